This design comes from an exercise in tuning for small area, a short achievable clock period and few clock cycles per item on the open sky130 flow, not from production work.
In this exercise RTL edits were held to simulation tests only and were not proved equivalent to the original.
Order is by start time. A run may have started before the one above it ended, and the first run may already hold edits.
Not every run is shown, and edits may drop behaviour that the tests do not exercise.
Power figures rest on the tool's default switching activity, not on a simulated workload.

===== flow/run.sh =====
#!/bin/bash
# synth_recipe.tcl (not shown) runs the flow's synth.tcl, then flattens the netlist and writes it again
# the make line also repeats each setting of config.mk as NAME=value (left out here)
make -C /OpenROAD-flow-scripts/flow DESIGN_CONFIG=/design/flow/config.mk WORK_HOME=/design/flow/orfs CLKGATE_MAP_FILE= SYNTH_SCRIPT=/design/flow/synth_recipe.tcl finish

===== flow/config.mk =====
export PLATFORM = sky130hd
export DESIGN_NAME = sprite_square_expand_cull_core
export DESIGN_NICKNAME = sprite_square_expand_cull_core
export VERILOG_FILES = /design/flow/design.v
export SDC_FILE = /design/flow/constraint.sdc
export NUM_CORES = 4
export LEC_CHECK = 0
export CAP_MARGIN = 20
export CORE_MARGIN = 2
export CORE_UTILIZATION = 45
export SLEW_MARGIN = 20
export SYNTH_MEMORY_MAX_BITS = 16384

===== flow/constraint.sdc =====
create_clock -name core_clock -period 6.5 [get_ports {clk_i}]
set_input_delay 1.3000 -clock core_clock [delete_from_list [all_inputs] [get_ports {clk_i}]]
set_output_delay 1.3000 -clock core_clock [all_outputs]
set_load 0.01 [all_outputs]

===== flow/design.v =====
package ssec_pkg;
  localparam int TILE_PX                = 16;
  localparam int SPRITE_SLOTS           = 64;
  localparam int SQUARE_SLOTS           = 256;
  localparam int MAX_SQUARES_PER_SPRITE = 64;
  localparam int ActionW  = 2;
  localparam int SprIdW   = 6;
  localparam int PosW     = 16;
  localparam int LayerW   = 8;
  localparam int PixW     = 12;
  localparam int SqIdW    = 8;
  localparam int CntW     = 7;
  localparam int CfgW     = 8;
  localparam int CfgIdxW  = 1;
  localparam int OutPosW  = 16;
  localparam int InDataW  = 112;
  localparam int OutDataW = 56;
  localparam int SqAddrW  = $clog2(SQUARE_SLOTS);
  localparam int ProdW    = PosW + $clog2(TILE_PX) + 1;
  localparam int CoordW   = PosW + $clog2(TILE_PX);
  localparam logic signed [CoordW-1:0] NegTile = CoordW'(-TILE_PX);
  localparam logic [ActionW-1:0] ActPush   = 2'd0;
  localparam logic [ActionW-1:0] ActHeader = 2'd1;
  localparam logic [ActionW-1:0] ActOffset = 2'd2;
  localparam logic [CfgIdxW-1:0] CfgViewWidth  = 1'd0;
  localparam logic [CfgIdxW-1:0] CfgViewHeight = 1'd1;
  typedef struct packed {
    logic [CntW-1:0]  count;
    logic [SqIdW-1:0] base;
    logic [PixW-1:0]  width;
  } hdr_t;
  typedef struct packed {
    logic [PixW-1:0] y;
    logic [PixW-1:0] x;
  } off_t;
  typedef struct packed {
    logic [OutPosW-1:0] x;
    logic [OutPosW-1:0] y;
    logic [SqIdW-1:0]   id;
  } sq_word_t;
endpackage
module sprite_square_expand_cull_core (
  input  logic                            clk_i,
  input  logic                            rst_ni,
  input  logic                            cfg_we_i,
  input  logic [ssec_pkg::CfgIdxW-1:0]    cfg_idx_i,
  input  logic [ssec_pkg::CfgW-1:0]       cfg_wdata_i,
  input  logic                            s_axis_tvalid,
  output logic                            s_axis_tready,
  input  logic [ssec_pkg::InDataW-1:0]    s_axis_tdata,
  input  logic [ssec_pkg::ActionW-1:0]    s_axis_tuser,
  output logic                            m_axis_tvalid,
  input  logic                            m_axis_tready,
  output logic [ssec_pkg::OutDataW-1:0]   m_axis_tdata,
  output logic                            m_axis_tlast
);
  localparam int TILE_PX = ssec_pkg::TILE_PX;
  localparam int SPRITE_SLOTS = ssec_pkg::SPRITE_SLOTS;
  localparam int SQUARE_SLOTS = ssec_pkg::SQUARE_SLOTS;
  localparam int MAX_SQUARES_PER_SPRITE = ssec_pkg::MAX_SQUARES_PER_SPRITE;
  localparam int ActionW = ssec_pkg::ActionW;
  localparam int SprIdW = ssec_pkg::SprIdW;
  localparam int PosW = ssec_pkg::PosW;
  localparam int LayerW = ssec_pkg::LayerW;
  localparam int PixW = ssec_pkg::PixW;
  localparam int SqIdW = ssec_pkg::SqIdW;
  localparam int CntW = ssec_pkg::CntW;
  localparam int CfgW = ssec_pkg::CfgW;
  localparam int CfgIdxW = ssec_pkg::CfgIdxW;
  localparam int OutPosW = ssec_pkg::OutPosW;
  localparam int SqAddrW = ssec_pkg::SqAddrW;
  localparam int ProdW = ssec_pkg::ProdW;
  localparam int CoordW = ssec_pkg::CoordW;
  localparam logic signed [CoordW-1:0] NegTile = ssec_pkg::NegTile;
  localparam logic [ActionW-1:0] ActPush = ssec_pkg::ActPush;
  localparam logic [ActionW-1:0] ActHeader = ssec_pkg::ActHeader;
  localparam logic [ActionW-1:0] ActOffset = ssec_pkg::ActOffset;
  localparam logic [CfgIdxW-1:0] CfgViewWidth = ssec_pkg::CfgViewWidth;
  localparam logic [CfgIdxW-1:0] CfgViewHeight = ssec_pkg::CfgViewHeight;
  typedef ssec_pkg::hdr_t hdr_t;
  typedef ssec_pkg::off_t off_t;
  typedef ssec_pkg::sq_word_t sq_word_t;
  localparam logic [2:0] StIdle  = 3'd0;
  localparam logic [2:0] StHdr   = 3'd1;
  localparam logic [2:0] StFetch = 3'd2;
  localparam logic [2:0] StEval  = 3'd3;
  localparam logic [2:0] StFlush = 3'd4;
  logic [SprIdW-1:0]       in_id;
  logic signed [PosW-1:0]  in_pos_x, in_pos_y;
  logic [LayerW-1:0]       in_layer;
  logic                    in_flip;
  logic [PixW-1:0]         in_width;
  logic [SqIdW-1:0]        in_base;
  logic [CntW-1:0]         in_count;
  logic [SqIdW-1:0]        in_sq_index;
  logic [PixW-1:0]         in_off_x, in_off_y;
  assign in_id       = s_axis_tdata[5:0];
  assign in_pos_x    = s_axis_tdata[21:6];
  assign in_pos_y    = s_axis_tdata[37:22];
  assign in_layer    = s_axis_tdata[45:38];
  assign in_flip     = s_axis_tdata[46];
  assign in_width    = s_axis_tdata[58:47];
  assign in_base     = s_axis_tdata[66:59];
  assign in_count    = s_axis_tdata[73:67];
  assign in_sq_index = s_axis_tdata[81:74];
  assign in_off_x    = s_axis_tdata[93:82];
  assign in_off_y    = s_axis_tdata[105:94];
  logic [2:0] state_q, state_d;
  logic       in_acc;
  assign s_axis_tready = (state_q == StIdle);
  assign in_acc        = s_axis_tvalid && s_axis_tready;
  logic [CfgW-1:0] view_w_q, view_h_q;
  always_ff @(posedge clk_i or negedge rst_ni) begin
    if (!rst_ni) begin
      view_w_q <= CfgW'(20);
      view_h_q <= CfgW'(15);
    end else if (cfg_we_i) begin
      case (cfg_idx_i)
        CfgViewWidth:  view_w_q <= cfg_wdata_i;
        CfgViewHeight: view_h_q <= cfg_wdata_i;
        default: ;
      endcase
    end
  end
  logic [SPRITE_SLOTS-1:0] spr_valid_q;
  logic [CntW+SqIdW+PixW-1:0] hdr_mem [0:SPRITE_SLOTS-1];
  logic [2*PixW-1:0]           off_mem [0:SQUARE_SLOTS-1];
  hdr_t                    hdr_rd_q;
  off_t                    off_rd_q;
  logic [CntW-1:0]         cnt_sat;
  logic                    hdr_wr, off_wr;
  assign cnt_sat = (int'(in_count) > MAX_SQUARES_PER_SPRITE) ?
                   CntW'(MAX_SQUARES_PER_SPRITE) : in_count;
  assign hdr_wr  = in_acc && (s_axis_tuser == ActHeader) && (int'(in_id) < SPRITE_SLOTS);
  assign off_wr  = in_acc && (s_axis_tuser == ActOffset) && (int'(in_sq_index) < SQUARE_SLOTS);
  always_ff @(posedge clk_i or negedge rst_ni) begin
    if (!rst_ni) begin
      spr_valid_q <= '0;
    end else if (hdr_wr) begin
      spr_valid_q[in_id] <= 1'b1;
    end
  end
  always_ff @(posedge clk_i) begin
    if (hdr_wr) begin
      hdr_mem[in_id] <= {cnt_sat, in_base, in_width};
    end
    if (state_q == StIdle) begin
      hdr_rd_q <= hdr_mem[in_id];
    end
  end
  logic [SqIdW-1:0] sq_q, sq_d;
  always_ff @(posedge clk_i) begin
    if (off_wr) begin
      off_mem[in_sq_index[SqAddrW-1:0]] <= {in_off_y, in_off_x};
    end
    if (state_q == StFetch) begin
      off_rd_q <= off_mem[sq_q[SqAddrW-1:0]];
    end
  end
  logic signed [ProdW-1:0]  prod_x, prod_y, bias_x, bias_y;
  logic signed [CoordW-1:0] pix_x, pix_y;
  assign prod_x = ProdW'(in_pos_x) * $signed(ProdW'(TILE_PX));
  assign prod_y = ProdW'(in_pos_y) * $signed(ProdW'(TILE_PX));
  assign bias_x = prod_x[ProdW-1] ? ProdW'(15) : '0;
  assign bias_y = prod_y[ProdW-1] ? ProdW'(15) : '0;
  assign pix_x  = CoordW'((prod_x + bias_x) >>> 4);
  assign pix_y  = CoordW'((prod_y + bias_y) >>> 4);
  logic                     hit_q;
  logic signed [CoordW-1:0] px0_q, py0_q, basex_q, basex_d;
  logic [LayerW-1:0]        layer_q;
  logic                     flip_q;
  logic [CntW-1:0]          cnt_q, cnt_d, idx_q, idx_d;
  always_ff @(posedge clk_i) begin
    if (in_acc) begin
      px0_q   <= pix_x;
      py0_q   <= pix_y;
      layer_q <= in_layer;
      flip_q  <= in_flip;
    end
    basex_q <= basex_d;
    cnt_q   <= cnt_d;
  end
  always_ff @(posedge clk_i or negedge rst_ni) begin
    if (!rst_ni) begin
      hit_q <= 1'b0;
    end else if (in_acc) begin
      hit_q <= (s_axis_tuser == ActPush) && (int'(in_id) < SPRITE_SLOTS) && spr_valid_q[in_id];
    end
  end
  logic signed [CoordW-1:0] lim_x, lim_y, ofs_x, ofs_y, cur_x, cur_y;
  logic                     visible;
  assign lim_x   = CoordW'((int'(view_w_q) + 1) * TILE_PX);
  assign lim_y   = CoordW'((int'(view_h_q) + 1) * TILE_PX);
  assign ofs_x   = $signed({{(CoordW-PixW){1'b0}}, off_rd_q.x});
  assign ofs_y   = $signed({{(CoordW-PixW){1'b0}}, off_rd_q.y});
  assign cur_x   = flip_q ? (basex_q - ofs_x) : (basex_q + ofs_x);
  assign cur_y   = py0_q + ofs_y;
  assign visible = (cur_x > NegTile) && (cur_x < lim_x) &&
                   (cur_y > NegTile) && (cur_y < lim_y);
  sq_word_t         pend_q, pend_d, out_q, out_d;
  logic             pend_vld_q, pend_vld_d, out_vld_q, out_vld_d;
  logic             out_last_q, out_last_d;
  logic [LayerW-1:0] out_layer_q, out_layer_d;
  logic             out_flip_q, out_flip_d;
  logic             out_free;
  assign out_free = !out_vld_q || m_axis_tready;
  always_comb begin
    state_d     = state_q;
    sq_d        = sq_q;
    idx_d       = idx_q;
    cnt_d       = cnt_q;
    basex_d     = basex_q;
    pend_d      = pend_q;
    pend_vld_d  = pend_vld_q;
    out_d       = out_q;
    out_last_d  = out_last_q;
    out_layer_d = out_layer_q;
    out_flip_d  = out_flip_q;
    out_vld_d   = out_vld_q && !m_axis_tready;
    case (state_q)
      StIdle: begin
        if (in_acc && (s_axis_tuser == ActPush)) begin
          state_d = StHdr;
        end
      end
      StHdr: begin
        cnt_d   = hdr_rd_q.count;
        sq_d    = hdr_rd_q.base;
        idx_d   = '0;
        basex_d = flip_q ?
                  (px0_q + $signed({{(CoordW-PixW){1'b0}}, hdr_rd_q.width}) - $signed(CoordW'(TILE_PX)))
                  : px0_q;
        if (!hit_q || (hdr_rd_q.count == '0)) begin
          state_d = StIdle;
        end else begin
          state_d = StFetch;
        end
      end
      StFetch: begin
        state_d = StEval;
      end
      StEval: begin
        if (!(visible && pend_vld_q && !out_free)) begin
          if (visible) begin
            if (pend_vld_q) begin
              out_d       = pend_q;
              out_last_d  = 1'b0;
              out_layer_d = layer_q;
              out_flip_d  = flip_q;
              out_vld_d   = 1'b1;
            end
            pend_d     = {cur_x[OutPosW-1:0], cur_y[OutPosW-1:0], sq_q};
            pend_vld_d = 1'b1;
          end
          sq_d  = sq_q + SqIdW'(1);
          idx_d = idx_q + CntW'(1);
          state_d = (idx_d == cnt_q) ? StFlush : StFetch;
        end
      end
      StFlush: begin
        if (!pend_vld_q) begin
          state_d = StIdle;
        end else if (out_free) begin
          out_d       = pend_q;
          out_last_d  = 1'b1;
          out_layer_d = layer_q;
          out_flip_d  = flip_q;
          out_vld_d   = 1'b1;
          pend_vld_d  = 1'b0;
          state_d     = StIdle;
        end
      end
      default: begin
        state_d = StIdle;
      end
    endcase
  end
  always_ff @(posedge clk_i or negedge rst_ni) begin
    if (!rst_ni) begin
      state_q    <= StIdle;
      pend_vld_q <= 1'b0;
      out_vld_q  <= 1'b0;
    end else begin
      state_q    <= state_d;
      pend_vld_q <= pend_vld_d;
      out_vld_q  <= out_vld_d;
    end
  end
  always_ff @(posedge clk_i) begin
    sq_q        <= sq_d;
    idx_q       <= idx_d;
    pend_q      <= pend_d;
    out_q       <= out_d;
    out_last_q  <= out_last_d;
    out_layer_q <= out_layer_d;
    out_flip_q  <= out_flip_d;
  end
  assign m_axis_tvalid = out_vld_q;
  assign m_axis_tlast  = out_last_q;
  assign m_axis_tdata  = {7'd0, out_flip_q, out_q.id, out_layer_q, out_q.y, out_q.x};
endmodule

==> results by group, run 1 <==
Outcome
  – Status: complete, no violations

CTS
  – Clock slew at reported path FFs: 0.07 ns
  – Sink Count: 8,181
  – H-tree depth: 6
  – Clock Tree Buf Depth: 4
  – TritonCTS Buffers: 813
  – CTS tree: built
  – Root Driver: clkbuf_16
  – Setup bufs post-CTS: 0
  – Clock latency at the later pin of the worst-skew pair: around 1.2 ns

Layout
  – Filler instances: 53,000
  – Final Non-Filler Cells: between 20,000 and 25,000
  – Syn-to-layout area delta: 14.9%
  – Proportion of layout cells with a drive suffix above 1: approximately 29%
  – Final Util: 51.8%
  – Most frequent cells in the layout: 8,095 x edfxtp_1, 2,038 x mux4_2, 819 x clkbuf_16
  – Fin nets: 14,600
  – Most common cell after layout, fill and taps aside: edfxtp_1

Floorplanning
  – Starting Density: 45.1%
  – Cell Rows: 305
  – Die Y: between 800 and 900 µm
  – Core Area: slightly below 0.7 mm²
  – Top Ports: 187
  – Die ar.: between 0.6 and 0.7 mm²
  – Die span in x: 835 µm

Route
  – Detailed Routing Iterations Pass 1: 6
  – Average routed wire per standard cell: 35.4 µm
  – Vias: ~150k
  – ANT nets after route: 0
  – Starting DRT DRC Count: 20,700
  – Final wirelength: 861 mm
  – Drt via density: 6.20
  – # DRC: 0

Power and ir drop
  – Worst vdd ir: about 0.34 mV
  – Pleak: 109 nW
  – Pwr dens: roughly 360 mW/mm²

Logic synthesis
  – Sequential element share of the synthesized area: 79.0%
  – Top area cells in the synthesized netlist: edfxtp_1 78%, mux4_2 15%, a22oi_1 1.7%
  – Synth Area per Inst: 23.2 µm²
  – Share of the synthesized area in the top cell type: 78.3%
  – Unique masters post-synth: 75
  – Gate Count Post-Synth: around 13,000
  – Area leader, netlist: edfxtp_1
  – Post-synth EDFFs: 8,095
  – Syn Std Cell Area: 0.310 mm²
  – Yosys reg bits: 8,181
  – Number of synthesis warnings: 1
  – Asr flop ratio synth: 1.05%
  – Top FF cell, synth: edfxtp_1

Worst setup path
  – Crit path required time: roughly 7.3 ns
  – Critical Path AT: 6.92 ns
  – Startpoint Class: flip-flop
  – CP Class: reg -> reg
  – Worst setup EP type: flip-flop
  – Worst Path Max Fanout: 48

STA
  – Clk_skew: 0.141 ns
  – Fin crit period: 6.10 ns
  – Slew Viols, Final: 0
  – RSZ-0062 raised after global routing: false
  – Max Freq: 164 MHz
  – Setup TNS: 0 ns
  – Final hold violation count: 0
  – Period utilization: 93.9%
  – Setup violations, final: 0
  – Max-slew headroom: 12.5%
  – Worst Max-Slew Pin Slew: 1.31 ns

Run
  – Max-cap violations: 0

Global routing
  – Pin count of the biggest net entering global routing: 185
  – Global-route wire length before repair: 1190 mm
  – GR Overflow Total: 0
  – Vias in the first global route: 147,000
  – Overall routing resource usage: 24.3%
  – Antenna violations before repair: 91

Place
  – GPL Wtd Cong: 0.828
  – Dpl cells: approximately 23,000
  – Port bufs: 173
  – Dpl hpwl: 501 mm

Min path
  – Hold Crit Class: reg -> reg
-- per-stage QoR --
stage,total power [mW],worst slack [ns],hold WS (ns),instance area [µm²]
floorplan,72.9,0.460,0.400,310000
global placement,82.8,0.127,0.401,331000
detailed placement,82.8,0.138,0.405,331000
CTS,128,0.111,0.386,357000
global route,130,0.0638,0.391,357000
finish,127,0.395,0.387,357000
-- critical path, cell delays in order, from the launching register on --
cell	delay [ns]
edfxtp_1	0.43
nor3_1	0.42
nand2_1	0.12
nor2_2	0.24
nor2_1	0.09
xnor2_1	0.14
ha_1	0.35
a21oi_1	0.37
nand2_1	0.12
a21boi_0	0.15
xor2_1	0.34
ha_1	0.31
o21a_1	0.11
nor2_1	0.12
a2111oi_0	0.07
or2_2	0.34
o21a_1	0.21
a211o_1	0.30
nor4bb_2	0.51
buf_4	0.20
nor2_1	0.12
o21ai_4	0.29
buf_12	0.26
-- layer usage --
metal  wire [µm]  track usage (%)
met1      341000             34.4
met2      422000             39.8
met3       71200             3.76
met4       26500             6.75
met5         272                0
-- final timing paths --
| kind | startpoint | end | slack [ns] | cells past startpoint |
|---|---|---|---|---|
| worst max-delay path | off_rd_q[1] | out_q[12] | 0.40 | 22 |
| worst min-delay path | layer_q[2] | out_layer_q[2] | 0.39 | 0 |
| worst max register to register | off_rd_q[1] | out_q[12] | 0.40 | 22 |
| worst min register to register | layer_q[2] | out_layer_q[2] | 0.39 | 0 |
| max in group asynchronous | rst_ni | spr_valid_q[35] | 4.70 | 3 |
| min in group asynchronous | rst_ni | view_w_q[1] | 0.60 | 2 |
-- cell families after synthesis --
family	after synthesis	share of synthesized area (%)
flip-flops	8181	79.0
multiplexers	2071	14.9
AO/OA/AOI/OAI	1367	3.33
buffers and inverters	815	1.04
AND/OR/NAND/NOR	780	1.15
adder cells (fa/ha/maj)	85	0.350
XOR/XNOR	80	0.226
other	1	0.00121
-- cell type report --
cell class                      count  area [µm²]  area share, %
Inverter                           70         264         0.0740
Clock buffer                     1029       21300           5.98
Timing Repair Buffer              903        9410           2.64
Antenna cell                       37        92.6         0.0260
Clock inverter                    466        4210           1.18
Sequential cell                  8181      245000           68.8
Tap cell                         9210       11500           3.23
Multi-Input combinational cell   4390       64600           18.1
-- repair_timing --
action / 4_1_cts / 5_1_grt
hold buffers: 1 / 0
hold endpoints to repair: 10 / 0
setup endpoints to repair: 0 / 63
gates resized for setup: 0 / 3
-- state kept, by name, indices dropped and copies added, names as in the netlist, 16 cells and up --
register / flops
basex_q: 19
hdr_mem: 1728
hdr_rd_q: 27
off_mem: 6144
off_rd_q: 24
out_q: 40
pend_q: 40
px0_q: 16
py0_q: 16
spr_valid_q: 64
-- cells in the mapped netlist, drive strengths merged (14+ instances only) --
cell    instances
nor3           25
nand2b         14
edfxtp       8095
xnor2          41
a22oi         695
o21bai         66
nand3          65
and3           19
a221oi        103
a31oi         105
inv            70
nand2         121
nor2b          28
a22o          103
o21ai          43
nor4           53
nor2          383
a41oi         106
clkbuf        514
xor2           39
mux4         2038
a21o           20
o21a           16
ha             82
a21oi          52
mux2           22
dfrtp          80
nand4          32
buf           231
-- report_power, final --
group	switching, mW	leakage [nW]	total [mW]	internal [mW]
clock	20.1	12.4	45.4	25.3
sequential	0.304	74.0	58.9	58.6
combinational	13.3	22.7	22.5	9.23
Testbench counts, summed over its fixed seeds: cycles 74,179, squares 25,595.
==> run 2, diff against run 1 <==
==> flow/design.v (replaced) <==
package ssec_pkg;
  localparam int TILE_PX                = 16;
  localparam int SPRITE_SLOTS           = 64;
  localparam int SQUARE_SLOTS           = 256;
  localparam int MAX_SQUARES_PER_SPRITE = 64;
  localparam int ActionW  = 2;
  localparam int SprIdW   = 6;
  localparam int PosW     = 16;
  localparam int LayerW   = 8;
  localparam int PixW     = 12;
  localparam int SqIdW    = 8;
  localparam int CntW     = 7;
  localparam int CfgW     = 8;
  localparam int CfgIdxW  = 1;
  localparam int OutPosW  = 16;
  localparam int InDataW  = 112;
  localparam int OutDataW = 56;
  localparam int SqAddrW  = $clog2(SQUARE_SLOTS);
  localparam int ProdW    = PosW + $clog2(TILE_PX) + 1;
  localparam int CoordW   = PosW + $clog2(TILE_PX);
  localparam logic signed [CoordW-1:0] NegTile = CoordW'(-TILE_PX);
  localparam logic [ActionW-1:0] ActPush   = 2'd0;
  localparam logic [ActionW-1:0] ActHeader = 2'd1;
  localparam logic [ActionW-1:0] ActOffset = 2'd2;
  localparam logic [CfgIdxW-1:0] CfgViewWidth  = 1'd0;
  localparam logic [CfgIdxW-1:0] CfgViewHeight = 1'd1;
  typedef struct packed {
    logic [CntW-1:0]  count;
    logic [SqIdW-1:0] base;
    logic [PixW-1:0]  width;
  } hdr_t;
  typedef struct packed {
    logic [PixW-1:0] y;
    logic [PixW-1:0] x;
  } off_t;
  typedef struct packed {
    logic [OutPosW-1:0] x;
    logic [OutPosW-1:0] y;
    logic [SqIdW-1:0]   id;
  } sq_word_t;
endpackage
module sprite_square_expand_cull_core (
  input  logic                            clk_i,
  input  logic                            rst_ni,
  input  logic                            cfg_we_i,
  input  logic [ssec_pkg::CfgIdxW-1:0]    cfg_idx_i,
  input  logic [ssec_pkg::CfgW-1:0]       cfg_wdata_i,
  input  logic                            s_axis_tvalid,
  output logic                            s_axis_tready,
  input  logic [ssec_pkg::InDataW-1:0]    s_axis_tdata,
  input  logic [ssec_pkg::ActionW-1:0]    s_axis_tuser,
  output logic                            m_axis_tvalid,
  input  logic                            m_axis_tready,
  output logic [ssec_pkg::OutDataW-1:0]   m_axis_tdata,
  output logic                            m_axis_tlast
);
  localparam int SPRITE_SLOTS = ssec_pkg::SPRITE_SLOTS;
  localparam int BANK_SLOTS   = ssec_pkg::SQUARE_SLOTS / 2;
  localparam int CoordW       = 20;
  localparam int QD           = 8;
  logic [5:0]  in_id;
  logic [15:0] in_pos_x, in_pos_y;
  logic [7:0]  in_layer;
  logic        in_flip;
  logic [11:0] in_width;
  logic [7:0]  in_base;
  logic [6:0]  in_count;
  logic [7:0]  in_sq_index;
  logic [11:0] in_off_x, in_off_y;
  assign in_id       = s_axis_tdata[5:0];
  assign in_pos_x    = s_axis_tdata[21:6];
  assign in_pos_y    = s_axis_tdata[37:22];
  assign in_layer    = s_axis_tdata[45:38];
  assign in_flip     = s_axis_tdata[46];
  assign in_width    = s_axis_tdata[58:47];
  assign in_base     = s_axis_tdata[66:59];
  assign in_count    = s_axis_tdata[73:67];
  assign in_sq_index = s_axis_tdata[81:74];
  assign in_off_x    = s_axis_tdata[93:82];
  assign in_off_y    = s_axis_tdata[105:94];
  logic in_acc, hdr_wr, off_wr, push_acc;
  assign hdr_wr   = in_acc && (s_axis_tuser == 2'd1);
  assign off_wr   = in_acc && (s_axis_tuser == 2'd2);
  assign push_acc = in_acc && (s_axis_tuser == 2'd0);
  logic [12:0]              lim_x_q, lim_y_q;
  logic signed [CoordW-1:0] nlim_x_q;
  logic [12:0]              cfg_lim;
  assign cfg_lim = {({1'b0, cfg_wdata_i} + 9'd1), 4'd0};
  always_ff @(posedge clk_i or negedge rst_ni) begin
    if (!rst_ni) begin
      lim_x_q  <= 13'd336;
      lim_y_q  <= 13'd256;
      nlim_x_q <= -20'sd352;
    end else if (cfg_we_i) begin
      if (cfg_idx_i) begin
        lim_y_q  <= cfg_lim;
      end else begin
        lim_x_q  <= cfg_lim;
        nlim_x_q <= -20'sd16 - $signed({7'd0, cfg_lim});
      end
    end
  end
  logic [SPRITE_SLOTS-1:0]       spr_live_q;
  logic [SPRITE_SLOTS-1:0][25:0] hdr_mem;
  logic [5:0]                    cnt_m1;
  assign cnt_m1 = (in_count > 7'd64) ? 6'd63 : 6'(in_count - 7'd1);
  always_ff @(posedge clk_i or negedge rst_ni) begin
    if (!rst_ni) begin
      spr_live_q <= '0;
    end else if (hdr_wr) begin
      spr_live_q[in_id] <= (in_count != 7'd0);
    end
  end
  for (genvar i = 0; i < SPRITE_SLOTS; i++) begin : g_hdr
    always_ff @(posedge clk_i) begin
      if (hdr_wr && (in_id == 6'(i))) hdr_mem[i] <= {cnt_m1, in_base, in_width};
    end
  end
  logic [BANK_SLOTS-1:0][23:0] ev_mem, od_mem;
  logic [15:0]                 ow_hi_q, ow_lo_q;
  logic [23:0]                 ow_data_q;
  always_ff @(posedge clk_i or negedge rst_ni) begin
    if (!rst_ni) begin
      ow_hi_q <= '0;
    end else begin
      ow_hi_q <= off_wr ? (16'd1 << in_sq_index[7:4]) : 16'd0;
    end
  end
  always_ff @(posedge clk_i) begin
    if (off_wr) begin
      ow_lo_q   <= 16'd1 << in_sq_index[3:0];
      ow_data_q <= {in_off_y, in_off_x};
    end
  end
  for (genvar i = 0; i < BANK_SLOTS; i++) begin : g_off
    always_ff @(posedge clk_i) begin
      if (ow_hi_q[i / 8] && ow_lo_q[(2 * i) % 16])     ev_mem[i] <= ow_data_q;
      if (ow_hi_q[i / 8] && ow_lo_q[(2 * i + 1) % 16]) od_mem[i] <= ow_data_q;
    end
  end
  logic [25:0] hdr_rd;
  logic [5:0]  hdr_cm1;
  logic [7:0]  hdr_base;
  logic        hdr_live;
  always_comb begin
    hdr_rd = '0;
    for (int i = 0; i < SPRITE_SLOTS; i++) begin
      hdr_rd = hdr_rd | (hdr_mem[i] & {26{in_id == 6'(i)}});
    end
  end
  assign hdr_cm1  = hdr_rd[25:20];
  assign hdr_base = hdr_rd[19:12];
  assign hdr_live = spr_live_q[in_id];
  logic        busy_q;
  logic [5:0]  rem_q;       
  logic [7:0]  sq_q;        
  logic [6:0]  oa_q, ea_q;
  logic [15:0] py0_q;
  logic [11:0] width_q;
  logic [7:0]  layer_q;
  logic        flip_q;
  logic        issue, last_issue, credit_q;
  logic        hdrw_q, e_vld_q;
  logic [QD-1:0] q_th_q, q_th_d;    
  logic busy_d, hdrw_d, credit_d, drained_d, ready_q, ready_d, last_d;
  assign last_issue    = (rem_q[5:1] == 5'd0);           
  assign issue         = busy_q && credit_q;
  assign s_axis_tready = ready_q;
  assign in_acc        = s_axis_tvalid && ready_q;
  always_comb begin
    busy_d = busy_q;
    last_d = last_issue;
    hdrw_d = hdrw_q;
    if (push_acc) begin
      busy_d = hdr_live;
      last_d = (hdr_cm1[5:1] == 5'd0);
    end else if (issue) begin
      if (last_issue) busy_d = 1'b0;
      last_d = (rem_q[5:2] == 4'd0);                    
    end
    if (in_acc) hdrw_d = (s_axis_tuser == 2'd1);
  end
  assign credit_d  = issue ? !q_th_d[QD-4] : !q_th_d[QD-2];
  assign drained_d = !busy_d && !issue && !q_th_d[0];
  assign ready_d   = (!busy_d || (credit_d && last_d)) && (!hdrw_d || drained_d);
  always_ff @(posedge clk_i or negedge rst_ni) begin
    if (!rst_ni) begin
      busy_q   <= 1'b0;
      hdrw_q   <= 1'b0;
      credit_q <= 1'b1;
      ready_q  <= 1'b1;
    end else begin
      busy_q   <= busy_d;
      hdrw_q   <= hdrw_d;
      credit_q <= credit_d;
      ready_q  <= ready_d;
    end
  end
  always_ff @(posedge clk_i) begin
    if (push_acc) begin
      rem_q   <= hdr_cm1;
      sq_q    <= hdr_base;
      oa_q    <= hdr_base[7:1];
      ea_q    <= hdr_base[7:1] + 7'(hdr_base[0]);
      width_q <= hdr_rd[11:0];
      py0_q   <= in_pos_y;
      layer_q <= in_layer;
      flip_q  <= in_flip;
    end else if (issue) begin
      rem_q <= rem_q - 6'd2;
      sq_q  <= sq_q + 8'd2;
      oa_q  <= oa_q + 7'd1;
      ea_q  <= ea_q + 7'd1;
    end
  end
  logic [23:0] ev_rd, od_rd;
  assign ev_rd = ev_mem[ea_q];
  assign od_rd = od_mem[oa_q];
  logic signed [CoordW-1:0] in_px, in_py, in_ax0, in_bx0, in_pb0, in_ay, in_by;
  assign in_px  = {{(CoordW-16){in_pos_x[15]}}, in_pos_x};
  assign in_py  = {{(CoordW-16){in_pos_y[15]}}, in_pos_y};
  assign in_ax0 = in_flip ? (in_px + nlim_x_q) : (-20'sd16 - in_px);
  assign in_bx0 = in_flip ? in_px : ($signed({7'd0, lim_x_q}) - in_px);
  assign in_pb0 = in_flip ? (in_px - 20'sd16) : in_px;
  assign in_ay  = -20'sd16 - in_py;
  assign in_by  = $signed({7'd0, lim_y_q}) - in_py;
  logic        lo_any_y_q, hi_any_y_q, none_y_q;
  logic [11:0] ay_q, by_q;
  logic [11:0] axl_q, bxl_q;
  logic [15:0] pb0_q;
  logic [1:0]  axn_q, axz_q, axp_q, bxn_q, bxz_q, bxp_q;    
  logic [7:0]  in_axh, in_bxh;
  assign in_axh = in_ax0[CoordW-1:12];
  assign in_bxh = in_bx0[CoordW-1:12];
  always_ff @(posedge clk_i) begin
    if (push_acc) begin
      axl_q      <= in_ax0[11:0];
      bxl_q      <= in_bx0[11:0];
      pb0_q      <= in_pb0[15:0];
      axn_q      <= {(in_axh[7] && in_axh != 8'hff), in_axh[7]};
      axz_q      <= {(in_axh == 8'hff), (in_axh == 8'h00)};
      axp_q      <= {!in_axh[7], (!in_axh[7] && in_axh != 8'h00)};
      bxn_q      <= {(in_bxh[7] && in_bxh != 8'hff), in_bxh[7]};
      bxz_q      <= {(in_bxh == 8'hff), (in_bxh == 8'h00)};
      bxp_q      <= {!in_bxh[7], (!in_bxh[7] && in_bxh != 8'h00)};
      lo_any_y_q <= in_ay[CoordW-1];
      hi_any_y_q <= !in_by[CoordW-1] && (in_by[CoordW-2:12] != '0);
      none_y_q   <= (!in_ay[CoordW-1] && ((in_ay[CoordW-2:12] != '0) || (in_ay[11:0] == 12'hfff))) ||
                    in_by[CoordW-1] || (in_by == '0);
      ay_q       <= in_ay[11:0];
      by_q       <= in_by[11:0];
    end
  end
  logic [11:0] wadd, axs, bxs;
  logic [15:0] pbx;
  logic        axc, bxc;
  logic        lo_any_x, hi_any_x, none_x;
  assign wadd       = flip_q ? width_q : 12'd0;
  assign {axc, axs} = {1'b0, axl_q} + {1'b0, wadd};
  assign {bxc, bxs} = {1'b0, bxl_q} + {1'b0, wadd};
  assign pbx        = pb0_q + {4'd0, wadd};
  assign lo_any_x = axn_q[axc];
  assign hi_any_x = bxp_q[bxc];
  assign none_x   = axp_q[axc] || (axz_q[axc] && (axs == 12'hfff)) ||
                    bxn_q[bxc] || (bxz_q[bxc] && (bxs == 12'd0));
  logic        e_b_q, e_end_q, e_flip_q, e_none_q;
  logic        e_lax_q, e_lay_q, e_hax_q, e_hay_q;
  logic [11:0] e_ax_q, e_ay_q, e_bx_q, e_by_q;
  logic        e_par_q;                  
  logic [23:0] e_ev_q, e_od_q;           
  logic [7:0]  e_idev_q, e_idod_q, e_layer_q;
  logic [15:0] e_px_q, e_py_q;
  always_ff @(posedge clk_i or negedge rst_ni) begin
    if (!rst_ni) begin
      e_vld_q <= 1'b0;
    end else begin
      e_vld_q <= issue;
    end
  end
  always_ff @(posedge clk_i) begin
    e_b_q     <= (rem_q != 6'd0);
    e_end_q   <= last_issue;
    e_par_q   <= sq_q[0];
    e_ev_q    <= ev_rd;
    e_od_q    <= od_rd;
    e_idev_q  <= sq_q[0] ? sq_q + 8'd1 : sq_q;
    e_idod_q  <= sq_q[0] ? sq_q : sq_q + 8'd1;
    e_layer_q <= layer_q;
    e_flip_q  <= flip_q;
    e_px_q    <= pbx;
    e_py_q    <= py0_q;
    e_none_q  <= none_x || none_y_q;
    e_lax_q   <= lo_any_x;
    e_lay_q   <= lo_any_y_q;
    e_hax_q   <= hi_any_x;
    e_hay_q   <= hi_any_y_q;
    e_ax_q    <= axs;
    e_ay_q    <= ay_q;
    e_bx_q    <= bxs;
    e_by_q    <= by_q;
  end
  logic [15:0] x_ev, y_ev, x_od, y_od;
  logic        in_ev, in_od, vis_a, vis_b;
  logic [48:0] word_ev, word_od, wb;
  assign x_ev = e_flip_q ? (e_px_q - {4'd0, e_ev_q[11:0]}) : (e_px_q + {4'd0, e_ev_q[11:0]});
  assign y_ev = e_py_q + {4'd0, e_ev_q[23:12]};
  assign x_od = e_flip_q ? (e_px_q - {4'd0, e_od_q[11:0]}) : (e_px_q + {4'd0, e_od_q[11:0]});
  assign y_od = e_py_q + {4'd0, e_od_q[23:12]};
  assign in_ev = !e_none_q &&
                 (e_lax_q || (e_ev_q[11:0] > e_ax_q)) && (e_hax_q || (e_ev_q[11:0] < e_bx_q)) &&
                 (e_lay_q || (e_ev_q[23:12] > e_ay_q)) && (e_hay_q || (e_ev_q[23:12] < e_by_q));
  assign in_od = !e_none_q &&
                 (e_lax_q || (e_od_q[11:0] > e_ax_q)) && (e_hax_q || (e_od_q[11:0] < e_bx_q)) &&
                 (e_lay_q || (e_od_q[23:12] > e_ay_q)) && (e_hay_q || (e_od_q[23:12] < e_by_q));
  assign vis_a = e_vld_q && (e_par_q ? in_od : in_ev);
  assign vis_b = e_vld_q && e_b_q && (e_par_q ? in_ev : in_od);
  assign word_ev = {e_flip_q, e_idev_q, e_layer_q, y_ev, x_ev};
  assign word_od = {e_flip_q, e_idod_q, e_layer_q, y_od, x_od};
  assign wb      = e_par_q ? word_ev : word_od;
  logic [QD-1:0][48:0] q_word_q;
  logic [QD-1:0]       q_last_q;
  logic [QD-1:0]       q_wr_q, q_rd_q, q_wr1, q_wrm1;
  logic                tail_open_q;
  logic                any_vis, two_vis, retro;
  logic [48:0]         w0;
  logic                w0_last, deq, o_vld_q, o_free;
  assign any_vis = vis_a || vis_b;
  assign two_vis = vis_a && vis_b;
  assign w0      = (vis_a ^ e_par_q) ? word_ev : word_od;
  assign w0_last = e_end_q && !two_vis;
  assign retro   = e_vld_q && e_end_q && !any_vis && tail_open_q;
  assign q_wr1   = {q_wr_q[QD-2:0], q_wr_q[QD-1]};
  assign q_wrm1  = {q_wr_q[0], q_wr_q[QD-1:1]};
  assign o_free  = !o_vld_q || m_axis_tready;
  assign deq     = o_free && q_th_q[0] && (!tail_open_q || q_th_q[1]);
  always_comb begin
    q_th_d = q_th_q;
    case ({any_vis, two_vis, deq})
      3'b001:  q_th_d = {1'b0, q_th_q[QD-1:1]};
      3'b100:  q_th_d = {q_th_q[QD-2:0], 1'b1};
      3'b110:  q_th_d = {q_th_q[QD-3:0], 2'b11};
      3'b111:  q_th_d = {q_th_q[QD-2:0], 1'b1};
      default: q_th_d = q_th_q;
    endcase
  end
  always_ff @(posedge clk_i or negedge rst_ni) begin
    if (!rst_ni) begin
      q_wr_q      <= QD'(1);
      q_rd_q      <= QD'(1);
      q_th_q      <= '0;
      tail_open_q <= 1'b0;
    end else begin
      if (two_vis)      q_wr_q <= {q_wr1[QD-2:0], q_wr1[QD-1]};
      else if (any_vis) q_wr_q <= q_wr1;
      if (deq) q_rd_q <= {q_rd_q[QD-2:0], q_rd_q[QD-1]};
      q_th_q <= q_th_d;
      if (any_vis)                 tail_open_q <= !e_end_q;
      else if (e_vld_q && e_end_q) tail_open_q <= 1'b0;
    end
  end
  for (genvar i = 0; i < QD; i++) begin : g_q
    always_ff @(posedge clk_i) begin
      if (e_vld_q && q_wr_q[i]) begin
        q_word_q[i] <= w0;
        q_last_q[i] <= w0_last;
      end else if (e_vld_q && q_wr1[i]) begin
        q_word_q[i] <= wb;
        q_last_q[i] <= e_end_q;
      end else if (retro && q_wrm1[i]) begin
        q_last_q[i] <= 1'b1;
      end
    end
  end
  logic [49:0] o_q, q_head;
  always_comb begin
    q_head = '0;
    for (int i = 0; i < QD; i++) begin
      q_head = q_head | ({q_last_q[i], q_word_q[i]} & {50{q_rd_q[i]}});
    end
  end
  always_ff @(posedge clk_i or negedge rst_ni) begin
    if (!rst_ni) begin
      o_vld_q <= 1'b0;
    end else if (o_free) begin
      o_vld_q <= deq;
    end
  end
  always_ff @(posedge clk_i) begin
    if (deq) o_q <= q_head;
  end
  assign m_axis_tvalid = o_vld_q;
  assign m_axis_tlast  = o_q[49];
  assign m_axis_tdata  = {7'd0, o_q[48:0]};
endmodule
--- a/flow/config.mk
+++ b/flow/config.mk
@@ -6,7 +6,11 @@
 export NUM_CORES = 4
 export LEC_CHECK = 0
+export ABC_CLOCK_PERIOD_IN_PS = 3000
 export CAP_MARGIN = 20
 export CORE_MARGIN = 2
 export CORE_UTILIZATION = 45
+export CTS_CLUSTER_DIAMETER = 100
+export CTS_CLUSTER_SIZE = 24
+export SETUP_SLACK_MARGIN = 3.0
 export SLEW_MARGIN = 20
 export SYNTH_MEMORY_MAX_BITS = 16384
==> run 2 against run 1 <==
Still clean on timing, DRC and antenna. Cell area up 5.6%. Non-clock buffer count up 356. Maximum frequency increased by 63%. Clock power down 35%. Register-to-register slack better by 2.4 ns. Global-route usage up 2.0 points. Utilization shrank 1.6 points. Clock skew down 0.042 ns. Sequential power rose by 6.5%. Die area rose by 9.1%.
==> results by group, run 2 <==
Worst setup path
  – Startpoint Class: flip-flop
  – Critical Path AT: 4.70 ns (-2.22 ns)
  – CP Class: reg -> reg
  – Reg-to-reg setup timing slack: 2.75 ns (+2.36 ns)
  – Worst path slowest cell: edfxtp_1
  – Slowest stage delay, CP: 0.99 ns (+0.48 ns)
  – Reg-to-reg critical path startpoint: width_q[1]
  – Cells on worst reg2reg path: 14 (-36%)
  – Worst path cell trace: nand2_2 -> inv_2 -> ha_1 -> a21o_1 -> a21oi_4 -> buf_4 -> o21ba_2 -> o21ai_0 -> a2111oi_2 -> buf_4 -> xnor2_1 -> nor4b_4 -> nor4_4 -> o21ai_1
  – Worst setup EP type: flip-flop
  – Crit path required time: 7.45 ns (+0.14 ns)
  – Worst Path Max Fanout: 2 (-96%)
  – CP most frequent cell: buf_4
  – Crit Reg-Reg Endpoint: e_none_q

STA
  – Final hold violation count: 0 (unchanged)
  – RSZ-0062 raised after global routing: true
  – Clk_skew: 0.0986 ns (-0.0423 ns)
  – Max Freq: 267 MHz (+63%)
  – Fin crit period: 3.75 ns (-2.36 ns)
  – Setup violations, final: 0 (unchanged)
  – Slew Viols, Final: 0 (unchanged)
  – Max-slew headroom: 17.2% (+4.7 points)
  – Worst Max-Slew Pin Slew: 1.24 ns (-0.0707 ns)
  – Period utilization: 57.7% (-36 points)
  – Setup TNS: 0 ns (unchanged)

Logic synthesis
  – Gate Count Post-Synth: 16,000 (+19%)
  – Area leader, netlist: edfxtp_1
  – Synth Area per Inst: 21.2 µm² (-8.7%)
  – Most common cell in the netlist: edfxtp_1
  – Share of the synthesized area in the top cell type: 74.8% (-3.6 points)
  – Yosys reg bits: 8,721 (+6.6%)
  – Top FF cell, synth: edfxtp_1
  – Number of synthesis warnings: 1 (unchanged)
  – Sequential element share of the synthesized area: 76.7% (-2.3 points)
  – Asr flop ratio synth: 1.58% (+0.53 points)
  – Post-synth EDFFs: 8,432 (+4.2%)
  – Unique masters post-synth: 87 (+16%)
  – Top area cells in the synthesized netlist: edfxtp_1 75%, mux4_2 14%, a22oi_1 2.2%
  – Post-synth top cells: 8,432 x edfxtp_1, 2,034 x mux4_2, 1,005 x a22oi_1, 593 x clkbuf_1, 546 x nand2_1
  – Syn Std Cell Area: 0.339 mm² (+9.1%)

Global routing
  – Antenna violations before repair: 136 (+49%)
  – Pin count of the biggest net entering global routing: 224 (+21%)
  – Global-route wire length before repair: 1390 mm (+17%)
  – GR Overflow Total: 0 (unchanged)
  – Overall routing resource usage: 26.3% (+2.0 points)
  – Vias in the first global route: 165,000 (+12%)

CTS
  – CTS tree: built
  – Clock latency at the later pin of the worst-skew pair: 1.17 ns (about the same)
  – Clock slew at reported path FFs: 0.09 ns (+0.02 ns)
  – Cts hold-fix bufs: 0 (-1)
  – H-tree depth: 5 (-1)
  – Root Driver: clkbuf_16
  – Sink Count: 8,721 (+6.6%)
  – Clock Tree Buf Depth: 4 (unchanged)
  – TritonCTS Buffers: 410 (-50%)

Layout
  – Most common cell after layout, fill and taps aside: edfxtp_1
  – Most frequent cells in the layout: 8,432 x edfxtp_1, 2,034 x mux4_2, 991 x a22oi_1
  – Syn-to-layout area delta: 11.1%
  – Fin area: 0.376 mm² (+5.6%)
  – Fin nets: 17,200 (+18%)
  – Proportion of layout cells with a drive suffix above 1: 24.9% (-3.9 points)

Place
  – Placed inst area: 0.358 mm² (+8.1%)
  – Dpl hpwl: 593 mm (+18%)
  – Port bufs: 173 (unchanged)
  – GPL Wtd Cong: 0.893 (+7.9%)

Route
  – Vias: 174,000 (+15%)
  – Final wirelength: 1030 mm (+19%)
  – Starting DRT DRC Count: 27,700 (+33%)
  – Average routed wire per standard cell: 38.0 µm (+7.1%)
  – Detailed Routing Iterations Pass 1: 6 (unchanged)
  – # DRC: 0 (unchanged)
  – ANT nets after route: 0 (unchanged)
  – Drt via density: 6.43 (+3.6%)

Floorplanning
  – Core Area: 0.750 mm² (+8.9%)
  – Starting Density: 45.2% (+0.070 points)
  – Die ar.: 0.760 mm² (+9.1%)
  – Cell Rows: 318 (+4.3%)
  – Top Ports: 187 (unchanged)
  – Die Y: 872 µm (+4.4%)
  – Die span in x: 872 µm (+4.4%)

Min path
  – Hold Crit Class: in -> async

Power and ir drop
  – Worst vdd ir: 0.250 mV (-27%)
  – Pleak: 119 nW (+9.2%)
  – Pwr dens: 283 mW/mm² (-21%)

Outcome
  – Status: complete, no violations

Run
  – Max-cap violations: 0 (unchanged)
[run 2: cell count changes after synthesis, sizes merged, moves of 149 or more]
cell    before   now
and2         8   295
nor3        25   174
nand2      121   546
dfxtp        0   151
o21ai       43   204
a22oi      695  1005
mux2i       11   220
edfxtp    8095  8432
[run 2: per-stage QoR]
step / util [%] / hold slack [ns] / total power [mW] / setup WS (ns) / std cells
floorplan: - / 0.323 / 72.0 / 2.40 / 16000
global placement: 47.7 / 0.324 / 76.8 / 0.532 / 26000
detailed placement: 47.7 / 0.327 / 77.0 / 0.530 / 26000
CTS: 49.9 / 0.105 / 106 / 2.75 / 26800
global route: 50.2 / 0.147 / 109 / 2.65 / 26900
finish: 50.2 / 0.149 / 106 / 2.75 / 27100
[run 2: how the worst max path moves through the flow]
stage / startpoint / slack [ns] / end
after floorplan: s_axis_tdata[1] / 2.40 / ea_q[6]
after global placement: s_axis_tdata[5] / 0.53 / ea_q[6]
after detailed placement: s_axis_tdata[5] / 0.53 / ea_q[6]
after CTS: width_q[1] / 2.75 / e_none_q
after global routing: width_q[0] / 2.65 / e_none_q
final: width_q[1] / 2.75 / e_none_q
[run 2: critical path, delay by kind of cell (launching register included)]
| kind | cells | cell delay (ns) |
|---|---|---|
| compound gates | 6 | 1.18 |
| xor+xnor | 1 | 0.23 |
| fa+ha+maj | 1 | 0.22 |
| buf+inv | 3 | 0.43 |
| flops | 1 | 0.99 |
| simple gates | 3 | 0.54 |
[run 2: metal layers]
metal | up-vias | global-route usage (%) | part of all wire [%] | wire, µm
met5 | - | 0.150 | 0.047 | 483
met4 | 52 | 8.84 | 4.2 | 43000
li1 | 68300 | - | - | -
met2 | 10100 | 41.1 | 46 | 477000
met3 | 1818 | 4.99 | 10 | 106000
met1 | 93600 | 37.6 | 39 | 401000
[run 2: kinds of logic (layout without fill, tap and decap cells)]
group	after synthesis	count (layout)	share of synthesized area, %
AND/OR/NAND/NOR	1783	1783	2.58
XOR/XNOR	213	213	0.551
AO/OA/AOI/OAI	1645	1645	3.42
flip-flops	8721	8721	76.7
adder cells (fa/ha/maj)	225	225	0.847
other	2	142	0.00222
buffers and inverters	987	1993	1.14
multiplexers	2408	2408	14.8
[run 2: what timing repair did]
action / in CTS / in global routing
pin swaps: 80 / 52
endpoints found under the setup margin: 737 / 458
resized for setup: 364 / 168
gates cloned: 56 / 16
setup buffers: 202 / 57
[run 2: power breakdown]
group | switching, mW | leakage (nW) | internal, mW
combinational | 8.39 | 34.7 | 5.89
clock | 17.5 | 5.55 | 11.9
sequential | 0.488 | 78.9 | 62.2
[run 2: area by class of cell]
cell class / instances / area [µm²]
tap: 9920 / 12400
fill: 59100 / 374000
timing repair buffer: 1259 / 14100
antenna: 133 / 333
inverter: 151 / 584
clock buffer: 535 / 10800
multi-input combinational: 6283 / 77700
sequential: 8721 / 260000
clock inverter: 48 / 743
Testbench counts for the RTL of run 2, summed over its fixed seeds: cycles 27,568, squares 25,595.
==> run 3, diff against run 2 <==
--- a/flow/design.v
+++ b/flow/design.v
@@ -160,10 +160,12 @@
   logic [7:0]  layer_q;
   logic        flip_q;
-  logic        issue, last_issue, credit_q;
+  logic        issue, last_issue, credit;
   logic        hdrw_q, e_vld_q;
   logic [QD-1:0] q_th_q, q_th_d;    
-  logic busy_d, hdrw_d, credit_d, drained_d, ready_q, ready_d, last_d;
+  logic          deq;               
+  logic busy_d, hdrw_d, credit_n, drained_n, ready_q, ready_d, last_d;
   assign last_issue    = (rem_q[5:1] == 5'd0);           
-  assign issue         = busy_q && credit_q;
+  assign credit        = e_vld_q ? !q_th_q[QD-4] : !q_th_q[QD-2];
+  assign issue         = busy_q && credit;
   assign s_axis_tready = ready_q;
   assign in_acc        = s_axis_tvalid && ready_q;
@@ -181,17 +183,26 @@
     if (in_acc) hdrw_d = (s_axis_tuser == 2'd1);
   end
-  assign credit_d  = issue ? !q_th_d[QD-4] : !q_th_d[QD-2];
-  assign drained_d = !busy_d && !issue && !q_th_d[0];
-  assign ready_d   = (!busy_d || (credit_d && last_d)) && (!hdrw_d || drained_d);
+  always_comb begin
+    case ({issue, e_vld_q, deq})
+      3'b000:  credit_n = !q_th_q[QD-2];
+      3'b001:  credit_n = !q_th_q[QD-1];
+      3'b010:  credit_n = !q_th_q[QD-4];
+      3'b011:  credit_n = !q_th_q[QD-3];
+      3'b100:  credit_n = !q_th_q[QD-4];
+      3'b101:  credit_n = !q_th_q[QD-3];
+      3'b110:  credit_n = !q_th_q[QD-6];
+      default: credit_n = !q_th_q[QD-5];
+    endcase
+  end
+  assign drained_n = !busy_d && !issue && !e_vld_q && (deq ? !q_th_q[1] : !q_th_q[0]);
+  assign ready_d   = !push_acc && (!busy_d || (credit_n && last_d)) && (!hdrw_d || drained_n);
   always_ff @(posedge clk_i or negedge rst_ni) begin
     if (!rst_ni) begin
       busy_q   <= 1'b0;
       hdrw_q   <= 1'b0;
-      credit_q <= 1'b1;
       ready_q  <= 1'b1;
     end else begin
       busy_q   <= busy_d;
       hdrw_q   <= hdrw_d;
-      credit_q <= credit_d;
       ready_q  <= ready_d;
     end
@@ -319,26 +330,31 @@
   assign wb      = e_par_q ? word_ev : word_od;
   logic [QD-1:0][48:0] q_word_q;
-  logic [QD-1:0]       q_last_q;
-  logic [QD-1:0]       q_wr_q, q_rd_q, q_wr1, q_wrm1;
+  logic [QD-1:0]       q_last_q, q_ok_q;
+  logic [QD-1:0]       q_wr_q, q_rd_q, q_wr1, q_wrm1, q_rd1, q_sel;
   logic                tail_open_q;
-  logic                any_vis, two_vis, retro;
-  logic [48:0]         w0;
-  logic                w0_last, deq, o_vld_q, o_free;
-  assign any_vis = vis_a || vis_b;
-  assign two_vis = vis_a && vis_b;
-  assign w0      = (vis_a ^ e_par_q) ? word_ev : word_od;
-  assign w0_last = e_end_q && !two_vis;
-  assign retro   = e_vld_q && e_end_q && !any_vis && tail_open_q;
-  assign q_wr1   = {q_wr_q[QD-2:0], q_wr_q[QD-1]};
-  assign q_wrm1  = {q_wr_q[0], q_wr_q[QD-1:1]};
-  assign o_free  = !o_vld_q || m_axis_tready;
-  assign deq     = o_free && q_th_q[0] && (!tail_open_q || q_th_q[1]);
+  logic                any_vis, retro, head_hole, o_vld_q, o_free;
+  logic [48:0]         wa;
+  assign any_vis   = vis_a || vis_b;
+  assign wa        = e_par_q ? word_od : word_ev;
+  assign retro     = e_vld_q && e_end_q && !any_vis && tail_open_q;
+  assign q_wr1     = {q_wr_q[QD-2:0], q_wr_q[QD-1]};
+  assign q_wrm1    = {q_wr_q[0], q_wr_q[QD-1:1]};
+  assign q_rd1     = {q_rd_q[QD-2:0], q_rd_q[QD-1]};
+  assign o_free    = !o_vld_q || m_axis_tready;
+  assign head_hole = |(q_rd_q & ~q_ok_q);
+  assign q_sel     = (q_rd_q & q_ok_q) | (q_rd1 & ~{q_ok_q[QD-2:0], q_ok_q[QD-1]});
+  assign deq       = o_free && (head_hole ? (q_th_q[1] && (!tail_open_q || q_th_q[2]))
+                                          : (q_th_q[0] && (!tail_open_q || q_th_q[1])));
   always_comb begin
     q_th_d = q_th_q;
-    case ({any_vis, two_vis, deq})
-      3'b001:  q_th_d = {1'b0, q_th_q[QD-1:1]};
-      3'b100:  q_th_d = {q_th_q[QD-2:0], 1'b1};
-      3'b110:  q_th_d = {q_th_q[QD-3:0], 2'b11};
-      3'b111:  q_th_d = {q_th_q[QD-2:0], 1'b1};
+    case ({vis_b, vis_a && !vis_b, deq, head_hole})
+      4'b0010: q_th_d = {1'b0, q_th_q[QD-1:1]};
+      4'b0011: q_th_d = {2'b0, q_th_q[QD-1:2]};
+      4'b0100: q_th_d = {q_th_q[QD-2:0], 1'b1};
+      4'b0101: q_th_d = {q_th_q[QD-2:0], 1'b1};
+      4'b0111: q_th_d = {1'b0, q_th_q[QD-1:1]};
+      4'b1000: q_th_d = {q_th_q[QD-3:0], 2'b11};
+      4'b1001: q_th_d = {q_th_q[QD-3:0], 2'b11};
+      4'b1010: q_th_d = {q_th_q[QD-2:0], 1'b1};
       default: q_th_d = q_th_q;
     endcase
@@ -351,7 +367,7 @@
       tail_open_q <= 1'b0;
     end else begin
-      if (two_vis)      q_wr_q <= {q_wr1[QD-2:0], q_wr1[QD-1]};
-      else if (any_vis) q_wr_q <= q_wr1;
-      if (deq) q_rd_q <= {q_rd_q[QD-2:0], q_rd_q[QD-1]};
+      if (vis_b)      q_wr_q <= {q_wr1[QD-2:0], q_wr1[QD-1]};
+      else if (vis_a) q_wr_q <= q_wr1;
+      if (deq) q_rd_q <= head_hole ? {q_rd1[QD-2:0], q_rd1[QD-1]} : q_rd1;
       q_th_q <= q_th_d;
       if (any_vis)                 tail_open_q <= !e_end_q;
@@ -362,9 +378,11 @@
     always_ff @(posedge clk_i) begin
       if (e_vld_q && q_wr_q[i]) begin
-        q_word_q[i] <= w0;
-        q_last_q[i] <= w0_last;
+        q_word_q[i] <= wa;
+        q_last_q[i] <= e_end_q && !vis_b;
+        q_ok_q[i]   <= vis_a;
       end else if (e_vld_q && q_wr1[i]) begin
         q_word_q[i] <= wb;
         q_last_q[i] <= e_end_q;
+        q_ok_q[i]   <= 1'b1;
       end else if (retro && q_wrm1[i]) begin
         q_last_q[i] <= 1'b1;
@@ -376,5 +394,5 @@
     q_head = '0;
     for (int i = 0; i < QD; i++) begin
-      q_head = q_head | ({q_last_q[i], q_word_q[i]} & {50{q_rd_q[i]}});
+      q_head = q_head | ({q_last_q[i], q_word_q[i]} & {50{q_sel[i]}});
     end
   end
--- a/flow/config.mk
+++ b/flow/config.mk
@@ -9,5 +9,5 @@
 export CAP_MARGIN = 20
 export CORE_MARGIN = 2
-export CORE_UTILIZATION = 45
+export CORE_UTILIZATION = 62
 export CTS_CLUSTER_DIAMETER = 100
 export CTS_CLUSTER_SIZE = 24
==> run 3 against run 2 <==
Hold slack worse by 0.054 ns. Die area down 27%. Clock skew down 0.015 ns. Utilization up 18 points. Global-route usage up 10 points. Cell count down 9.5%. Total power up 9.9%. Cell area down 0.70%. Setup slack better by 0.0016 ns. Combinational power up 73%. Synthesized cell count up 0.84%. Largest power group unchanged.
==> results by group, run 3 <==
STA
  – Period utilization: 57.7% (about the same)
  – Max-slew headroom: 15.6% (-1.5 points)
  – Fin crit period: 3.75 ns (-0.00161 ns)
  – Setup TNS: 0 ns (unchanged)
  – Final hold violation count: 0 (unchanged)
  – Slew Viols, Final: 0 (unchanged)
  – Max Freq: 267 MHz (about the same)
  – RSZ-0062 raised after global routing: true
  – Setup violations, final: 0 (unchanged)
  – Worst Max-Slew Pin Slew: 1.27 ns (+0.0232 ns)
  – Clk_skew: 0.0837 ns (-0.0149 ns)

Floorplanning
  – Top Ports: 187 (unchanged)
  – Die span in x: 744 µm (-15%)
  – Core Area: 0.545 mm² (-27%)
  – Die ar.: 0.553 mm² (-27%)
  – Starting Density: 62.2% (+17 points)
  – Cell Rows: 271 (-15%)
  – Die Y: 744 µm (-15%)

Logic synthesis
  – Simple-Gate Fraction of Synth Area: 2.72% (+0.14 points)
  – Asr flop ratio synth: 1.57% (-0.013 points)
  – Number of synthesis warnings: 1 (unchanged)
  – Post-synth EDFFs: 8,440 (+0.095%)
  – Gate Count Post-Synth: 16,100 (+0.84%)
  – Area leader, netlist: edfxtp_1
  – Yosys reg bits: 8,728 (+0.080%)
  – Top FF cell, synth: edfxtp_1
  – Post-synth top cells: 8,440 x edfxtp_1, 2,036 x mux4_2, 1,013 x a22oi_1, 647 x clkbuf_1, 531 x nand2_1
  – Syn Std Cell Area: 0.339 mm² (+0.14%)
  – Main combinational cell family by area after synthesis: multiplexers
  – Sequential element share of the synthesized area: 76.6% (about the same)
  – Most common cell in the netlist: edfxtp_1
  – Unique masters post-synth: 83 (-4.6%)
  – Synth Area per Inst: 21.0 µm² (-0.70%)
  – Share of the synthesized area in the top cell type: 74.7% (about the same)
  – Adder-Cell Fraction of Synth Area: 0.842% (-0.0049 points)
  – Xor and xnor fraction of the mapped netlist area: 0.584% (+0.033 points)
  – Complex-gate fraction of the synthesized area: 3.43% (about the same)
  – Top area cells in the synthesized netlist: edfxtp_1 75%, mux4_2 14%, a22oi_1 2.2%
  – Multiplexer area fraction after synthesis: 14.7% (-0.11 points)

CTS
  – Clock latency at the later pin of the worst-skew pair: 1.13 ns (-0.04 ns)
  – TritonCTS Buffers: 402 (-2.0%)
  – Clock Tree Buf Depth: 4 (unchanged)
  – Cts hold-fix bufs: 0 (unchanged)
  – H-tree depth: 5 (unchanged)
  – Clock slew at reported path FFs: 0.10 ns (about the same)
  – Root Driver: clkbuf_16
  – CTS tree: built
  – Sink Count: 8,728 (+0.080%)

Global routing
  – Pin count of the biggest net entering global routing: 205 (-8.5%)
  – Antenna violations before repair: 139 (+2.2%)
  – Global-route wire length before repair: 1370 mm (-1.2%)
  – Vias in the first global route: 171,000 (+3.6%)
  – GR Overflow Total: 0 (unchanged)
  – Overall routing resource usage: 36.4% (+10 points)

Power and ir drop
  – Worst vdd ir: 0.259 mV (+3.6%)
  – Clock power frac: 24.4% (-3.2 points)
  – Pwr dens: 313 mW/mm² (+11%)
  – Pleak: 120 nW (+0.33%)
  – Part of the power in registers: 54.4% (-4.5 points)
  – Int Power: 85.0 mW (+6.3%)
  – Sw Ratio: 27.3% (+2.5 points)
  – Comb pwr share: 21.2% (+7.8 points)
  – Sw Pwr: 31.9 mW (+21%)

Worst setup path
  – Worst setup EP type: flip-flop
  – Reg-to-reg setup timing slack: 2.75 ns (about the same)
  – CP Class: reg -> reg
  – Cells on worst reg2reg path: 9 (-5)
  – Worst Path Max Fanout: 9 (+7)
  – Critical Path AT: 4.65 ns (-0.05 ns)
  – Crit path required time: 7.41 ns (-0.04 ns)
  – Startpoint Class: flip-flop

Route
  – Metal3 WL: 132 mm (+25%)
  – Vias: 177,000 (+2.1%)
  – Drt via density: 7.25 (+13%)
  – Met2 WL: 467 mm (-2.0%)
  – WL met1: 361 mm (-9.8%)
  – Starting DRT DRC Count: 31,200 (+13%)
  – ANT nets after route: 0 (unchanged)
  – Top layer in use: met5
  – Detailed Routing Iterations Pass 1: 12 (+6)
  – Final wirelength: 1010 mm (-1.6%)
  – Average routed wire per standard cell: 41.3 µm (+8.7%)
  – # DRC: 0 (unchanged)

Outcome
  – Status: complete, no violations

Layout
  – Most common cell after layout, fill and taps aside: edfxtp_1
  – Syn-to-layout area delta: 10.2%
  – Fin nets: 17,300 (+0.73%)
  – Most frequent cells in the layout: 8,440 x edfxtp_1, 2,036 x mux4_2, 995 x a22oi_1
  – Filler instances: 33,400 (-43%)
  – Final Non-Filler Cells: 24,500 (-9.5%)
  – Proportion of layout cells with a drive suffix above 1: 24.6% (-0.31 points)

Run
  – Max-cap violations: 0 (unchanged)

Place
  – Port bufs: 173 (unchanged)
  – GPL Wtd Cong: 0.924 (+3.4%)
  – Dpl cells: 23,400 (-9.9%)
  – Dpl hpwl: 589 mm (-0.74%)

Min path
  – Hold Crit Class: in -> async
run 3: changes by cell type in the layout (fill, tap and decap cells not counted), sizes merged, moves of 12 or more:
cell / change
a21oi: +32
nand3b: +12
diode: -15
nand2: -15
buf: +21
clkbuf: +28
xnor2: +22
and3: +14
clkinv: -21
nand3: +28
run 3: cell families after synthesis:
logic type,Yosys count
AOI/OAI and AO/OA,1673
xor gates and xnor gates,226
adders and majority gates,224
buffers and inverters,1003
DFF,8728
muxes,2408
other,2
and+or+nand+nor,1855
run 3: cell type report:
class	count	area, µm²	area share (%)
clock buffers	561	10800	2.90
flip-flops and latches	8728	260000	69.5
repair buffers	1273	14200	3.80
diodes	118	295	0.0790
well taps	7234	9050	2.42
inverters	153	591	0.158
clock inverters	22	288	0.0770
multi-input cells	6395	78600	21.0
run 3: critical path, cell delays in order, from the launching register on:
cell and delay (ns):
edfxtp_1 0.39, buf_6 0.12, buf_16 0.19, buf_16 0.18, buf_12 0.14, buf_16 0.15
mux4_2 0.51, mux4_2 0.64, mux4_2 0.73, mux2_4 0.43
run 3: worst paths after layout:
| check | startpoint | end |
|---|---|---|
| min in group core_clock | by_q[4] | e_by_q[4] |
| min | rst_ni | hdrw_q |
| max reg2reg | ea_q[0] | e_ev_q[1] |
| max in group asynchronous | rst_ni | e_vld_q |
| min reg2reg | by_q[4] | e_by_q[4] |
| max | ea_q[0] | e_ev_q[1] |
run 3: metrics by stage:
| step | hold WS, ns | area, µm² | worst slack (ns) | utilization, % | power [mW] |
|---|---|---|---|---|---|
| floorplan | 0.323 | 341000 | 2.29 | - | 77.5 |
| detailed placement | 0.328 | 355000 | 0.510 | 65.1 | 85.8 |
| CTS | 0.0335 | 372000 | 2.84 | 68.2 | 116 |
| finish | 0.0947 | 374000 | 2.75 | 68.6 | 117 |
| global placement | 0.326 | 355000 | 0.508 | 65.1 | 85.2 |
| global route | 0.0720 | 374000 | 2.75 | 68.6 | 120 |
run 3: layer usage:
metal  global-route usage, %  vias to the layer above
met3                    8.78                     2147
li1                        -                    68700
met5                  0.0961                        -
met4                    14.4                       60
met2                    55.5                    12900
met1                    51.8                    93600
run 3: timing repair:
item,in CTS,in global routing
endpoints found under the setup margin,471,260
gates resized for setup,406,213
setup buffers,206,55
hold endpoints to repair,0,0
pin swaps,83,95
cloned,71,19
run 3: power groups by stage:
stage	clock (mW)	combinational, mW	sequential, mW
4_1_cts	28.8	23.9	63.6
6_report	28.5	24.8	63.6
3_3_place_gp	0	20.6	64.7
5_1_grt	30.5	25.9	63.6
3_5_place_dp	0	21.1	64.7
2_1_floorplan	0	13.0	64.5
Testbench counts for the RTL of run 3, summed over its fixed seeds: cycles 27,764, squares 25,595.
==> run 4, diff against run 3 <==
--- a/flow/design.v
+++ b/flow/design.v
@@ -238,6 +238,8 @@
   logic        lo_any_y_q, hi_any_y_q, none_y_q;
   logic [11:0] ay_q, by_q;
-  logic [11:0] axl_q, bxl_q;
-  logic [15:0] pb0_q;
+  logic [11:0] axl_q, bxl_q, nbxl_q;
+  logic [11:0] pb0_q;
+  logic [3:0]  pbh_q [4];           
+  logic [3:0]  pyh1_q;              
   logic [1:0]  axn_q, axz_q, axp_q, bxn_q, bxz_q, bxp_q;    
   logic [7:0]  in_axh, in_bxh;
@@ -248,5 +250,11 @@
       axl_q      <= in_ax0[11:0];
       bxl_q      <= in_bx0[11:0];
-      pb0_q      <= in_pb0[15:0];
+      nbxl_q     <= 12'd0 - in_bx0[11:0];
+      pb0_q      <= in_pb0[11:0];
+      pbh_q[0]   <= in_pb0[15:12] - 4'd1;
+      pbh_q[1]   <= in_pb0[15:12];
+      pbh_q[2]   <= in_pb0[15:12] + 4'd1;
+      pbh_q[3]   <= in_pb0[15:12] + 4'd2;
+      pyh1_q     <= in_pos_y[15:12] + 4'd1;
       axn_q      <= {(in_axh[7] && in_axh != 8'hff), in_axh[7]};
       axz_q      <= {(in_axh == 8'hff), (in_axh == 8'h00)};
@@ -264,5 +272,7 @@
   end
   logic [11:0] wadd, axs, bxs;
-  logic [15:0] pbx;
+  logic [11:0] pbx;
+  logic        pbc;
+  logic [3:0]  pxh0, pxh1;
   logic        axc, bxc;
   logic        lo_any_x, hi_any_x, none_x;
@@ -270,9 +280,11 @@
   assign {axc, axs} = {1'b0, axl_q} + {1'b0, wadd};
   assign {bxc, bxs} = {1'b0, bxl_q} + {1'b0, wadd};
-  assign pbx        = pb0_q + {4'd0, wadd};
+  assign {pbc, pbx} = {1'b0, pb0_q} + {1'b0, wadd};
+  assign pxh0 = flip_q ? pbh_q[{1'b0, pbc}] : pbh_q[{1'b0, pbc} + 2'd1];
+  assign pxh1 = flip_q ? pbh_q[{1'b0, pbc} + 2'd1] : pbh_q[{1'b0, pbc} + 2'd2];
   assign lo_any_x = axn_q[axc];
   assign hi_any_x = bxp_q[bxc];
-  assign none_x   = axp_q[axc] || (axz_q[axc] && (axs == 12'hfff)) ||
-                    bxn_q[bxc] || (bxz_q[bxc] && (bxs == 12'd0));
+  assign none_x   = axp_q[axc] || (axz_q[axc] && (wadd == ~axl_q)) ||
+                    bxn_q[bxc] || (bxz_q[bxc] && (wadd == nbxl_q));
   logic        e_b_q, e_end_q, e_flip_q, e_none_q;
   logic        e_lax_q, e_lay_q, e_hax_q, e_hay_q;
@@ -281,5 +293,7 @@
   logic [23:0] e_ev_q, e_od_q;           
   logic [7:0]  e_idev_q, e_idod_q, e_layer_q;
-  logic [15:0] e_px_q, e_py_q;
+  logic [11:0] e_px_q;
+  logic [15:0] e_py_q;
+  logic [3:0]  e_pxh0_q, e_pxh1_q, e_pyh1_q;
   always_ff @(posedge clk_i or negedge rst_ni) begin
     if (!rst_ni) begin
@@ -300,4 +314,7 @@
     e_flip_q  <= flip_q;
     e_px_q    <= pbx;
+    e_pxh0_q  <= pxh0;
+    e_pxh1_q  <= pxh1;
+    e_pyh1_q  <= pyh1_q;
     e_py_q    <= py0_q;
     e_none_q  <= none_x || none_y_q;
@@ -314,8 +331,14 @@
   logic        in_ev, in_od, vis_a, vis_b;
   logic [48:0] word_ev, word_od, wb;
-  assign x_ev = e_flip_q ? (e_px_q - {4'd0, e_ev_q[11:0]}) : (e_px_q + {4'd0, e_ev_q[11:0]});
-  assign y_ev = e_py_q + {4'd0, e_ev_q[23:12]};
-  assign x_od = e_flip_q ? (e_px_q - {4'd0, e_od_q[11:0]}) : (e_px_q + {4'd0, e_od_q[11:0]});
-  assign y_od = e_py_q + {4'd0, e_od_q[23:12]};
+  logic [11:0] xl_ev, yl_ev, xl_od, yl_od;
+  logic        xc_ev, yc_ev, xc_od, yc_od;
+  assign {xc_ev, xl_ev} = {1'b0, e_px_q} + {1'b0, e_flip_q ? ~e_ev_q[11:0] : e_ev_q[11:0]} + 13'(e_flip_q);
+  assign {xc_od, xl_od} = {1'b0, e_px_q} + {1'b0, e_flip_q ? ~e_od_q[11:0] : e_od_q[11:0]} + 13'(e_flip_q);
+  assign {yc_ev, yl_ev} = {1'b0, e_py_q[11:0]} + {1'b0, e_ev_q[23:12]};
+  assign {yc_od, yl_od} = {1'b0, e_py_q[11:0]} + {1'b0, e_od_q[23:12]};
+  assign x_ev = {xc_ev ? e_pxh1_q : e_pxh0_q, xl_ev};
+  assign x_od = {xc_od ? e_pxh1_q : e_pxh0_q, xl_od};
+  assign y_ev = {yc_ev ? e_pyh1_q : e_py_q[15:12], yl_ev};
+  assign y_od = {yc_od ? e_pyh1_q : e_py_q[15:12], yl_od};
   assign in_ev = !e_none_q &&
                  (e_lax_q || (e_ev_q[11:0] > e_ax_q)) && (e_hax_q || (e_ev_q[11:0] < e_bx_q)) &&
--- a/flow/config.mk
+++ b/flow/config.mk
@@ -9,5 +9,5 @@
 export CAP_MARGIN = 20
 export CORE_MARGIN = 2
-export CORE_UTILIZATION = 62
+export CORE_UTILIZATION = 70
 export CTS_CLUSTER_DIAMETER = 100
 export CTS_CLUSTER_SIZE = 24
==> run 4 against run 3 <==
Now fails the layout checks on slew limit. Routed wire length about the same. Synthesized cell count down 1.1%. Non-clock buffer count down 73. Utilization up 8.5 points. Cell count down 4.3%. Critical endpoint is now e_ev_q[6]. Setup slack better by 0.076 ns. Largest cell class unchanged. Die area down 11%. Cell area down 0.50%. Highest routed layer unchanged. Critical path depth up 2.
==> results by group, run 4 <==
STA
  – RSZ-0062 raised after global routing: true
  – Setup violations, final: 0 (unchanged)
  – Worst Max-Slew Pin Slew: 1.73 ns (+0.460 ns)
  – Setup TNS: 0 ns (unchanged)
  – Max Freq: 272 MHz (+2.1%)
  – Period utilization: 56.5% (-1.2 points)
  – Final hold violation count: 0 (unchanged)
  – Hold_ws: 0.208 ns (+0.113 ns)
  – Slew Viols, Final: 127 (+127)
  – Max-slew headroom: -15.0% (-31 points)
  – Clk_skew: 0.0898 ns (+0.00613 ns)
  – Fin crit period: 3.67 ns (-0.0763 ns)

Place
  – Dpl hpwl: 548 mm (-7.0%)
  – GPL Wtd Cong: 0.928 (+0.41%)
  – Port bufs: 173 (unchanged)

Logic synthesis
  – Post-synth EDFFs: 8,465 (+0.30%)
  – Sequential element share of the synthesized area: 76.9% (+0.28 points)
  – Post-synth top cells: 8,465 x edfxtp_1, 2,037 x mux4_2, 1,020 x a22oi_1, 560 x nand2_1, 530 x clkbuf_1
  – Synth Area per Inst: 21.3 µm² (+1.1%)
  – Syn Std Cell Area: 0.339 mm² (about the same)
  – Number of synthesis warnings: 2 (+1)
  – Area leader, netlist: edfxtp_1
  – Most common cell in the netlist: edfxtp_1
  – Gate Count Post-Synth: 15,900 (-1.1%)
  – Asr flop ratio synth: 1.56% (-0.0059 points)
  – Top area cells in the synthesized netlist: edfxtp_1 75%, mux4_2 14%, a22oi_1 2.3%
  – Yosys reg bits: 8,761 (+0.38%)
  – Share of the synthesized area in the top cell type: 75.0% (+0.23 points)
  – Top FF cell, synth: edfxtp_1
  – Unique masters post-synth: 89 (+7.2%)

Global routing
  – Vias in the first global route: 174,000 (+1.5%)
  – Global-route wire length before repair: 1370 mm (-0.29%)
  – Overall routing resource usage: 41.0% (+4.6 points)
  – Antenna violations before repair: 138 (-0.72%)
  – Pin count of the biggest net entering global routing: 196 (-4.4%)
  – GR Overflow Total: 0 (unchanged)

Floorplanning
  – Die span in x: 700 µm (-5.9%)
  – Die Y: 700 µm (-5.9%)
  – Cell Rows: 255 (-5.9%)
  – Top Ports: 187 (unchanged)
  – Core Area: 0.482 mm² (-11%)
  – Starting Density: 70.3% (+8.1 points)
  – Die ar.: 0.490 mm² (-11%)

Power and ir drop
  – Int Power: 86.9 mW (+2.1%)
  – Worst vdd ir: 0.580 mV (+120%)
  – Pleak: 119 nW (-0.32%)
  – Comb pwr share: 23.4% (+2.2 points)
  – Sw Pwr: 33.8 mW (+6.0%)
  – Clock power frac: 23.7% (-0.7 points)
  – Pwr dens: 325 mW/mm² (+3.7%)
  – Sw Ratio: 28.0% (+0.75 points)
  – Part of the power in registers: 52.9% (-1.5 points)

Worst setup path
  – Reg-to-reg critical path startpoint: ea_q[0]
  – Startpoint Class: flip-flop
  – CP Class: reg -> reg
  – Worst setup EP type: flip-flop
  – Worst Path Max Fanout: 7 (-2)
  – Crit path launch: ea_q[0]
  – Slowest stage delay, CP: 0.58 ns (-0.15 ns)
  – Worst path cell trace: buf_12 -> buf_16 -> buf_12 -> buf_16 -> buf_12 -> buf_4 -> buf_16 -> mux4_2 -> mux4_2 -> mux4_2 -> mux2_4
  – Worst Path Buf+Inv: 7 (+2)
  – Worst path slowest cell: mux4_2
  – Crit Reg-Reg Endpoint: e_ev_q[6]
  – Crit path required time: 7.45 ns (+0.04 ns)
  – CP top delay family: multiplexers
  – Reg-to-reg setup timing slack: 2.83 ns (+0.08 ns)
  – Crit path depth: 11 (+2)
  – Critical Path AT: 4.62 ns (-0.03 ns)
  – Cells on worst reg2reg path: 11 (+2)

Outcome
  – Status: complete, but fails checks
  – Layout check failures: slew limit

Layout
  – Proportion of layout cells with a drive suffix above 1: 24.5% (-0.16 points)
  – Syn-to-layout area delta: 9.67%
  – Fin nets: 17,100 (-1.3%)
  – Most frequent cells in the layout: 8,465 x edfxtp_1, 2,037 x mux4_2, 1,015 x a22oi_1
  – Most common cell after layout, fill and taps aside: edfxtp_1

CTS
  – Sink Count: 8,761 (+0.38%)
  – H-tree depth: 5 (unchanged)
  – Root Driver: clkbuf_16
  – Clock slew at reported path FFs: 0.09 ns (about the same)
  – CTS tree: built
  – Clock Tree Buf Depth: 4 (unchanged)
  – TritonCTS Buffers: 404 (+0.50%)
  – Clock latency at the later pin of the worst-skew pair: 1.14 ns (about the same)

Route
  – Drt via density: 7.70 (+6.3%)
  – ANT nets after route: 0 (unchanged)
  – Starting DRT DRC Count: 36,400 (+17%)
  – Final wirelength: 1010 mm (about the same)
  – Detailed Routing Iterations Pass 1: 7 (-5)
  – # DRC: 0 (unchanged)
  – Vias: 180,000 (+1.7%)
  – Average routed wire per standard cell: 43.1 µm (+4.4%)

Run
  – Max-cap violations: 0 (unchanged)

Min path
  – Hold Crit Class: in -> async
-- run 4: changes by cell type in the layout (fill, tap and decap cells not counted), sizes merged, moves of 29 or more --
cell   before   now
nand3     102    73
nand2     531   560
xnor2     168   138
xor2       58    89
mux2i     218   166
buf      1092  1001
mux2      154   206
a21oi     229   169
-- run 4: layout make-up --
type	count	area [µm²]
Antenna cell	108	270
Clock buffer	544	10800
Clock inverter	24	355
Fill cell	24700	110000
Inverter	137	536
Multi-Input combinational cell	6234	77400
Sequential cell	8761	261000
Tap cell	6425	8040
Timing Repair Buffer	1200	13600
-- run 4: how the worst max path moves through the flow --
stage / to / slack (ns)
floorplan: ev_mem[0] / 2.45
global placement: ea_q[6] / 0.52
detailed placement: ea_q[6] / 0.61
CTS: e_ev_q[0] / 2.90
global route: q_th_q[4] / 2.73
finish: e_ev_q[6] / 2.83
-- run 4: power by group through the flow --
stage	clock network [mW]	registers, mW	logic (mW)
floorplan	0	64.9	15.7
global placement	0	65.1	24.0
detailed placement	0	65.1	24.6
CTS	28.5	63.8	26.7
global route	30.2	63.9	29.2
finish	28.6	63.9	28.3
-- run 4: stage by stage --
step	power [mW]	instance area [µm²]	setup WS [ns]	instances	util [%]
after floorplan	80.5	341000	2.45	15900	-
after CTS	119	369000	2.90	23200	76.6
after detailed placement	89.7	353000	0.608	22400	73.2
after global placement	89.1	353000	0.518	22400	73.2
after global routing	123	372000	2.73	23300	77.1
final	121	372000	2.83	23400	77.1
-- run 4: repair_timing --
action	CTS	global route
pin swaps	80	43
endpoints found under the hold margin	0	0
gates resized for setup	382	188
hold buffers	0	0
setup endpoints to repair	368	369
setup buffers	194	60
cloned	61	35
-- run 4: cells by family (layout without fill, tap and decap cells) --
| logic type | Yosys count | after routing | synth area share, % |
|---|---|---|---|
| other cells | 2 | 117 | 0.00221 |
| buf+inv | 948 | 1905 | 1.10 |
| mux | 2409 | 2409 | 14.7 |
| fa+ha+maj | 221 | 221 | 0.831 |
| xor+xnor | 227 | 227 | 0.586 |
| flops | 8761 | 8761 | 76.9 |
| simple gates | 1769 | 1770 | 2.55 |
| compound gates | 1598 | 1598 | 3.32 |
-- run 4: routing by layer --
layer / GRT usage, % / wire length [µm] / up-vias
met5: 0 / 467 / -
met4: 20.3 / 62700 / 72
met3: 11.7 / 155000 / 3034
met2: 61.9 / 466000 / 16400
met1: 56.2 / 325000 / 92900
li1: - / - / 68000
Testbench counts for the RTL of run 4, summed over its fixed seeds: cycles 27,764, squares 25,595.
==> run 5, diff against run 4 <==
--- a/flow/design.v
+++ b/flow/design.v
@@ -105,14 +105,31 @@
   logic [5:0]                    cnt_m1;
   assign cnt_m1 = (in_count > 7'd64) ? 6'd63 : 6'(in_count - 7'd1);
+  logic [7:0]  hw_hi_q, hw_lo_q;
+  logic [25:0] hw_data_q;
+  logic        hw_live_q;
   always_ff @(posedge clk_i or negedge rst_ni) begin
     if (!rst_ni) begin
-      spr_live_q <= '0;
-    end else if (hdr_wr) begin
-      spr_live_q[in_id] <= (in_count != 7'd0);
+      hw_hi_q <= '0;
+    end else begin
+      hw_hi_q <= hdr_wr ? (8'd1 << in_id[5:3]) : 8'd0;
+    end
+  end
+  always_ff @(posedge clk_i) begin
+    if (hdr_wr) begin
+      hw_lo_q   <= 8'd1 << in_id[2:0];
+      hw_data_q <= {cnt_m1, in_base, in_width};
+      hw_live_q <= (in_count != 7'd0);
     end
   end
   for (genvar i = 0; i < SPRITE_SLOTS; i++) begin : g_hdr
+    always_ff @(posedge clk_i or negedge rst_ni) begin
+      if (!rst_ni) begin
+        spr_live_q[i] <= 1'b0;
+      end else if (hw_hi_q[i / 8] && hw_lo_q[i % 8]) begin
+        spr_live_q[i] <= hw_live_q;
+      end
+    end
     always_ff @(posedge clk_i) begin
-      if (hdr_wr && (in_id == 6'(i))) hdr_mem[i] <= {cnt_m1, in_base, in_width};
+      if (hw_hi_q[i / 8] && hw_lo_q[i % 8]) hdr_mem[i] <= hw_data_q;
     end
   end
@@ -196,5 +213,5 @@
   end
   assign drained_n = !busy_d && !issue && !e_vld_q && (deq ? !q_th_q[1] : !q_th_q[0]);
-  assign ready_d   = !push_acc && (!busy_d || (credit_n && last_d)) && (!hdrw_d || drained_n);
+  assign ready_d   = !push_acc && !hdr_wr && (!busy_d || (credit_n && last_d)) && (!hdrw_d || drained_n);
   always_ff @(posedge clk_i or negedge rst_ni) begin
     if (!rst_ni) begin
@@ -277,8 +294,18 @@
   logic        axc, bxc;
   logic        lo_any_x, hi_any_x, none_x;
-  assign wadd       = flip_q ? width_q : 12'd0;
-  assign {axc, axs} = {1'b0, axl_q} + {1'b0, wadd};
-  assign {bxc, bxs} = {1'b0, bxl_q} + {1'b0, wadd};
-  assign {pbc, pbx} = {1'b0, pb0_q} + {1'b0, wadd};
+  assign wadd = flip_q ? width_q : 12'd0;
+  assign axs  = axl_q + wadd;
+  assign bxs  = bxl_q + wadd;
+  assign pbx  = pb0_q + wadd;
+  logic [6:0] axlo, axhi, bxlo, bxhi, pblo, pbhi;
+  assign axlo = {1'b0, axl_q[5:0]} + {1'b0, wadd[5:0]};
+  assign axhi = {1'b0, axl_q[11:6]} + {1'b0, wadd[11:6]};
+  assign bxlo = {1'b0, bxl_q[5:0]} + {1'b0, wadd[5:0]};
+  assign bxhi = {1'b0, bxl_q[11:6]} + {1'b0, wadd[11:6]};
+  assign pblo = {1'b0, pb0_q[5:0]} + {1'b0, wadd[5:0]};
+  assign pbhi = {1'b0, pb0_q[11:6]} + {1'b0, wadd[11:6]};
+  assign axc  = axhi[6] || ((axl_q[11:6] ^ wadd[11:6]) == 6'h3f && axlo[6]);
+  assign bxc  = bxhi[6] || ((bxl_q[11:6] ^ wadd[11:6]) == 6'h3f && bxlo[6]);
+  assign pbc  = pbhi[6] || ((pb0_q[11:6] ^ wadd[11:6]) == 6'h3f && pblo[6]);
   assign pxh0 = flip_q ? pbh_q[{1'b0, pbc}] : pbh_q[{1'b0, pbc} + 2'd1];
   assign pxh1 = flip_q ? pbh_q[{1'b0, pbc} + 2'd1] : pbh_q[{1'b0, pbc} + 2'd2];
@@ -341,10 +368,24 @@
   assign y_ev = {yc_ev ? e_pyh1_q : e_py_q[15:12], yl_ev};
   assign y_od = {yc_od ? e_pyh1_q : e_py_q[15:12], yl_od};
-  assign in_ev = !e_none_q &&
-                 (e_lax_q || (e_ev_q[11:0] > e_ax_q)) && (e_hax_q || (e_ev_q[11:0] < e_bx_q)) &&
-                 (e_lay_q || (e_ev_q[23:12] > e_ay_q)) && (e_hay_q || (e_ev_q[23:12] < e_by_q));
-  assign in_od = !e_none_q &&
-                 (e_lax_q || (e_od_q[11:0] > e_ax_q)) && (e_hax_q || (e_od_q[11:0] < e_bx_q)) &&
-                 (e_lay_q || (e_od_q[23:12] > e_ay_q)) && (e_hay_q || (e_od_q[23:12] < e_by_q));
+  logic [3:0] gt_ev, lt_ev, gt_od, lt_od;
+  for (genvar a = 0; a < 2; a++) begin : g_cmp
+    logic [11:0] ev, od, lo, hi;
+    assign ev = e_ev_q[12 * a +: 12];
+    assign od = e_od_q[12 * a +: 12];
+    assign lo = a ? e_ay_q : e_ax_q;
+    assign hi = a ? e_by_q : e_bx_q;
+    assign gt_ev[a] = (ev[11:6] > lo[11:6]) || ((ev[11:6] == lo[11:6]) && (ev[5:0] > lo[5:0]));
+    assign lt_ev[a] = (ev[11:6] < hi[11:6]) || ((ev[11:6] == hi[11:6]) && (ev[5:0] < hi[5:0]));
+    assign gt_od[a] = (od[11:6] > lo[11:6]) || ((od[11:6] == lo[11:6]) && (od[5:0] > lo[5:0]));
+    assign lt_od[a] = (od[11:6] < hi[11:6]) || ((od[11:6] == hi[11:6]) && (od[5:0] < hi[5:0]));
+  end
+  assign gt_ev[3:2] = '0;
+  assign lt_ev[3:2] = '0;
+  assign gt_od[3:2] = '0;
+  assign lt_od[3:2] = '0;
+  assign in_ev = !e_none_q && (e_lax_q || gt_ev[0]) && (e_hax_q || lt_ev[0]) &&
+                 (e_lay_q || gt_ev[1]) && (e_hay_q || lt_ev[1]);
+  assign in_od = !e_none_q && (e_lax_q || gt_od[0]) && (e_hax_q || lt_od[0]) &&
+                 (e_lay_q || gt_od[1]) && (e_hay_q || lt_od[1]);
   assign vis_a = e_vld_q && (e_par_q ? in_od : in_ev);
   assign vis_b = e_vld_q && e_b_q && (e_par_q ? in_ev : in_od);
--- a/flow/config.mk
+++ b/flow/config.mk
@@ -9,5 +9,5 @@
 export CAP_MARGIN = 20
 export CORE_MARGIN = 2
-export CORE_UTILIZATION = 70
+export CORE_UTILIZATION = 62
 export CTS_CLUSTER_DIAMETER = 100
 export CTS_CLUSTER_SIZE = 24
==> run 5 against run 4 <==
The run now finishes clean. Cell area up 0.41%. Area after synthesis up 0.38%. Global-route usage down 5.6 points. Routed wire length down 2.0%.
==> results by group, run 5 <==
Layout
  – Fin area: 0.373 mm² (+0.41%)
  – Syn-to-layout area delta: 9.70% (about the same)
  – Fin nets: 17,000 (-0.27%)
  – Proportion of layout cells with a drive suffix above 1: 24.7% (+0.26 points)
  – Most common cell after layout, fill and taps aside: edfxtp_1
  – Register area: 0.262 mm² (+0.46%)
  – Combined area of the multi-input logic cells: 0.0768 mm² (-0.80%)
  – Filler instances: 33,900 (+37%)
  – Most frequent cells in the layout: 8,500 x edfxtp_1, 2,035 x mux4_2, 966 x a22oi_1

Power and ir drop
  – Pwr dens: 311 mW/mm² (-4.1%)
  – Comb pwr share: 20.3% (-3.1 points)
  – Pleak: 119 nW (-0.12%)
  – Clock power frac: 24.6% (+0.9 points)
  – Sw Pwr: 31.0 mW (-8.5%)
  – Part of the power in registers: 55.1% (+2.2 points)
  – Int Power: 85.3 mW (-1.8%)
  – Worst vdd ir: 0.283 mV (-51%)
  – Sw Ratio: 26.6% (-1.4 points)

Global routing
  – Global-route wire length before repair: 1340 mm (-2.0%)
  – GR Overflow Total: 0 (unchanged)
  – Vias in the first global route: 169,000 (-2.9%)
  – Overall routing resource usage: 35.4% (-5.6 points)
  – Pin count of the biggest net entering global routing: 217 (+11%)
  – Antenna violations before repair: 92 (-33%)

STA
  – Final hold violation count: 0 (unchanged)
  – Max Freq: 267 MHz (-1.9%)
  – Period utilization: 57.6% (+1.1 points)
  – Setup TNS: 0 ns (unchanged)
  – Max-slew headroom: 4.06% (+19 points)
  – RSZ-0062 raised after global routing: true
  – Slew Viols, Final: 0 (-100%)
  – Fin crit period: 3.74 ns (+0.0718 ns)
  – Setup violations, final: 0 (unchanged)
  – Worst Max-Slew Pin Slew: 1.44 ns (-0.286 ns)
  – Clk_skew: 0.0704 ns (-0.0194 ns)

CTS
  – Root Driver: clkbuf_16
  – Sink Count: 8,804 (+0.49%)
  – CTS tree: built
  – Clock latency at the later pin of the worst-skew pair: 1.12 ns (-0.02 ns)
  – Clock slew at reported path FFs: 0.10 ns (about the same)
  – Clock Tree Buf Depth: 4 (unchanged)
  – H-tree depth: 5 (unchanged)
  – TritonCTS Buffers: 405 (+0.25%)

Logic synthesis
  – Share of the synthesized area in the top cell type: 75.0% (about the same)
  – Gate Count Post-Synth: 15,800 (-0.56%)
  – Area leader, netlist: edfxtp_1
  – Yosys reg bits: 8,804 (+0.49%)
  – Top FF cell, synth: edfxtp_1
  – Post-synth EDFFs: 8,500 (+0.41%)
  – Synth Area per Inst: 21.5 µm² (+0.95%)
  – Sequential element share of the synthesized area: 77.0% (about the same)
  – Asr flop ratio synth: 1.65% (+0.083 points)
  – Unique masters post-synth: 88 (-1.1%)
  – Most common cell in the netlist: edfxtp_1
  – Syn Std Cell Area: 0.340 mm² (+0.38%)
  – Top area cells in the synthesized netlist: edfxtp_1 75%, mux4_2 13%, a22oi_1 2.1%
  – Number of synthesis warnings: 2 (unchanged)
  – Post-synth top cells: 8,500 x edfxtp_1, 2,035 x mux4_2, 971 x a22oi_1, 491 x clkbuf_1, 472 x nand2_1

Floorplanning
  – Die span in x: 745 µm (+6.4%)
  – Starting Density: 62.1% (-8.2 points)
  – Die Y: 745 µm (+6.4%)
  – Cell Rows: 272 (+6.7%)
  – Core Area: 0.548 mm² (+14%)
  – Die ar.: 0.555 mm² (+13%)
  – Top Ports: 187 (unchanged)

Worst setup path
  – Crit Reg-Reg Endpoint: e_pxh0_q[0]
  – CP Class: in -> reg
  – Worst path slowest cell: nor3_2
  – Startpoint Class: primary input
  – Worst setup EP type: flip-flop
  – Worst Path Max Fanout: 17 (+10)
  – Reg-to-reg setup timing slack: 2.78 ns (-0.05 ns)
  – Worst path cell trace: clkdlybuf4s15_2 -> buf_8 -> nand2b_4 -> buf_12 -> buf_4 -> nor2_4 -> buf_4 -> a22oi_1 -> nand4_1 -> nor3_2 -> nand4_1 -> buf_12 -> buf_4 -> nor2_1 -> buf_4 -> a21oi_1
  – Worst Path Buf+Inv: 8 (+1)
  – CP top delay family: buffers and inverters
  – Crit path required time: 7.34 ns (-0.11 ns)
  – Critical Path AT: 4.59 ns (-0.03 ns)
  – Cells on worst reg2reg path: 15 (+4)
  – Reg-to-reg critical path startpoint: width_q[0]
  – Slowest stage delay, CP: 0.39 ns (-0.19 ns)
  – CP most frequent cell: buf_4

Route
  – Detailed Routing Iterations Pass 1: 7 (unchanged)
  – ANT nets after route: 0 (unchanged)
  – Average routed wire per standard cell: 40.9 µm (-5.0%)
  – # DRC: 0 (unchanged)
  – Vias: 174,000 (-3.5%)
  – Final wirelength: 989 mm (-2.0%)
  – Drt via density: 7.20 (-6.5%)
  – Starting DRT DRC Count: 28,800 (-21%)

Place
  – Dpl hpwl: 548 mm (+0.18%)
  – GPL Wtd Cong: 0.892 (-3.8%)
  – Port bufs: 173 (unchanged)
  – Placed inst area: 0.355 mm² (+0.65%)

Outcome
  – Status: complete, no violations

Run
  – Max-cap violations: 0 (unchanged)

Min path
  – Hold Crit Class: in -> async
## run 5: cell count changes in the layout (fill, tap and decap cells not counted), sizes merged, moves of 17 or more
| cell | delta |
|---|---|
| nand2 | -88 |
| buf | +28 |
| a22o | +17 |
| a22oi | -50 |
| mux2 | +40 |
| and2 | +63 |
| a221oi | +20 |
| nor2 | -33 |
| nand4 | +18 |
| clkbuf | -43 |
| nor3 | -45 |
| o21ai | -94 |
| edfxtp | +35 |
| mux2i | +17 |
## run 5: area by class of cell
cell class	count	area share [%]
clock inverter	19	0.0844
antenna	93	0.0623
timing repair buffer	1234	3.66
inverter	138	0.146
tap	7261	2.43
multi-input combinational	6114	20.6
sequential	8804	70.2
clock buffer	507	2.87
## run 5: worst register-to-register path, cell delays in order, from the launching register on
cell      delay [ns]
edfxtp_1        0.90
and2_4          0.31
ha_4            0.15
inv_4           0.04
fa_2            0.35
nor2b_2         0.13
o21ai_2         0.08
a21boi_2        0.19
o21ai_2         0.07
nand2b_1        0.09
a21o_1          0.16
nand4_1         0.15
a31oi_2         0.23
buf_6           0.22
xor2_4          0.20
mux2_4          0.31
## run 5: worst max path at each step
stage | cells after the start | to | slack (ns) | startpoint
floorplan | 0 | ev_mem[0] | 2.45 | ow_data_q[0]
finish | 16 | oa_q[4] | 2.76 | s_axis_tdata[1]
detailed placement | 13 | ea_q[6] | 0.47 | s_axis_tdata[3]
CTS | 16 | e_pxh1_q[1] | 2.72 | width_q[0]
global placement | 13 | ea_q[6] | 0.47 | s_axis_tdata[3]
global route | 15 | e_pxh1_q[2] | 2.63 | width_q[1]
## run 5: power by group through the flow
stage,Sequential [mW],Clock [mW],Combinational (mW)
final,64.0,28.6,23.6
after global routing,64.1,30.6,24.6
after CTS,64.0,28.8,22.8
after detailed placement,65.4,0,21.3
after global placement,65.3,0,20.7
after floorplan,65.4,0,13.2
## run 5: stage by stage
stage	power (mW)	hold slack (ns)	utilization [%]	std cells	worst slack (ns)
global placement	86.1	0.324	64.8	23200	0.466
CTS	116	0.130	67.7	24000	2.72
finish	116	0.146	68.2	24200	2.76
global route	119	0.196	68.1	24100	2.63
detailed placement	86.6	0.328	64.9	23200	0.465
floorplan	78.5	0.323	-	15900	2.45
## run 5: cells by family (layout without fill, tap and decap cells)
logic type,after synthesis,in the layout,share of synthesized area (%)
flops,8804,8804,77.0
mux,2464,2464,14.8
simple gates,1698,1698,2.55
compound gates,1506,1506,3.16
buf+inv,934,1898,1.11
xor+xnor,221,221,0.569
fa+ha+maj,216,216,0.809
other cells,2,102,0.00221
## run 5: metal layers
metal	GRT usage, %	vias to the layer above	share of wire [%]	routed length, µm
met3	7.35	2084	12	118000
li1	-	67700	-	-
met4	13.4	36	4.7	46900
met2	55.4	11900	47	467000
met5	0	-	0.027	267
met1	50.1	92400	36	357000
## run 5: repair_timing
item,in CTS,in global routing
setup buffers,202,74
gates resized for setup,308,196
hold buffers,0,0
endpoints found under the hold margin,0,0
gates cloned,46,29
setup endpoints to repair,383,278
pin swaps,69,69
Testbench counts for the RTL of run 5, summed over its fixed seeds: cycles 27,770, squares 25,595.
==> run 6, diff against run 5 <==
--- a/flow/design.v
+++ b/flow/design.v
@@ -58,5 +58,5 @@
   localparam int BANK_SLOTS   = ssec_pkg::SQUARE_SLOTS / 2;
   localparam int CoordW       = 20;
-  localparam int QD           = 8;
+  localparam int QD           = 10;
   logic [5:0]  in_id;
   logic [15:0] in_pos_x, in_pos_y;
==> run 6 against run 5 <==
Clock skew rose by 0.013 ns. Via count is 2.9% higher. Hold slack got worse by 0.0094 ns. Count of clock-buffer cells in the layout increased by 35. Setup slack worse by 0.061 ns. Maximum frequency down 1.6%. Synthesized cell count grew 3.5%. Sequential power grew 2%. Die area up 1.4%. Register-to-register slack lost 0.08 ns. Clock power up 2%. Utilization fell by 0.12 points. Critical path type is now reg -> reg. Largest power group unchanged.
==> results by group, run 6 <==
Worst setup path
  – Worst Path Max Fanout: 15 (-2)
  – Reg-to-reg setup timing slack: 2.70 ns (-0.08 ns)
  – CP Class: reg -> reg
  – Worst setup EP type: flip-flop
  – Startpoint Class: flip-flop
  – Worst path cell trace: buf_12 -> buf_16 -> buf_16 -> buf_16 -> buf_12 -> buf_16 -> mux4_2 -> mux4_2 -> mux4_2 -> mux2_4
  – Slowest stage delay, CP: 0.61 ns (+0.22 ns)
  – CP most frequent cell: buf_16
  – Worst path slowest cell: mux4_2
  – Critical Path AT: 4.72 ns (+0.13 ns)
  – Crit path required time: 7.42 ns (+0.08 ns)

Place
  – Port bufs: 173 (unchanged)
  – Pre-CTS setup slack: 0.506 ns (+0.0406 ns)
  – GPL Wtd Cong: 0.917 (+2.8%)
  – Dpl hpwl: 591 mm (+7.7%)
  – Dpl cells: 23,900 (+3.0%)

Route
  – Detailed Routing Iterations Pass 1: 7 (unchanged)
  – ANT nets after route: 0 (unchanged)
  – Drt via density: 7.17 (-0.37%)
  – Average routed wire per standard cell: 41.6 µm (+1.7%)
  – # DRC: 0 (unchanged)
  – Final wirelength: 1040 mm (+5.1%)
  – Starting DRT DRC Count: 31,100 (+8.0%)
  – Vias: 179,000 (+2.9%)

STA
  – RSZ-0062 raised after global routing: true
  – Clk_skew: 0.0836 ns (+0.0131 ns)
  – Max Freq: 263 MHz (-1.6%)
  – Fin crit period: 3.80 ns (+0.0614 ns)
  – Setup violations, final: 0 (unchanged)
  – Worst Max-Slew Pin Slew: 1.42 ns (-0.0238 ns)
  – Period utilization: 58.5% (+0.95 points)
  – Setup TNS: 0 ns (unchanged)
  – Hold_ws: 0.136 ns (-0.00941 ns)
  – Slew Viols, Final: 0 (unchanged)
  – Worst setup margin: 2.70 ns (-0.0614 ns)
  – Max-slew headroom: 5.64% (+1.6 points)
  – Final hold violation count: 0 (unchanged)

Power and ir drop
  – Pwr dens: 330 mW/mm² (+6.2%)
  – Pleak: 121 nW (+1.4%)
  – Worst vdd ir: 0.255 mV (-10%)
  – Tot Pwr: 125 mW (+7.5%)

Global routing
  – GR Overflow Total: 0 (unchanged)
  – Pin count of the biggest net entering global routing: 210 (-3.2%)
  – Overall routing resource usage: 36.7% (+1.3 points)
  – Vias in the first global route: 174,000 (+3.1%)
  – Antenna violations before repair: 140 (+52%)
  – Global-route wire length before repair: 1400 mm (+4.6%)

Logic synthesis
  – Gate Count Post-Synth: 16,400 (+3.5%)
  – Area leader, netlist: edfxtp_1
  – Number of synthesis warnings: 2 (unchanged)
  – Post-synth EDFFs: 8,602 (+1.2%)
  – Most common cell in the netlist: edfxtp_1
  – Share of the synthesized area in the top cell type: 74.8% (-0.14 points)
  – Asr flop ratio synth: 1.69% (+0.047 points)
  – Top FF cell, synth: edfxtp_1
  – Post-synth top cells: 8,602 x edfxtp_1, 2,036 x mux4_2, 976 x a22oi_1, 770 x nand2_1, 575 x clkbuf_1
  – Synth Area per Inst: 21.1 µm² (-2.0%)
  – Sequential element share of the synthesized area: 76.9% (-0.13 points)
  – Syn Std Cell Area: 0.345 mm² (+1.4%)
  – Unique masters post-synth: 82 (-6.8%)
  – Top area cells in the synthesized netlist: edfxtp_1 75%, mux4_2 13%, a22oi_1 2.1%
  – Yosys reg bits: 8,912 (+1.2%)

Floorplanning
  – Core Area: 0.556 mm² (+1.4%)
  – Die ar.: 0.563 mm² (+1.4%)
  – Die Y: 750 µm (+0.69%)
  – Cell Rows: 274 (+0.74%)
  – Top Ports: 187 (unchanged)
  – Starting Density: 62.1% (about the same)
  – Die span in x: 750 µm (+0.69%)

Run
  – Max-cap violations: 0 (unchanged)

CTS
  – Root Driver: clkbuf_16
  – Sink Count: 8,912 (+1.2%)
  – CTS tree: built
  – Clock latency at the later pin of the worst-skew pair: 1.11 ns (about the same)
  – H-tree depth: 5 (unchanged)
  – TritonCTS Buffers: 409 (+0.99%)
  – Clock Tree Buf Depth: 4 (unchanged)
  – Cts hold-fix bufs: 0 (unchanged)
  – Clock slew at reported path FFs: 0.10 ns (about the same)

Layout
  – Proportion of layout cells with a drive suffix above 1: 23.3% (-1.4 points)
  – Syn-to-layout area delta: 9.54%
  – Final Non-Filler Cells: 25,000 (+3.3%)
  – Filler instances: 34,500 (+2.0%)
  – Most common cell after layout, fill and taps aside: edfxtp_1
  – Most frequent cells in the layout: 8,602 x edfxtp_1, 2,036 x mux4_2, 974 x a22oi_1
  – Fin nets: 17,500 (+2.6%)

Min path
  – Hold Crit Class: in -> async

Outcome
  – Status: complete, no violations
run 6: cell families after synthesis:
| kind of cell | count (synthesis) | synth area share, % |
|---|---|---|
| flops | 8912 | 76.9 |
| mux | 2430 | 14.5 |
| simple gates | 1980 | 2.76 |
| compound gates | 1626 | 3.37 |
| buf+inv | 1000 | 1.13 |
| xor+xnor | 230 | 0.584 |
| fa+ha+maj | 216 | 0.798 |
| other cells | 2 | 0.00218 |
run 6: critical path: cells and delay by family, from the launching register on:
family                 cells  cell delay (ns)
flip-flops                 1             0.39
multiplexers               4             2.17
buffers and inverters      6             0.95
run 6: what timing repair did:
item / CTS / global route
setup endpoints to repair: 384 / 309
pin swaps: 42 / 22
cloned: 54 / 27
setup buffers: 137 / 65
gates resized for setup: 323 / 172
run 6: power by group:
part | internal [mW] | total (mW) | switching [mW]
combinational | 12.7 | 30.7 | 17.9
sequential | 64.3 | 65.2 | 0.915
clock | 11.9 | 29.1 | 17.2
run 6: worst paths after layout:
path	start	endpoint	cells past startpoint
setup / recovery	ea_q[0]	e_ev_q[1]	10
hold / removal	rst_ni	spr_live_q[49]	1
setup reg to reg	ea_q[0]	e_ev_q[1]	10
hold reg to reg	ay_q[3]	e_by_q[3]	0
max in group asynchronous	rst_ni	o_vld_q	2
min in group core_clock	ay_q[3]	e_by_q[3]	0
run 6: layer usage:
| metal | part of all wire, % | wire length [µm] | GRT usage (%) |
|---|---|---|---|
| met1 | 35 | 367000 | 50.7 |
| met2 | 46 | 482000 | 56.0 |
| met3 | 13 | 135000 | 9.75 |
| met4 | 5.4 | 55900 | 16.4 |
| met5 | 0.040 | 418 | 0 |
run 6: cell type report:
type                            instances  area, µm²  area share, %
Antenna cell                          235        588          0.156
Clock buffer                          542      11000           2.91
Clock inverter                         18        267         0.0705
Inverter                              156        597          0.158
Multi-Input combinational cell       6492      77900           20.6
Sequential cell                      8912     265000           70.2
Tap cell                             7452       9320           2.47
Timing Repair Buffer                 1161      13100           3.46
run 6: metrics by stage:
stage | area, µm² | utilization, %
finish | 378000 | 68.0
global route | 378000 | 68.0
CTS | 375000 | 67.6
detailed placement | 360000 | 64.8
global placement | 360000 | 64.8
floorplan | 346000 | -
Testbench counts for the RTL of run 6, summed over its fixed seeds: cycles 27,266, squares 25,595.
==> run 7, diff against run 6 <==
--- a/flow/design.v
+++ b/flow/design.v
@@ -105,31 +105,14 @@
   logic [5:0]                    cnt_m1;
   assign cnt_m1 = (in_count > 7'd64) ? 6'd63 : 6'(in_count - 7'd1);
-  logic [7:0]  hw_hi_q, hw_lo_q;
-  logic [25:0] hw_data_q;
-  logic        hw_live_q;
   always_ff @(posedge clk_i or negedge rst_ni) begin
     if (!rst_ni) begin
-      hw_hi_q <= '0;
-    end else begin
-      hw_hi_q <= hdr_wr ? (8'd1 << in_id[5:3]) : 8'd0;
-    end
-  end
-  always_ff @(posedge clk_i) begin
-    if (hdr_wr) begin
-      hw_lo_q   <= 8'd1 << in_id[2:0];
-      hw_data_q <= {cnt_m1, in_base, in_width};
-      hw_live_q <= (in_count != 7'd0);
+      spr_live_q <= '0;
+    end else if (hdr_wr) begin
+      spr_live_q[in_id] <= (in_count != 7'd0);
     end
   end
   for (genvar i = 0; i < SPRITE_SLOTS; i++) begin : g_hdr
-    always_ff @(posedge clk_i or negedge rst_ni) begin
-      if (!rst_ni) begin
-        spr_live_q[i] <= 1'b0;
-      end else if (hw_hi_q[i / 8] && hw_lo_q[i % 8]) begin
-        spr_live_q[i] <= hw_live_q;
-      end
-    end
     always_ff @(posedge clk_i) begin
-      if (hw_hi_q[i / 8] && hw_lo_q[i % 8]) hdr_mem[i] <= hw_data_q;
+      if (hdr_wr && (in_id == 6'(i))) hdr_mem[i] <= {cnt_m1, in_base, in_width};
     end
   end
@@ -213,5 +196,5 @@
   end
   assign drained_n = !busy_d && !issue && !e_vld_q && (deq ? !q_th_q[1] : !q_th_q[0]);
-  assign ready_d   = !push_acc && !hdr_wr && (!busy_d || (credit_n && last_d)) && (!hdrw_d || drained_n);
+  assign ready_d   = !push_acc && (!busy_d || (credit_n && last_d)) && (!hdrw_d || drained_n);
   always_ff @(posedge clk_i or negedge rst_ni) begin
     if (!rst_ni) begin
@@ -255,8 +238,6 @@
   logic        lo_any_y_q, hi_any_y_q, none_y_q;
   logic [11:0] ay_q, by_q;
-  logic [11:0] axl_q, bxl_q, nbxl_q;
-  logic [11:0] pb0_q;
-  logic [3:0]  pbh_q [4];           
-  logic [3:0]  pyh1_q;              
+  logic [11:0] axl_q, bxl_q;
+  logic [15:0] pb0_q;
   logic [1:0]  axn_q, axz_q, axp_q, bxn_q, bxz_q, bxp_q;    
   logic [7:0]  in_axh, in_bxh;
@@ -267,11 +248,5 @@
       axl_q      <= in_ax0[11:0];
       bxl_q      <= in_bx0[11:0];
-      nbxl_q     <= 12'd0 - in_bx0[11:0];
-      pb0_q      <= in_pb0[11:0];
-      pbh_q[0]   <= in_pb0[15:12] - 4'd1;
-      pbh_q[1]   <= in_pb0[15:12];
-      pbh_q[2]   <= in_pb0[15:12] + 4'd1;
-      pbh_q[3]   <= in_pb0[15:12] + 4'd2;
-      pyh1_q     <= in_pos_y[15:12] + 4'd1;
+      pb0_q      <= in_pb0[15:0];
       axn_q      <= {(in_axh[7] && in_axh != 8'hff), in_axh[7]};
       axz_q      <= {(in_axh == 8'hff), (in_axh == 8'h00)};
@@ -289,29 +264,15 @@
   end
   logic [11:0] wadd, axs, bxs;
-  logic [11:0] pbx;
-  logic        pbc;
-  logic [3:0]  pxh0, pxh1;
+  logic [15:0] pbx;
   logic        axc, bxc;
   logic        lo_any_x, hi_any_x, none_x;
-  assign wadd = flip_q ? width_q : 12'd0;
-  assign axs  = axl_q + wadd;
-  assign bxs  = bxl_q + wadd;
-  assign pbx  = pb0_q + wadd;
-  logic [6:0] axlo, axhi, bxlo, bxhi, pblo, pbhi;
-  assign axlo = {1'b0, axl_q[5:0]} + {1'b0, wadd[5:0]};
-  assign axhi = {1'b0, axl_q[11:6]} + {1'b0, wadd[11:6]};
-  assign bxlo = {1'b0, bxl_q[5:0]} + {1'b0, wadd[5:0]};
-  assign bxhi = {1'b0, bxl_q[11:6]} + {1'b0, wadd[11:6]};
-  assign pblo = {1'b0, pb0_q[5:0]} + {1'b0, wadd[5:0]};
-  assign pbhi = {1'b0, pb0_q[11:6]} + {1'b0, wadd[11:6]};
-  assign axc  = axhi[6] || ((axl_q[11:6] ^ wadd[11:6]) == 6'h3f && axlo[6]);
-  assign bxc  = bxhi[6] || ((bxl_q[11:6] ^ wadd[11:6]) == 6'h3f && bxlo[6]);
-  assign pbc  = pbhi[6] || ((pb0_q[11:6] ^ wadd[11:6]) == 6'h3f && pblo[6]);
-  assign pxh0 = flip_q ? pbh_q[{1'b0, pbc}] : pbh_q[{1'b0, pbc} + 2'd1];
-  assign pxh1 = flip_q ? pbh_q[{1'b0, pbc} + 2'd1] : pbh_q[{1'b0, pbc} + 2'd2];
+  assign wadd       = flip_q ? width_q : 12'd0;
+  assign {axc, axs} = {1'b0, axl_q} + {1'b0, wadd};
+  assign {bxc, bxs} = {1'b0, bxl_q} + {1'b0, wadd};
+  assign pbx        = pb0_q + {4'd0, wadd};
   assign lo_any_x = axn_q[axc];
   assign hi_any_x = bxp_q[bxc];
-  assign none_x   = axp_q[axc] || (axz_q[axc] && (wadd == ~axl_q)) ||
-                    bxn_q[bxc] || (bxz_q[bxc] && (wadd == nbxl_q));
+  assign none_x   = axp_q[axc] || (axz_q[axc] && (axs == 12'hfff)) ||
+                    bxn_q[bxc] || (bxz_q[bxc] && (bxs == 12'd0));
   logic        e_b_q, e_end_q, e_flip_q, e_none_q;
   logic        e_lax_q, e_lay_q, e_hax_q, e_hay_q;
@@ -320,7 +281,5 @@
   logic [23:0] e_ev_q, e_od_q;           
   logic [7:0]  e_idev_q, e_idod_q, e_layer_q;
-  logic [11:0] e_px_q;
-  logic [15:0] e_py_q;
-  logic [3:0]  e_pxh0_q, e_pxh1_q, e_pyh1_q;
+  logic [15:0] e_px_q, e_py_q;
   always_ff @(posedge clk_i or negedge rst_ni) begin
     if (!rst_ni) begin
@@ -341,7 +300,4 @@
     e_flip_q  <= flip_q;
     e_px_q    <= pbx;
-    e_pxh0_q  <= pxh0;
-    e_pxh1_q  <= pxh1;
-    e_pyh1_q  <= pyh1_q;
     e_py_q    <= py0_q;
     e_none_q  <= none_x || none_y_q;
@@ -358,34 +314,14 @@
   logic        in_ev, in_od, vis_a, vis_b;
   logic [48:0] word_ev, word_od, wb;
-  logic [11:0] xl_ev, yl_ev, xl_od, yl_od;
-  logic        xc_ev, yc_ev, xc_od, yc_od;
-  assign {xc_ev, xl_ev} = {1'b0, e_px_q} + {1'b0, e_flip_q ? ~e_ev_q[11:0] : e_ev_q[11:0]} + 13'(e_flip_q);
-  assign {xc_od, xl_od} = {1'b0, e_px_q} + {1'b0, e_flip_q ? ~e_od_q[11:0] : e_od_q[11:0]} + 13'(e_flip_q);
-  assign {yc_ev, yl_ev} = {1'b0, e_py_q[11:0]} + {1'b0, e_ev_q[23:12]};
-  assign {yc_od, yl_od} = {1'b0, e_py_q[11:0]} + {1'b0, e_od_q[23:12]};
-  assign x_ev = {xc_ev ? e_pxh1_q : e_pxh0_q, xl_ev};
-  assign x_od = {xc_od ? e_pxh1_q : e_pxh0_q, xl_od};
-  assign y_ev = {yc_ev ? e_pyh1_q : e_py_q[15:12], yl_ev};
-  assign y_od = {yc_od ? e_pyh1_q : e_py_q[15:12], yl_od};
-  logic [3:0] gt_ev, lt_ev, gt_od, lt_od;
-  for (genvar a = 0; a < 2; a++) begin : g_cmp
-    logic [11:0] ev, od, lo, hi;
-    assign ev = e_ev_q[12 * a +: 12];
-    assign od = e_od_q[12 * a +: 12];
-    assign lo = a ? e_ay_q : e_ax_q;
-    assign hi = a ? e_by_q : e_bx_q;
-    assign gt_ev[a] = (ev[11:6] > lo[11:6]) || ((ev[11:6] == lo[11:6]) && (ev[5:0] > lo[5:0]));
-    assign lt_ev[a] = (ev[11:6] < hi[11:6]) || ((ev[11:6] == hi[11:6]) && (ev[5:0] < hi[5:0]));
-    assign gt_od[a] = (od[11:6] > lo[11:6]) || ((od[11:6] == lo[11:6]) && (od[5:0] > lo[5:0]));
-    assign lt_od[a] = (od[11:6] < hi[11:6]) || ((od[11:6] == hi[11:6]) && (od[5:0] < hi[5:0]));
-  end
-  assign gt_ev[3:2] = '0;
-  assign lt_ev[3:2] = '0;
-  assign gt_od[3:2] = '0;
-  assign lt_od[3:2] = '0;
-  assign in_ev = !e_none_q && (e_lax_q || gt_ev[0]) && (e_hax_q || lt_ev[0]) &&
-                 (e_lay_q || gt_ev[1]) && (e_hay_q || lt_ev[1]);
-  assign in_od = !e_none_q && (e_lax_q || gt_od[0]) && (e_hax_q || lt_od[0]) &&
-                 (e_lay_q || gt_od[1]) && (e_hay_q || lt_od[1]);
+  assign x_ev = e_flip_q ? (e_px_q - {4'd0, e_ev_q[11:0]}) : (e_px_q + {4'd0, e_ev_q[11:0]});
+  assign y_ev = e_py_q + {4'd0, e_ev_q[23:12]};
+  assign x_od = e_flip_q ? (e_px_q - {4'd0, e_od_q[11:0]}) : (e_px_q + {4'd0, e_od_q[11:0]});
+  assign y_od = e_py_q + {4'd0, e_od_q[23:12]};
+  assign in_ev = !e_none_q &&
+                 (e_lax_q || (e_ev_q[11:0] > e_ax_q)) && (e_hax_q || (e_ev_q[11:0] < e_bx_q)) &&
+                 (e_lay_q || (e_ev_q[23:12] > e_ay_q)) && (e_hay_q || (e_ev_q[23:12] < e_by_q));
+  assign in_od = !e_none_q &&
+                 (e_lax_q || (e_od_q[11:0] > e_ax_q)) && (e_hax_q || (e_od_q[11:0] < e_bx_q)) &&
+                 (e_lay_q || (e_od_q[23:12] > e_ay_q)) && (e_hay_q || (e_od_q[23:12] < e_by_q));
   assign vis_a = e_vld_q && (e_par_q ? in_od : in_ev);
   assign vis_b = e_vld_q && e_b_q && (e_par_q ? in_ev : in_od);
==> run 7 against run 6 <==
Sequential share of layout area fell by 1.1 points. Count of clock-buffer cells in the layout fell by 13. Utilization rose by 0.90 points. Maximum frequency fell by 0.36%. Largest cell class unchanged. Critical path type unchanged. Cell count rose by 0.57%. Die area fell by 0.26%. Cell area rose by 0.83%. Setup slack got worse by 0.014 ns. Area after synthesis fell by 0.26%.
==> results by group, run 7 <==
Place
  – GPL Wtd Cong: 0.951 (+3.7%)
  – Dpl cells: 24,000 (+0.67%)
  – Dpl hpwl: 588 mm (-0.49%)
  – Port bufs: 173 (unchanged)
  – Pre-CTS setup slack: 0.302 ns (-0.203 ns)

STA
  – Worst setup margin: 2.68 ns (-0.0139 ns)
  – Fin crit period: 3.82 ns (+0.0139 ns)
  – Slew Viols, Final: 0 (unchanged)
  – Setup violations, final: 0 (unchanged)
  – Worst Max-Slew Pin Slew: 1.31 ns (-0.103 ns)
  – RSZ-0062 raised after global routing: true
  – Max Freq: 262 MHz (-0.36%)
  – Period utilization: 58.7% (+0.21 points)
  – Final hold violation count: 0 (unchanged)
  – Clk_skew: 0.123 ns (+0.0390 ns)
  – Setup TNS: 0 ns (unchanged)
  – Max-slew headroom: 12.5% (+6.9 points)

Layout
  – Final Util: 68.9% (+0.90 points)
  – Combined area of the multi-input logic cells: 0.0812 mm² (+4.2%)
  – Most frequent cells in the layout: 8,542 x edfxtp_1, 2,037 x mux4_2, 945 x a22oi_1
  – Syn-to-layout area delta: 10.7%
  – Proportion of layout cells with a drive suffix above 1: 24.8% (+1.4 points)
  – Fin nets: 18,000 (+2.8%)
  – Filler instances: 33,700 (-2.3%)
  – Most common cell after layout, fill and taps aside: edfxtp_1
  – Final Non-Filler Cells: 25,100 (+0.57%)
  – Register area: 0.263 mm² (-0.78%)

Global routing
  – Vias in the first global route: 175,000 (+0.72%)
  – Pin count of the biggest net entering global routing: 193 (-8.1%)
  – Antenna violations before repair: 121 (-14%)
  – GR Overflow Total: 0 (unchanged)
  – Overall routing resource usage: 36.2% (-0.49 points)
  – Global-route wire length before repair: 1400 mm (-0.56%)

Outcome
  – Status: complete, no violations

Logic synthesis
  – Syn Std Cell Area: 0.344 mm² (-0.26%)
  – Most common cell in the netlist: edfxtp_1
  – Area leader, netlist: edfxtp_1
  – Sequential element share of the synthesized area: 76.4% (-0.42 points)
  – Asr flop ratio synth: 1.62% (-0.076 points)
  – Post-synth EDFFs: 8,542 (-0.70%)
  – Gate Count Post-Synth: 16,700 (+1.7%)
  – Unique masters post-synth: 82 (unchanged)
  – Post-synth top cells: 8,542 x edfxtp_1, 2,037 x mux4_2, 957 x a22oi_1, 860 x nand2_1, 651 x clkbuf_1
  – Share of the synthesized area in the top cell type: 74.5% (-0.33 points)
  – Yosys reg bits: 8,836 (-0.85%)
  – Synth Area per Inst: 20.7 µm² (-1.9%)
  – Top FF cell, synth: edfxtp_1
  – Number of synthesis warnings: 1 (-1)
  – Top area cells in the synthesized netlist: edfxtp_1 75%, mux4_2 13%, a22oi_1 2.1%

Floorplanning
  – Die ar.: 0.561 mm² (-0.26%)
  – Top Ports: 187 (unchanged)
  – Cell Rows: 273 (-0.36%)
  – Starting Density: 62.3% (+0.14 points)
  – Core Area: 0.553 mm² (-0.49%)
  – Die span in x: 749 µm (-0.13%)
  – Die Y: 749 µm (-0.13%)

Route
  – Drt via density: 7.28 (+1.5%)
  – Vias: 183,000 (+2.1%)
  – Average routed wire per standard cell: 40.8 µm (-1.9%)
  – Starting DRT DRC Count: 32,200 (+3.4%)
  – Detailed Routing Iterations Pass 1: 9 (+2)
  – Final wirelength: 1030 mm (-1.3%)
  – ANT nets after route: 0 (unchanged)
  – # DRC: 0 (unchanged)

Power and ir drop
  – Comb pwr share: 21.7% (-2.8 points)
  – Sw Pwr: 33.2 mW (-7.8%)
  – Clock power frac: 24.4% (+1.1 points)
  – Pleak: 123 nW (+2.2%)
  – Worst vdd ir: 0.308 mV (+21%)
  – Sw Ratio: 27.8% (-1.1 points)
  – Part of the power in registers: 53.9% (+1.7 points)
  – Int Power: 86.4 mW (-2.9%)
  – Pwr dens: 314 mW/mm² (-5.1%)

CTS
  – Sink Count: 8,836 (-0.85%)
  – Clock slew at reported path FFs: 0.10 ns (about the same)
  – CTS tree: built
  – Root Driver: clkbuf_16
  – Clock latency at the later pin of the worst-skew pair: 1.13 ns (+0.02 ns)
  – TritonCTS Buffers: 410 (+0.24%)
  – Clock Tree Buf Depth: 4 (unchanged)
  – H-tree depth: 5 (unchanged)

Min path
  – Hold Crit Class: reg -> reg

Run
  – Max-cap violations: 0 (unchanged)

Worst setup path
  – Startpoint Class: flip-flop
  – Crit path required time: 7.43 ns (about the same)
  – Worst Path Max Fanout: 6 (-9)
  – Worst setup EP type: flip-flop
  – Critical Path AT: 4.75 ns (+0.03 ns)
  – CP Class: reg -> reg
==> run 7: cell count changes after synthesis, sizes merged, moves of 52 or more <==
cell    delta
nand2     +90
and2      -57
clkbuf    +76
nor3      +74
mux2i     +82
o21ai     +66
mux2     -124
a21oi     +52
edfxtp    -60
nand3     +56
==> run 7: worst paths after layout <==
| check | depth (start not counted) | slack, ns | to | from |
|---|---|---|---|---|
| hold reg to reg | 0 | 0.33 | e_by_q[11] | by_q[11] |
| setup / recovery | 15 | 2.68 | q_th_q[0] | e_od_q[4] |
| max in group asynchronous | 3 | 4.58 | ow_hi_q[11] | rst_ni |
| setup reg to reg | 15 | 2.68 | q_th_q[0] | e_od_q[4] |
| hold / removal | 0 | 0.33 | e_by_q[11] | by_q[11] |
| min in group asynchronous | 2 | 0.66 | q_wr_q[8] | rst_ni |
==> run 7: final cells by class <==
class	count	share of cell area (%)
Antenna cell	67	0.0440
Clock buffer	529	2.86
Clock inverter	27	0.120
Inverter	148	0.159
Multi-Input combinational cell	6809	21.3
Sequential cell	8836	69.1
Tap cell	7287	2.39
Timing Repair Buffer	1408	4.07
==> run 7: power groups by stage <==
stage / clock [mW] / combinational [mW] / sequential, mW
3_5_place_dp: 0 / 22.4 / 65.7
6_report: 29.2 / 25.9 / 64.5
3_3_place_gp: 0 / 21.9 / 65.7
4_1_cts: 29.3 / 25.0 / 64.4
5_1_grt: 31.1 / 27.0 / 64.5
2_1_floorplan: 0 / 13.7 / 65.5
==> run 7: kinds of logic after synthesis <==
kind of cell,after synthesis,share of synthesized area (%)
muxes,2389,14.4
DFF,8836,76.4
buffers and inverters,1037,1.14
other,2,0.00218
and+or+nand+nor,2185,3.03
AOI/OAI and AO/OA,1758,3.59
adders and majority gates,224,0.829
xor gates and xnor gates,237,0.603
==> run 7: stage by stage <==
stage | power, mW | hold slack (ns) | area [µm²]
finish | 120 | 0.325 | 381000
global route | 123 | 0.349 | 381000
CTS | 119 | 0.343 | 378000
detailed placement | 88.1 | 0.327 | 361000
global placement | 87.6 | 0.324 | 360000
floorplan | 79.2 | 0.323 | 346000
==> run 7: repair_timing <==
action | CTS | global route
gates cloned | 80 | 16
pin swaps | 109 | 87
setup endpoints to repair | 515 | 387
resized for setup | 498 | 235
hold endpoints to repair | 18 | 0
hold buffers | 1 | 0
setup buffers | 231 | 107
==> run 7: routing by layer <==
layer | track usage (%) | share of wire (%)
met5 | 0.0680 | 0.044
met3 | 8.40 | 13
met4 | 13.4 | 4.4
met2 | 54.5 | 46
met1 | 52.9 | 37
==> run 7: worst max-delay path, stage by stage, from the launching register on <==
cell and delay, ns:
dfxtp_2 0.50, ha_4 0.24, nand4_1 0.14, nor4_2 0.08, buf_4 0.17, a2111o_1 0.44, a311oi_2 0.24, buf_4 0.20
o211a_4 0.30, buf_4 0.16, a22oi_2 0.09, or3b_4 0.46, a21oi_4 0.23, buf_4 0.15, mux2i_2 0.21, a22oi_2 0.07
Testbench counts for the RTL of run 7, summed over its fixed seeds: cycles 27,260, squares 25,595.
==> run 8, diff against run 7 <==
==> flow/design.v: back to that of run 6 <==
--- a/flow/config.mk
+++ b/flow/config.mk
@@ -12,5 +12,5 @@
 export CTS_CLUSTER_DIAMETER = 100
 export CTS_CLUSTER_SIZE = 24
-export SETUP_SLACK_MARGIN = 3.0
+export SETUP_SLACK_MARGIN = 3.3
 export SLEW_MARGIN = 20
 export SYNTH_MEMORY_MAX_BITS = 16384
==> run 8 against run 7 <==
Still clean. Maximum frequency grew 2.7%. Hold slack worse by 0.024 ns. Utilization fell by 0.17 points. Critical endpoint is now e_ev_q[10]. Highest routed layer unchanged.
==> results by group, run 8 <==
Outcome
  – Status: complete, no violations

STA
  – Final hold violation count: 0 (unchanged)
  – Period utilization: 57.2% (-1.5 points)
  – Max-slew headroom: 10.4% (-2.1 points)
  – Slew Viols, Final: 0 (unchanged)
  – Setup TNS: 0 ns (unchanged)
  – Max Freq: 269 MHz (+2.7%)
  – Worst Max-Slew Pin Slew: 1.34 ns (+0.0315 ns)
  – Fin crit period: 3.72 ns (-0.0999 ns)
  – Clk_skew: 0.110 ns (-0.0128 ns)
  – RSZ-0062 raised after global routing: true
  – Hold_ws: 0.301 ns (-0.0238 ns)
  – Setup violations, final: 0 (unchanged)

Worst setup path
  – Reg-to-reg setup timing slack: 2.78 ns (+0.10 ns)
  – Crit path depth: 10 (-5)
  – Slowest stage delay, CP: 0.65 ns (+0.15 ns)
  – Worst path slowest cell: mux4_2
  – Crit path required time: 7.42 ns (about the same)
  – Crit Reg-Reg Endpoint: e_ev_q[10]
  – Cells on worst reg2reg path: 10 (-5)
  – Worst path cell trace: buf_12 -> buf_16 -> buf_16 -> buf_16 -> buf_12 -> buf_16 -> mux4_2 -> mux4_2 -> mux4_2 -> mux2_4
  – CP top delay family: multiplexers
  – Worst Path Max Fanout: 12 (+6)
  – Reg-to-reg critical path startpoint: ea_q[0]
  – Worst setup EP type: flip-flop
  – End of the critical path: e_ev_q[10]
  – Startpoint Class: flip-flop
  – CP Class: reg -> reg
  – Crit path launch: ea_q[0]
  – CP most frequent cell: buf_16
  – Worst Path Buf+Inv: 6 (+2)
  – Critical Path AT: 4.64 ns (-0.11 ns)

CTS
  – Root Driver: clkbuf_16
  – Sink Count: 8,912 (+0.86%)
  – Clock latency at the later pin of the worst-skew pair: 1.14 ns (about the same)
  – TritonCTS Buffers: 410 (unchanged)
  – Clock Tree Buf Depth: 4 (unchanged)
  – Clock slew at reported path FFs: 0.10 ns (about the same)
  – CTS tree: built
  – H-tree depth: 5 (unchanged)

Power and ir drop
  – Worst vdd ir: 0.336 mV (+9.2%)
  – Tot Pwr: 127 mW (+5.9%)
  – Pleak: 123 nW (-0.42%)
  – Pwr dens: 331 mW/mm² (+5.6%)

Logic synthesis
  – Syn Std Cell Area: 0.345 mm² (+0.26%)
  – Top FF cell, synth: edfxtp_1
  – Post-synth top cells: 8,602 x edfxtp_1, 2,036 x mux4_2, 976 x a22oi_1, 770 x nand2_1, 575 x clkbuf_1
  – Share of the synthesized area in the top cell type: 74.8% (+0.33 points)
  – Area leader, netlist: edfxtp_1
  – Gate Count Post-Synth: 16,400 (-1.6%)
  – Most common cell in the netlist: edfxtp_1
  – Synth Area per Inst: 21.1 µm² (+1.9%)
  – Post-synth EDFFs: 8,602 (+0.70%)
  – Unique masters post-synth: 82 (unchanged)
  – Sequential element share of the synthesized area: 76.9% (+0.42 points)
  – Asr flop ratio synth: 1.69% (+0.076 points)
  – Number of synthesis warnings: 2 (+1)
  – Top area cells in the synthesized netlist: edfxtp_1 75%, mux4_2 13%, a22oi_1 2.1%
  – Yosys reg bits: 8,912 (+0.86%)

Place
  – GPL Wtd Cong: 0.917 (-3.6%)
  – Dpl hpwl: 582 mm (-1.1%)
  – Port bufs: 173 (unchanged)
  – Dpl cells: 23,900 (-0.74%)

Floorplanning
  – Top Ports: 187 (unchanged)
  – Cell Rows: 274 (+0.37%)
  – Starting Density: 62.1% (-0.14 points)
  – Die ar.: 0.563 mm² (+0.26%)
  – Core Area: 0.556 mm² (+0.49%)
  – Die Y: 750 µm (+0.13%)
  – Die span in x: 750 µm (+0.13%)

Layout
  – Final Non-Filler Cells: 25,000 (-0.43%)
  – Syn-to-layout area delta: 10.7% (about the same)
  – Most frequent cells in the layout: 8,602 x edfxtp_1, 2,036 x mux4_2, 959 x a22oi_1
  – Final Util: 68.8% (-0.17 points)
  – Fin nets: 17,700 (-1.7%)
  – Most common cell after layout, fill and taps aside: edfxtp_1
  – Proportion of layout cells with a drive suffix above 1: 25.1% (+0.34 points)

Global routing
  – Vias in the first global route: 175,000 (+0.034%)
  – Overall routing resource usage: 36.7% (+0.56 points)
  – Global-route wire length before repair: 1410 mm (+1.1%)
  – Pin count of the biggest net entering global routing: 194 (+0.52%)
  – GR Overflow Total: 0 (unchanged)
  – Antenna violations before repair: 130 (+7.4%)

Route
  – Final wirelength: 1040 mm (+1.5%)
  – Drt via density: 7.25 (-0.36%)
  – Detailed Routing Iterations Pass 1: 7 (-2)
  – ANT nets after route: 0 (unchanged)
  – # DRC: 0 (unchanged)
  – Vias: 181,000 (-0.79%)
  – Starting DRT DRC Count: 31,800 (-1.3%)
  – Average routed wire per standard cell: 41.6 µm (+1.9%)

Run
  – Max-cap violations: 0 (unchanged)

Min path
  – Hold Crit Class: in -> async
run 8: cell types whose count changed after synthesis, sizes merged, moves of 60 or more:
cell,before,now
mux2,74,198
mux2i,278,196
nor3,166,92
o21ai,208,142
clkbuf,651,575
nand2,860,770
edfxtp,8542,8602
run 8: layout make-up:
cell class              count  area (µm²)
inverters                 156         613
clock buffers             518       10800
fillers                 34100      174000
flip-flops and latches   8912      265000
multi-input cells        6499       79500
clock inverters            27         412
repair buffers           1338       16000
well taps                7452        9320
diodes                    101         253
run 8: routing by layer:
metal / share of wire (%) / vias to the layer above / GRT usage [%]
li1: - / 69800 / -
met1: 36 / 96000 / 52.4
met2: 46 / 13300 / 55.3
met3: 13 / 2261 / 9.58
met4: 5.0 / 62 / 15.1
met5: 0.039 / - / 0
run 8: repair_timing:
| action | in CTS | in global routing |
|---|---|---|
| gates resized for setup | 701 | 349 |
| hold buffers | 0 | 0 |
| setup buffers | 247 | 99 |
| cloned | 115 | 22 |
| pin swaps | 87 | 91 |
| setup endpoints to repair | 725 | 348 |
run 8: cell families (layout without fill, tap and decap cells):
group | count (synthesis) | after routing | share of synthesized area, %
DFF | 8912 | 8912 | 76.9
muxes | 2430 | 2432 | 14.5
and+or+nand+nor | 1980 | 1985 | 2.76
AOI/OAI and AO/OA | 1626 | 1627 | 3.37
buffers and inverters | 1000 | 2039 | 1.13
xor gates and xnor gates | 230 | 230 | 0.584
adders and majority gates | 216 | 216 | 0.798
other | 2 | 110 | 0.00218
run 8: worst min path at each step:
| stage | startpoint | to | slack, ns | cells after the start |
|---|---|---|---|---|
| final | rst_ni | spr_live_q[48] | 0.30 | 1 |
| after global routing | rst_ni | spr_live_q[48] | 0.34 | 1 |
| after CTS | rst_ni | spr_live_q[3] | 0.30 | 1 |
| after detailed placement | ay_q[11] | e_ay_q[11] | 0.33 | 0 |
| after global placement | py0_q[12] | e_py_q[12] | 0.33 | 0 |
| after floorplan | ay_q[10] | e_ay_q[10] | 0.32 | 0 |
run 8: stage by stage:
step / area [µm²] / setup slack (ns)
6_report: 382000 / 2.78
3_5_place_dp: 360000 / 0.616
4_1_cts: 379000 / 2.83
5_1_grt: 382000 / 2.81
3_3_place_gp: 360000 / 0.597
2_1_floorplan: 347000 / 2.45
run 8: power by group:
group | switching, mW | leakage [nW] | total, mW | internal (mW)
clock network | 17.2 | 5.41 | 29.0 | 11.7
registers | 0.983 | 80.6 | 65.3 | 64.3
logic | 18.3 | 36.8 | 32.3 | 14.1
Testbench counts for the RTL of run 8, summed over its fixed seeds: cycles 27,266, squares 25,595.

-- re-timing with driven ports --
Ports are ideal in the flow. The routed layouts listed here were re-timed in OpenROAD.
Step 1 sets driving cells, clkbuf_16 on the clock port and buf_2 on the other inputs (assumed; they add their load-dependent delay and slew).
Step 2 adds t to the input delays and takes it off the output delays; t is the mean of the earliest and latest rising clock arrival at the registers after step 1. Input paths then give back, and output paths get back, about the clock's delay inside the block.
Slacks: ideal ports / drivers / drivers and shift; pairs: ideal ports / drivers.
| run | t, ns | slack for setup (ns) | worst register clock-pin slew, ns | worst data-port slew with drivers (ns) |
|---|---|---|---|---|
| run 1 | 1.244 | 0.395 / 0.395 / 0.395 | 0.07 / 0.07 | 0.33 |
| run 2 | 1.246 | 2.750 / 2.750 / 1.695 | 0.11 / 0.11 | 0.40 |
| run 3 | 1.218 | 2.752 / 2.752 / 1.761 | 0.11 / 0.11 | 0.48 |
| run 4 | 1.217 | 2.828 / 2.828 / 1.858 | 0.11 / 0.11 | 0.28 |
| run 5 | 1.204 | 2.757 / 2.778 / 1.653 | 0.11 / 0.11 | 0.34 |
| run 6 | 1.220 | 2.695 / 2.637 / 1.482 | 0.11 / 0.11 | 0.74 |
| run 7 | 1.195 | 2.681 / 2.681 / 1.534 | 0.11 / 0.11 | 0.33 |
| run 8 | 1.208 | 2.781 / 2.781 / 1.834 | 0.11 / 0.11 | 0.56 |
For run 6, which loses most, drivers alone change the setup slack by -0.058 ns; drivers and shift together by -1.213 ns.
